This is an optimization exercise on Yosys and OpenROAD, whose aim is small area, not a production implementation.
Only simulation tests tie the RTL to the original design; equivalence was not proved.
Runs are listed by start time; runs that overlapped did not see each other's results, and the first one shown may already differ from the original design.
Not every run is shown, and edits may drop behaviour that the tests do not exercise.
Power is estimated from default activity; no workload was simulated.

**design/flow/run.sh**
```bash
#!/bin/bash
# synth_recipe.tcl (not shown) runs the flow's synth.tcl, then flattens the netlist and writes it again
# the make line also repeats each setting of config.mk as NAME=value (left out here)
make -C /OpenROAD-flow-scripts/flow DESIGN_CONFIG=/design/flow/config.mk WORK_HOME=/design/flow/orfs CLKGATE_MAP_FILE= SYNTH_SCRIPT=/design/flow/synth_recipe.tcl finish
```
**design/flow/config.mk**
```make
export PLATFORM = sky130hd
export DESIGN_NAME = branch_pred
export DESIGN_NICKNAME = branch_pred
export VERILOG_FILES = /design/flow/design.v
export SDC_FILE = /design/flow/constraint.sdc
export NUM_CORES = 4
export LEC_CHECK = 0
export ABC_AREA = 1
export CAP_MARGIN = 20
export CELL_PAD_IN_SITES_DETAIL_PLACEMENT = 2
export CELL_PAD_IN_SITES_GLOBAL_PLACEMENT = 4
export CORE_MARGIN = 2
export CORE_UTILIZATION = 25
export PLACE_DENSITY = 0.45
export SETUP_SLACK_MARGIN = 0.5
export SLEW_MARGIN = 20
```
**design/flow/constraint.sdc**
```tcl
create_clock -name core_clock -period 12.0 [get_ports {clk_in}]
set_input_delay 2.4000 -clock core_clock [delete_from_list [all_inputs] [get_ports {clk_in}]]
set_output_delay 2.4000 -clock core_clock [all_outputs]
set_load 0.01 [all_outputs]
```
**design/flow/design.v**
```verilog
`timescale 1ns/1ps
module fetch_pc_stage (
  input  logic           clk_in,
  input  logic           rst_N_in,       
  input  logic           next_valid,
  input  logic [63:2]    next_pc,
  input  logic           redirect_valid,
  input  logic [82:0]    redirect,       
  input  logic           l1i_req_ready,
  input  logic           l1i_valid,
  output logic           l1i_req_valid,
  output logic [63:0]    l1i_req_addr,
  output logic           line_valid,
  output logic [63:2]    cur_pc          
);
  logic              boot_q;          
  logic              pend_q;          
  logic [63:2]       addr_q;
  logic              outstanding_q;   
  logic [2:0]        stale_q;         
  logic [2:0]        stale_d;
  logic              req_fire;
  logic              resp_live;
  logic              live_after;
  logic [63:2]       redirect_pc;
  assign redirect_pc = redirect[82:21] + {{43{redirect[18]}}, redirect[18:0]};
  assign l1i_req_valid = pend_q || (next_valid && !redirect_valid);
  assign l1i_req_addr  = {(pend_q ? addr_q : next_pc), 2'b00};
  assign req_fire      = l1i_req_valid && l1i_req_ready;
  assign resp_live  = l1i_valid && outstanding_q && (stale_q == 3'd0);
  assign live_after = (outstanding_q && !resp_live) || req_fire;
  always_comb begin
    stale_d = stale_q;
    if (l1i_valid && stale_q != 3'd0) stale_d = stale_d - 3'd1;
    if (redirect_valid) begin
      stale_d = stale_d + 3'(outstanding_q && !resp_live) + 3'(req_fire);
    end
  end
  assign line_valid = resp_live;
  assign cur_pc     = addr_q;
  always_ff @(posedge clk_in) begin
    if (rst_N_in) begin
      boot_q        <= 1'b1;
      pend_q        <= 1'b0;
      outstanding_q <= 1'b0;
      stale_q       <= 3'd0;
    end else begin
      boot_q  <= 1'b0;
      stale_q <= stale_d;
      if (resp_live) outstanding_q <= 1'b0;
      if (req_fire) outstanding_q <= 1'b1;
      if (redirect_valid) begin
        pend_q <= 1'b1;
        if (live_after) outstanding_q <= 1'b0;
      end else if (boot_q) begin
        pend_q <= 1'b1;
      end else begin
        pend_q <= l1i_req_valid && !l1i_req_ready;
      end
    end
  end
  always_ff @(posedge clk_in) begin
    if (redirect_valid) addr_q <= redirect_pc;
    else if (boot_q) addr_q <= '0;
    else if (!pend_q && next_valid) addr_q <= next_pc;
  end
endmodule
`timescale 1ns/1ps
module predecode_stage (
  input  logic           clk_in,
  input  logic           rst_N_in,       
  input  logic           line_valid,
  input  logic [511:0]   line,           
  input  logic [3:0]     word_idx,       
  input  logic           flush,
  output logic           dec_valid,
  output logic [11:0]    dec_kind,       
  output logic [103:0]   dec_imm         
);
  localparam logic [2:0] K_NONE  = 3'd0;
  localparam logic [2:0] K_B     = 3'd1;
  localparam logic [2:0] K_BL    = 3'd2;
  localparam logic [2:0] K_RET   = 3'd3;
  localparam logic [2:0] K_BCOND = 3'd4;
  logic [11:0]  kind_d;
  logic [103:0] imm_d;
  for (genvar i = 0; i < 4; i++) begin : g_slot
    logic [3:0]  idx;
    logic [31:0] w;
    assign idx = word_idx + 4'(i);              
    assign w   = line[32*idx +: 32];
    always_comb begin
      kind_d[3*i +: 3] = K_NONE;
      if (w[31:26] == 6'b000101) kind_d[3*i +: 3] = K_B;
      else if (w[31:26] == 6'b100101) kind_d[3*i +: 3] = K_BL;
      else if (w[31:10] == 22'b1101011001011111000000 && w[4:0] == 5'd0) kind_d[3*i +: 3] = K_RET;
      else if (w[31:24] == 8'b01010100 && !w[4]) kind_d[3*i +: 3] = K_BCOND;
    end
    assign imm_d[26*i +: 26] = w[25:0];
  end
  always_ff @(posedge clk_in) begin
    if (rst_N_in) dec_valid <= 1'b0;
    else          dec_valid <= line_valid && !flush;
  end
  always_ff @(posedge clk_in) begin
    dec_kind <= kind_d;
    dec_imm  <= imm_d;
  end
endmodule
`timescale 1ns/1ps
module gshare_pht (
  input  logic           clk_in,
  input  logic           rst_N_in,       
  input  logic [1:0]     lookup_grp,     
  input  logic [3:0]     lookup_word,    
  output logic [3:0]     lookup_taken,
  input  logic           train_valid,
  input  logic [5:0]     train_idx,      
  input  logic           train_taken
);
  logic [3:0]    ghr_q;                
  logic [2047:0] pht_q;                
  logic [127:0]  row;                  
  logic [15:0]   grp;                  
  logic [1:0]    ctr;                  
  logic [1:0]    wdata;
  logic [1023:0] we;
  always_comb begin
    row = '0;
    for (int g = 0; g < 16; g++) begin
      if (ghr_q == 4'(g)) row = row | pht_q[128*g +: 128];
    end
  end
  always_comb begin
    for (int k = 0; k < 16; k++) grp[k] = row[2*(16*lookup_grp + k) + 1];
  end
  always_comb begin
    for (int i = 0; i < 4; i++) lookup_taken[i] = grp[lookup_word + 4'(i)];
  end
  assign ctr = row[2*train_idx +: 2];
  always_comb begin
    if (rst_N_in) wdata = 2'b01;
    else wdata = {(ctr[1] & ctr[0]) | (ctr[1] & train_taken) | (ctr[0] & train_taken),
                  (ctr[1] & ~ctr[0]) | (ctr[1] & train_taken) | (~ctr[0] & train_taken)};
  end
  always_comb begin
    for (int e = 0; e < 1024; e++) begin
      we[e] = rst_N_in || (train_valid && ghr_q == 4'(e >> 6) && train_idx == 6'(e));
    end
  end
  always_ff @(posedge clk_in) begin
    for (int e = 0; e < 1024; e++) begin
      if (we[e]) pht_q[2*e +: 2] <= wdata;
    end
  end
  always_ff @(posedge clk_in) begin
    if (rst_N_in) ghr_q <= '0;
    else if (train_valid) ghr_q <= {ghr_q[2:0], train_taken};
  end
endmodule
`timescale 1ns/1ps
module return_stack (
  input  logic           clk_in,
  input  logic           rst_N_in,       
  input  logic           push,
  input  logic [63:2]    push_addr,
  input  logic           pop,
  output logic [63:2]    top
);
  logic [62*8-1:0] mem_q;
  logic [2:0]      tos_q;      
  logic [3:0]      cnt_q;      
  logic [2:0]      tos_up;
  assign tos_up = tos_q + 3'd1;
  always_comb begin
    top = '0;                  
    for (int k = 0; k < 8; k++) begin
      if (cnt_q != 4'd0 && tos_q == 3'(k)) top = top | mem_q[62*k +: 62];
    end
  end
  always_ff @(posedge clk_in) begin
    if (rst_N_in) begin
      tos_q <= '0;
      cnt_q <= '0;
    end else if (push) begin
      tos_q <= tos_up;
      if (cnt_q != 4'd8) cnt_q <= cnt_q + 4'd1;
    end else if (pop && cnt_q != 4'd0) begin
      tos_q <= tos_q - 3'd1;
      cnt_q <= cnt_q - 4'd1;
    end
  end
  always_ff @(posedge clk_in) begin
    for (int k = 0; k < 8; k++) begin
      if (push && tos_up == 3'(k)) mem_q[62*k +: 62] <= push_addr;
    end
  end
endmodule
`timescale 1ns/1ps
module branch_pred (
  input  logic           clk_in,
  input  logic           rst_N_in,           
  output logic           l1i_req_valid,
  output logic [63:0]    l1i_req_addr,
  input  logic           l1i_req_ready,
  input  logic           l1i_valid,
  input  logic [511:0]   l1i_line,           
  input  logic           x_resolve_valid,
  input  logic [64:0]    x_resolve,          
  input  logic           x_redirect_valid,
  input  logic [82:0]    x_redirect,         
  output logic           window_valid,
  output logic [354:0]   window,             
  output logic [63:0]    pred_pc
);
  localparam logic [2:0] K_B     = 3'd1;
  localparam logic [2:0] K_BL    = 3'd2;
  localparam logic [2:0] K_RET   = 3'd3;
  localparam logic [2:0] K_BCOND = 3'd4;
  logic          line_valid;
  logic [63:2]   cur_pc;           
  logic [63:2]   next_pc;
  logic          dec_valid;
  logic [11:0]   dec_kind;
  logic [103:0]  dec_imm;
  logic [3:0]    slot_taken;
  logic [63:2]   ras_top;
  logic          ras_push;
  logic          ras_pop;
  logic [63:2]   push_addr;
  logic [3:0]    s;                
  logic [3:0]    alive;            
  logic [3:0]    term;             
  logic [3:0]    is_bl, is_ret;
  logic [63:2]   tgt [4];          
  logic [63:2]   fall;
  logic [63:6]   line_up;          
  assign s = cur_pc[5:2];
  fetch_pc_stage u_fetch (
    .clk_in(clk_in), .rst_N_in(rst_N_in),
    .next_valid(dec_valid), .next_pc(next_pc),
    .redirect_valid(x_redirect_valid), .redirect(x_redirect),
    .l1i_req_ready(l1i_req_ready), .l1i_valid(l1i_valid),
    .l1i_req_valid(l1i_req_valid), .l1i_req_addr(l1i_req_addr),
    .line_valid(line_valid), .cur_pc(cur_pc)
  );
  predecode_stage u_predecode (
    .clk_in(clk_in), .rst_N_in(rst_N_in),
    .line_valid(line_valid), .line(l1i_line), .word_idx(s),
    .flush(x_redirect_valid),
    .dec_valid(dec_valid), .dec_kind(dec_kind), .dec_imm(dec_imm)
  );
  gshare_pht u_pht (
    .clk_in(clk_in), .rst_N_in(rst_N_in),
    .lookup_grp(cur_pc[7:6]), .lookup_word(s), .lookup_taken(slot_taken),
    .train_valid(x_resolve_valid), .train_idx(x_resolve[8:3]), .train_taken(x_resolve[0])
  );
  return_stack u_ras (
    .clk_in(clk_in), .rst_N_in(rst_N_in),
    .push(ras_push), .push_addr(push_addr),
    .pop(ras_pop), .top(ras_top)
  );
  assign line_up = cur_pc[63:6] + 58'd1;
  always_comb begin
    logic       live;
    logic [2:0] k;
    logic [25:0] imm;
    live    = 1'b1;
    window  = '0;
    window[354:291] = {cur_pc, 2'b00};
    for (int i = 0; i < 4; i++) begin
      k        = dec_kind[3*i +: 3];
      imm      = dec_imm[26*i +: 26];
      live     = live && (i == 0 || 5'(s) + 5'(i) < 5'd16);
      alive[i] = live;
      is_bl[i] = live && k == K_BL;
      is_ret[i] = live && k == K_RET;
      term[i]  = live && (k == K_B || k == K_BL || k == K_RET || (k == K_BCOND && slot_taken[i]));
      if (k == K_RET) tgt[i] = ras_top;
      else if (k == K_BCOND) tgt[i] = {cur_pc[63:6], s + 4'(i)} + {{43{imm[23]}}, imm[23:5]};
      else tgt[i] = {cur_pc[63:6], s + 4'(i)} + {{36{imm[25]}}, imm};
      if (live) begin
        window[290:288]    = 3'(i + 1);
        window[72*i + 69 +: 3] = k;
        window[72*i + 68]  = (k == K_BCOND) && slot_taken[i];
        window[72*i + 64 +: 4] = (k == K_BCOND) ? imm[3:0] : 4'd0;
        window[72*i +: 64] = (k == 3'd0 || k > K_BCOND) ? 64'd0 : {tgt[i], 2'b00};
      end
      live = live && !term[i];
    end
  end
  assign fall = (s >= 4'd12) ? {line_up, 4'd0} : {cur_pc[63:6], s + 4'd4};
  always_comb begin
    next_pc = (term == 4'd0) ? fall : '0;
    for (int i = 0; i < 4; i++) if (term[i]) next_pc = next_pc | tgt[i];
  end
  assign pred_pc = {next_pc, 2'b00};
  always_comb begin
    push_addr = '0;
    for (int i = 0; i < 4; i++) begin
      if (is_bl[i]) push_addr = push_addr | ((5'(s) + 5'(i) == 5'd15) ? {line_up, 4'd0}
                                                                      : {cur_pc[63:6], s + 4'(i + 1)});
    end
  end
  assign ras_push     = dec_valid && (is_bl != 4'd0);
  assign ras_pop      = dec_valid && (is_ret != 4'd0);
  assign window_valid = dec_valid;
endmodule
```
==> impl_metrics.csv, run 1 <==
group,metric,value,unit
outcome,outcome,"no timing/DRC/antenna violations",
clock_network,root_buffer,"clkbuf_16",
die,core_area,0.6148,mm^2
clock_network,cts_tree,"built",
yosys,syn_area_per_cell,8.685,um^2
timing,holdWs,526.7,ps
place,gp_congestion,1.054,
setup_path,critPathBufInv,5,
die,die_w,789.2,um
setup_path,cp-end-kind,"primary output",
timing,fin_skew,162.9,ps
setup_path,cpLargestDelayFamily,"simple AND/OR/NAND/NOR gates",
die,initial_core_util,0.2507,
pwr,p_leak,0.07160,uW
yosys,ys_types,71,
global_route,grt_pass1_wl,1319000,um
yosys,synth_flop_cell,"edfxtp_1",
setup_path,start_kind,"flip-flop",
clock_network,clockBufferDepth,4,
timing,fmax,0.08735,GHz
routing,initialDrtViolationCount,11290,
global_route,overflow,0,
yosys,seq_area_frac_synth,0.5251,
place,io_buffers,1076,
yosys,synth_edf_count,2606,
clock_network,clk_pin_slew_worst_paths,60,ps
timing,worst_slack,551.2,ps
routing,finalWirelength,990900,um
timing,setup_tns,0,ps
layout,num-nets-final,19610,
global_route,met2_usage,0.5249,
routing,drc,0,
die,io_pins,1151,
setup_path,worst_ep_required_time,9600,ps
timing,fin_crit_sh,0.9541,
timing,maxSlewHeadroom,0.1285,
layout,postLayoutCellArea,0.1874,mm^2
global_route,grt_pass1_vias,147700,
yosys,netlist_area,0.1541,mm^2
setup_path,crit_path_max_fanout,39,
place,dp_slack,1513,ps
global_route,grt_max_degree,185,
routing,drt.antenna.violating_nets,0,
setup_path,crit_type,"flip-flop to primary output",
worst_hold_path,hp-class,"flip-flop to flip-flop",
setup_path,critPathSlowestCell,"inv_4",
timing,fin_crit,11450,ps
die,fp.dieH,789.2,um
timing,worst-slew-pin-transition,1295,ps
global_route,gr-usage-all-layers,0.3067,
flow_run,maxCapViolCount,0,
routing,avgViaCountPerCell,5.308,
pwr,p_per_area,316.9,mW/mm^2
routing,wl_per_cell,36.58,um
setup_path,crit_top_cell,"nand2_1",
clock_network,htreeDepth,5,
global_route,grt_util_met1,0.4006,
die,row_count,288,
timing,setup_viol,0,
yosys,ys_seq_elements,2740,
die,dieArea,0.6228,mm^2
pwr,power,59370,uW
routing,vias,143800,
timing,slew_violations,0,
clock_network,cts.sinks,2740,
setup_path,crit_path_max_incr_delay,880,ps
layout,syn2layout_area_growth,21.56,%
yosys,syn_inst,17750,
global_route,antenna_found_initial,243,
global_route,grt_use_met3,0.03325,
clock_network,cts_made_buffers,334,
pwr,max-vdd-ir-drop,0.2296,mV
global_route,grt_most_used_layer,"met2",
timing,hold_viol_final,0,
clock_network,cts_hold_buf,0,
place,dpl_cell_area,0.1765,mm^2
setup_path,crit_arrival,9050,ps
yosys,async_reset_ff_frac,0,
yosys,yosysWarnings,6,
place,dpl.hpwl,734300,um
layout,drive_above_1_share,0.06443,
routing,firstDrtPassIters,6,
clock_network,clk_latency,1040,ps
timing,rsz0062_at_grt,"true",
==> registers in the layout, indices dropped and copies added, names as in the netlist <==
signal / cells
u_ras.mem_q: 496
u_predecode.dec_kind: 12
u_fetch.pend_q: 1
u_fetch.addr_q: 62
u_ras.tos_q: 3
u_predecode.dec_imm: 104
u_pht.ghr_q: 4
u_pht.pht_q: 2048
u_predecode.dec_valid: 1
u_fetch.boot_q: 1
u_fetch.stale_q: 3
u_fetch.outstanding_q: 1
u_ras.cnt_q: 4
==> worst reg2reg max path, stage by stage (launching register included) <==
cell	delay, ps
dfxtp_1	410
nand2_1	450
inv_4	490
nand3_1	260
nand2_1	80
nor2_1	180
nand2_1	90
nor2_1	880
nand2_1	140
nand2_1	200
nand2_1	90
nand3_1	100
nand2_1	170
nand2_1	100
nand3_1	80
nand2_1	170
nand2_1	70
nand3_1	340
nand3_2	220
nor2_4	260
nand3_1	580
nand3_1	950
nand2_1	750
nor3_2	300
buf_4	800
==> metal layers <==
metal	routed length, um	share of wire	vias up
met1	430800	0.43	75270
met2	476500	0.48	3689
met3	41120	0.041	1181
li1	-	-	63620
met5	184	0.00019	-
met4	42400	0.043	28
==> worst paths after layout <==
kind                              start                     to  slack (ps)  cells past startpoint
setup / recovery         u_pht.ghr_q[0]       l1i_req_addr[12]         550                     28
hold / removal    u_fetch.outstanding_q  u_fetch.outstanding_q         530                      2
setup reg to reg         u_pht.ghr_q[0]       u_ras.mem_q[188]        3300                     24
hold reg to reg   u_fetch.outstanding_q  u_fetch.outstanding_q         530                      2
==> cell families (layout without fill, tap and decap cells) <==
group                      after synthesis  after routing  synth area share
xor gates and xnor gates               291            291           0.01654
AOI/OAI and AO/OA                     3914           3914            0.1462
DFF                                   2740           2740            0.5251
buffers and inverters                 2296           3410           0.05719
muxes                                  354            354           0.02299
adders and majority gates              338            338           0.02778
and+or+nand+nor                       7812           7812            0.2041
other                                    1            108        0.00002433
==> stage by stage <==
stage	utilization	std cells
6_report	0.3048	27090
5_1_grt	0.3046	27040
4_1_cts	0.3043	26990
3_5_place_dp	0.2871	26380
3_3_place_gp	0.2867	26360
2_1_floorplan	-	17760
==> placed cells by master, fill, tap and decap left out, types with 341 or more instances in the layout <==
master / instances
edfxtp_1: 2606
inv_1: 1157
nand2_1: 5010
buf_4: 427
nor2_1: 1431
o21ai_0: 1894
a21oi_1: 809
clkdlybuf4s50_1: 1072
nand3_1: 784
clkbuf_16: 341
mux2i_1: 354
==> cell type report <==
class | instances | area [um^2]
tap | 8120 | 10160
sequential | 2740 | 80940
clock buffer | 435 | 8996
timing repair buffer | 1581 | 15480
fill | 68870 | 427400
inverter | 1221 | 4639
multi-input combinational | 12720 | 65420
antenna | 94 | 235.2
clock inverter | 173 | 1494
==> synth_stat cells (24+ instances only) <==
| library cell | count | area share |
|---|---|---|
| a31oi_1 | 276 | 0.011 |
| nand3_1 | 785 | 0.025 |
| a221oi_1 | 174 | 0.0099 |
| o22ai_1 | 96 | 0.0039 |
| o211ai_1 | 145 | 0.0071 |
| nand2_1 | 5037 | 0.12 |
| o2111ai_1 | 48 | 0.0027 |
| o21ai_0 | 1938 | 0.063 |
| o21a_1 | 63 | 0.0031 |
| a2111oi_0 | 24 | 0.0014 |
| nor3_1 | 124 | 0.0040 |
| ha_1 | 331 | 0.027 |
| nor4_1 | 66 | 0.0027 |
| inv_1 | 1182 | 0.029 |
| mux2i_1 | 354 | 0.023 |
| or2_2 | 29 | 0.0012 |
| dfxtp_1 | 134 | 0.017 |
| o21ai_1 | 29 | 0.00094 |
| nand4_1 | 232 | 0.0094 |
| a22o_1 | 55 | 0.0031 |
| xor2_1 | 188 | 0.011 |
| a21boi_0 | 42 | 0.0020 |
| buf_1 | 137 | 0.0033 |
| buf_2 | 99 | 0.0032 |
| clkbuf_1 | 819 | 0.020 |
| xnor2_1 | 103 | 0.0059 |
| a21oi_1 | 820 | 0.027 |
| nor2_1 | 1487 | 0.036 |
| edfxtp_1 | 2606 | 0.51 |
| a311oi_1 | 26 | 0.0015 |
| o221ai_1 | 38 | 0.0022 |
| a21o_1 | 29 | 0.0014 |
| a211oi_1 | 27 | 0.0013 |
==> power breakdown <==
group,internal [uW],switching (uW)
combinational,9370,27200
sequential,12200,665
clock,5580,4360
total,27100,32200
==> what timing repair did <==
| item | in CTS | in global routing |
|---|---|---|
| gates resized for setup | 1 | 5 |
| endpoints found under the setup margin | 5 | 12 |
| hold endpoints to repair | 0 | 0 |
| setup buffers | 6 | 2 |
| pin swaps | 2 | 1 |
==> run 2, diff against run 1 <==
--- a/design/flow/design.v
+++ b/design/flow/design.v
@@ -3,7 +3,7 @@
   input  logic           clk_in,
   input  logic           rst_N_in,       
   input  logic           next_valid,
-  input  logic [63:2]    next_pc,
+  input  logic [63:2]    next_pc,        
   input  logic           redirect_valid,
   input  logic [82:0]    redirect,       
   input  logic           l1i_req_ready,
@@ -25,7 +25,7 @@
   logic [63:2]       redirect_pc;
   assign redirect_pc = redirect[82:21] + {{43{redirect[18]}}, redirect[18:0]};
   assign l1i_req_valid = pend_q || (next_valid && !redirect_valid);
-  assign l1i_req_addr  = {(pend_q ? addr_q : next_pc), 2'b00};
+  assign l1i_req_addr  = {next_pc, 2'b00};
   assign req_fire      = l1i_req_valid && l1i_req_ready;
   assign resp_live  = l1i_valid && outstanding_q && (stale_q == 3'd0);
   assign live_after = (outstanding_q && !resp_live) || req_fire;
@@ -62,7 +62,7 @@
   always_ff @(posedge clk_in) begin
     if (redirect_valid) addr_q <= redirect_pc;
     else if (boot_q) addr_q <= '0;
-    else if (!pend_q && next_valid) addr_q <= next_pc;
+    else addr_q <= next_pc;
   end
 endmodule
 `timescale 1ns/1ps
@@ -84,11 +84,29 @@
   localparam logic [2:0] K_BCOND = 3'd4;
   logic [11:0]  kind_d;
   logic [103:0] imm_d;
+  logic [32*7-1:0] quad;
+  logic [32*4-1:0] wsel;
+  always_comb begin
+    for (int j = 0; j < 7; j++) begin
+      case (word_idx[3:2])
+        2'd0:    quad[32*j +: 32] = line[32*j +: 32];
+        2'd1:    quad[32*j +: 32] = line[32*(j+4) +: 32];
+        2'd2:    quad[32*j +: 32] = line[32*(j+8) +: 32];
+        default: quad[32*j +: 32] = (j < 4) ? line[32*(j+12) +: 32] : 32'd0;   
+      endcase
+    end
+    for (int j = 0; j < 4; j++) begin
+      case (word_idx[1:0])
+        2'd0:    wsel[32*j +: 32] = quad[32*j +: 32];
+        2'd1:    wsel[32*j +: 32] = quad[32*(j+1) +: 32];
+        2'd2:    wsel[32*j +: 32] = quad[32*(j+2) +: 32];
+        default: wsel[32*j +: 32] = quad[32*(j+3) +: 32];
+      endcase
+    end
+  end
   for (genvar i = 0; i < 4; i++) begin : g_slot
-    logic [3:0]  idx;
     logic [31:0] w;
-    assign idx = word_idx + 4'(i);              
-    assign w   = line[32*idx +: 32];
+    assign w = wsel[32*i +: 32];
     always_comb begin
       kind_d[3*i +: 3] = K_NONE;
       if (w[31:26] == 6'b000101) kind_d[3*i +: 3] = K_B;
@@ -143,10 +161,12 @@
     else wdata = {(ctr[1] & ctr[0]) | (ctr[1] & train_taken) | (ctr[0] & train_taken),
                   (ctr[1] & ~ctr[0]) | (ctr[1] & train_taken) | (~ctr[0] & train_taken)};
   end
+  logic [15:0] row_sel;
+  logic [63:0] col_sel;
   always_comb begin
-    for (int e = 0; e < 1024; e++) begin
-      we[e] = rst_N_in || (train_valid && ghr_q == 4'(e >> 6) && train_idx == 6'(e));
-    end
+    for (int g = 0; g < 16; g++) row_sel[g] = rst_N_in || (train_valid && ghr_q == 4'(g));
+    for (int p = 0; p < 64; p++) col_sel[p] = rst_N_in || (train_idx == 6'(p));
+    for (int e = 0; e < 1024; e++) we[e] = row_sel[e >> 6] && col_sel[e % 64];
   end
   always_ff @(posedge clk_in) begin
     for (int e = 0; e < 1024; e++) begin
@@ -233,7 +253,7 @@
   logic [3:0]    term;             
   logic [3:0]    is_bl, is_ret;
   logic [63:2]   tgt [4];          
-  logic [63:2]   fall;
+  logic [63:2]   seq_pc;
   logic [63:6]   line_up;          
   assign s = cur_pc[5:2];
   fetch_pc_stage u_fetch (
@@ -260,48 +280,58 @@
     .push(ras_push), .push_addr(push_addr),
     .pop(ras_pop), .top(ras_top)
   );
-  assign line_up = cur_pc[63:6] + 58'd1;
+  logic [63:28]  hi, hi_up, hi_dn;
+  logic [27:6]   mid_up;
+  assign hi     = cur_pc[63:28];
+  assign hi_up  = hi + 36'd1;
+  assign hi_dn  = hi - 36'd1;
+  assign mid_up = cur_pc[27:6] + 22'd1;
+  assign line_up = (&cur_pc[27:6]) ? {hi_up, 22'd0} : {hi, mid_up};
   always_comb begin
-    logic       live;
-    logic [2:0] k;
+    logic        live;
+    logic [2:0]  k;
     logic [25:0] imm;
+    logic [25:0] off;
+    logic [26:0] lo;
+    logic        jmp, up, dn;
     live    = 1'b1;
     window  = '0;
     window[354:291] = {cur_pc, 2'b00};
     for (int i = 0; i < 4; i++) begin
-      k        = dec_kind[3*i +: 3];
-      imm      = dec_imm[26*i +: 26];
-      live     = live && (i == 0 || 5'(s) + 5'(i) < 5'd16);
-      alive[i] = live;
-      is_bl[i] = live && k == K_BL;
+      k         = dec_kind[3*i +: 3];
+      imm       = dec_imm[26*i +: 26];
+      live      = live && (i == 0 || 5'(s) + 5'(i) < 5'd16);
+      alive[i]  = live;
+      is_bl[i]  = live && k == K_BL;
       is_ret[i] = live && k == K_RET;
-      term[i]  = live && (k == K_B || k == K_BL || k == K_RET || (k == K_BCOND && slot_taken[i]));
-      if (k == K_RET) tgt[i] = ras_top;
-      else if (k == K_BCOND) tgt[i] = {cur_pc[63:6], s + 4'(i)} + {{43{imm[23]}}, imm[23:5]};
-      else tgt[i] = {cur_pc[63:6], s + 4'(i)} + {{36{imm[25]}}, imm};
+      term[i]   = live && (k == K_B || k == K_BL || k == K_RET || (k == K_BCOND && slot_taken[i]));
+      off       = (k == K_BCOND) ? {{7{imm[23]}}, imm[23:5]} : imm;
+      lo        = {1'b0, cur_pc[27:6], s + 4'(i)} + {1'b0, off};
+      jmp       = live && (k == K_B || k == K_BL || k == K_BCOND);
+      up        = lo[26] && !off[25];
+      dn        = !lo[26] && off[25];
+      tgt[i][27:2]  = ({26{jmp}} & lo[25:0]) | ({26{is_ret[i]}} & ras_top[27:2]);
+      tgt[i][63:28] = ({36{jmp && up}} & hi_up) | ({36{jmp && dn}} & hi_dn)
+                    | ({36{jmp && !up && !dn}} & hi) | ({36{is_ret[i]}} & ras_top[63:28]);
       if (live) begin
-        window[290:288]    = 3'(i + 1);
+        window[290:288]        = 3'(i + 1);
         window[72*i + 69 +: 3] = k;
-        window[72*i + 68]  = (k == K_BCOND) && slot_taken[i];
+        window[72*i + 68]      = (k == K_BCOND) && slot_taken[i];
         window[72*i + 64 +: 4] = (k == K_BCOND) ? imm[3:0] : 4'd0;
-        window[72*i +: 64] = (k == 3'd0 || k > K_BCOND) ? 64'd0 : {tgt[i], 2'b00};
       end
+      window[72*i +: 64] = {tgt[i], 2'b00};
       live = live && !term[i];
     end
   end
-  assign fall = (s >= 4'd12) ? {line_up, 4'd0} : {cur_pc[63:6], s + 4'd4};
+  logic [4:0] seq_word;
+  assign seq_word = 5'(s) + 5'(window[290:288]);    
+  assign seq_pc   = seq_word[4] ? {line_up, 4'd0} : {cur_pc[63:6], seq_word[3:0]};
   always_comb begin
-    next_pc = (term == 4'd0) ? fall : '0;
-    for (int i = 0; i < 4; i++) if (term[i]) next_pc = next_pc | tgt[i];
-  end
-  assign pred_pc = {next_pc, 2'b00};
-  always_comb begin
-    push_addr = '0;
-    for (int i = 0; i < 4; i++) begin
-      if (is_bl[i]) push_addr = push_addr | ((5'(s) + 5'(i) == 5'd15) ? {line_up, 4'd0}
-                                                                      : {cur_pc[63:6], s + 4'(i + 1)});
-    end
+    next_pc = (!dec_valid) ? cur_pc : (term == 4'd0) ? seq_pc : '0;
+    for (int i = 0; i < 4; i++) if (dec_valid && term[i]) next_pc = next_pc | tgt[i];
   end
+  assign pred_pc   = {next_pc, 2'b00};
+  assign push_addr = seq_pc;
   assign ras_push     = dec_valid && (is_bl != 4'd0);
   assign ras_pop      = dec_valid && (is_ret != 4'd0);
   assign window_valid = dec_valid;
==> design/flow/flow/run.sh (new file) <==
#!/bin/bash
# The standard layout (standard.sh) with these changes: ABC maps the logic
# with dc2 and the &nf mapper (flow/abc_area_nf.script); the ports are buffered
# with buf_1; the clock tree uses clkbuf_8/clkbuf_16 and no dummy loads.  The
# synthesis script is the standard flow's own with the abc override inserted after its
# first line.
set -euo pipefail
here=$(pwd)
export MY_ABC_SCRIPT=$here/flow/abc_area_nf.script
{ head -n 1 synth_recipe.tcl; cat flow/abc_override.tcl; tail -n +2 synth_recipe.tcl; } > synth_nf.tcl
bash standard.sh SYNTH_SCRIPT=$here/synth_nf.tcl \
  "BUFFER_PORTS_ARGS=-buffer_cell sky130_fd_sc_hd__buf_1" \
  "CTS_ARGS=-sink_clustering_enable -repair_clock_nets -buf_list {sky130_fd_sc_hd__clkbuf_8 sky130_fd_sc_hd__clkbuf_16} -dont_use_dummy_load" \
  finish > $here/make_flow.log 2>&1
==> design/flow/flow/abc_area_nf.script (new file) <==
strash; dc2; &get -n; &st; &dch; &nf -R 1000; &put
==> design/flow/flow/abc_override.tcl (new file) <==
# ABC maps the logic with the script in MY_ABC_SCRIPT instead of the
# platform's; everything else in synthesis, flip-flop mapping included, stays.
proc abc {args} {
  set i [lsearch -exact $args -script]
  if { $i >= 0 && [info exists ::env(MY_ABC_SCRIPT)] } { lset args [expr {$i + 1}] $::env(MY_ABC_SCRIPT) }
  yosys abc {*}$args
}
==> design/flow/standard.sh (new file) <==
#!/bin/bash
# synth_recipe.tcl (not shown) runs the flow's synth.tcl, then flattens the netlist and writes it again
# the make line also repeats each setting of config.mk as NAME=value (left out here)
make -C /OpenROAD-flow-scripts/flow DESIGN_CONFIG=/design/flow/config.mk WORK_HOME=/design/flow/orfs CLKGATE_MAP_FILE= SYNTH_SCRIPT=/design/flow/synth_recipe.tcl "${@:-finish}"
==> design/flow/config.mk (replaced) <==
export PLATFORM = sky130hd
export DESIGN_NAME = branch_pred
export DESIGN_NICKNAME = branch_pred
export VERILOG_FILES = /design/flow/design.v
export SDC_FILE = /design/flow/constraint.sdc
export NUM_CORES = 4
export LEC_CHECK = 0
export ABC_AREA = 1
export CAP_MARGIN = 30
export CELL_PAD_IN_SITES_DETAIL_PLACEMENT = 1
export CELL_PAD_IN_SITES_GLOBAL_PLACEMENT = 2
export CORE_MARGIN = 2
export CORE_UTILIZATION = 35
export PLACE_DENSITY = 0.5
export SETUP_SLACK_MARGIN = 0.2
export SLEW_MARGIN = 45
removed: design/flow/run.sh
==> run 2 against run 1 <==
First-iteration DRC count rose by 20%; largest cell class unchanged; count of clock-buffer cells in the layout shrank 124; via count decreased by 29%; sequential share of layout area grew 11 points; setup slack lost 70 ps; final cell count decreased by 40%; combinational power is 85% lower; still clean on timing, DRC and antenna; hold slack got worse by 48 ps; non-clock buffer count rose by 206; global-route usage is 2.8 points higher; register-to-register slack gained 130 ps; clock power decreased by 18%.
==> impl_metrics.csv, run 2 <==
group,metric,value,unit
layout,postLayoutCellArea,0.1469,mm^2
routing,initialDrtViolationCount,13560,
routing,drt.antenna.violating_nets,0,
setup_path,start_kind,"flip-flop",
layout,layout_common_cells,"edfxtp_1 (2544), nor2_1 (1467), buf_1 (1047), nand2_1 (904), a222oi_1 (691)",
layout,final_common_cell,"edfxtp_1",
timing,fin_crit,11520,ps
timing,maxSlewHeadroom,0.3274,
yosys,synth_edf_count,2544,
pwr,p_leak,0.04967,uW
flow_run,maxCapViolCount,0,
routing,avgViaCountPerCell,6.309,
yosys,synth.top_cells.by_count,"edfxtp_1 (2544), nor2_1 (1519), nand2_1 (920), a222oi_1 (691), a21oi_1 (572)",
layout,regMostFlops,"u_pht.pht_q",
setup_path,crit_type,"flip-flop to primary output",
yosys,seq_area_frac_synth,0.6629,
die,fp.dieH,592.4,um
layout,num-nets-final,12430,
timing,hold_viol_final,0,
yosys,synth_flop_cell,"edfxtp_1",
setup_path,crit_top_cell,"nand2_1",
setup_path,crit_path_max_incr_delay,550,ps
timing,fmax,0.08682,GHz
setup_path,worst_ep_required_time,9600,ps
die,dieArea,0.3509,mm^2
yosys,ys_types,65,
clock_network,clockBufferDepth,4,
clock_network,clk_latency,950,ps
timing,rsz0062_at_grt,"false",
clock_network,clk_pin_slew_worst_paths,60,ps
yosys,ys_seq_elements,2740,
place,gp_congestion,0.9186,
routing,vias,102000,
yosys,syn_inst,9533,
timing,setup_viol,0,
clock_network,htreeDepth,5,
yosys,yosysWarnings,6,
yosys,synth_top_area_share,0.6305,
setup_path,crit_path_max_fanout,13,
die,core_area,0.3454,mm^2
timing,worst-slew-pin-transition,1007,ps
die,die_w,592.4,um
die,row_count,216,
global_route,gr-usage-all-layers,0.3343,
outcome,outcome,"no timing/DRC/antenna violations",
worst_hold_path,hp-class,"flip-flop to flip-flop",
die,initial_core_util,0.3508,
setup_path,critPathSlowestCell,"a222oi_1",
timing,setup_tns,0,ps
global_route,grt_pass1_wl,829800,um
clock_network,cts_tree,"built",
routing,wl_per_cell,37.70,um
yosys,syn_area_per_cell,12.71,um^2
layout,drive_above_1_share,0.1175,
clock_network,cts_made_buffers,311,
yosys,netlist_area,0.1212,mm^2
global_route,grt_max_degree,163,
clock_network,root_buffer,"clkbuf_16",
yosys,post-synth-top-area-cell,"edfxtp_1",
timing,fin_skew,113.4,ps
global_route,antenna_found_initial,56,
place,dpl.hpwl,417400,um
routing,finalWirelength,609600,um
layout,top_regs,"u_pht.pht_q: 2048 flops, u_ras.mem_q: 496 flops, u_predecode.dec_imm: 104 flops",
place,dpl_cell_area,0.1375,mm^2
clock_network,cts.sinks,2740,
die,io_pins,1151,
pwr,max-vdd-ir-drop,0.1193,mV
global_route,overflow,0,
global_route,grt_pass1_vias,102100,
routing,firstDrtPassIters,13,
layout,syn2layout_area_growth,21.28,%
layout,largest_reg_flops,2048,
timing,slew_violations,0,
yosys,async_reset_ff_frac,0,
setup_path,crit_arrival,9120,ps
yosys,synth_area_leaders,"edfxtp_1 (63%), a222oi_1 (5.7%), nor2_1 (4.7%)",
timing,fin_crit_sh,0.9599,
setup_path,cp-end-kind,"primary output",
yosys,yosysMostFrequentCell,"edfxtp_1",
place,io_buffers,1076,
pwr,p_per_area,174.8,mW/mm^2
routing,drc,0,
## run 2: cell count changes in the layout (fill, tap and decap cells not counted), moves of 119 or more
cell             before   now
buf_1                 0  1047
nand2_1            5010   904
xor2_1              186    57
nand3_1             784   167
a21oi_1             809   521
inv_1              1157     0
a222oi_1              0   691
ha_1                328   186
a22oi_1               4   471
o21ai_0            1894   448
clkdlybuf4s50_1    1072     0
o211ai_1            145    26
mux2i_1             354    15
a31oi_1             272    22
## run 2: layout make-up
cell class                      count  area, um^2
Inverter                          123       475.5
Tap cell                         4578        5728
Sequential cell                  2740       80360
Timing Repair Buffer             1787       11000
Clock buffer                      311        7782
Fill cell                       36440      198400
Antenna cell                       27       67.56
Multi-Input combinational cell   6604       41530
## run 2: cell families after synthesis
family                     share of synthesized area
adders and majority gates                    0.02094
AOI/OAI and AO/OA                             0.1832
buffers and inverters                       0.008705
other                                     0.00003095
and+or+nand+nor                               0.1122
DFF                                           0.6629
xor gates and xnor gates                    0.008819
muxes                                       0.003191
## run 2: worst paths after layout
check / from / end / slack, ps / depth (start not counted)
worst max-delay path: u_pht.ghr_q[0] / l1i_req_addr[43] / 480 / 43
worst min-delay path: u_fetch.outstanding_q / u_predecode.dec_valid / 480 / 1
worst max register to register: u_pht.ghr_q[0] / u_fetch.addr_q[56] / 3430 / 46
worst min register to register: u_fetch.outstanding_q / u_predecode.dec_valid / 480 / 1
## run 2: where the power goes
group / switching (uW) / internal (uW)
registers: 403 / 11500
clock network: 3620 / 4520
logic: 4020 / 1590
## run 2: repair_timing
| action | 4_1_cts | 5_1_grt |
|---|---|---|
| gates resized for setup | 112 | 142 |
| setup buffers | 27 | 47 |
| pin swaps | 25 | 62 |
| setup endpoints to repair | 196 | 227 |
| hold endpoints to repair | 0 | 0 |
| hold buffers | 0 | 0 |
| gates cloned | 0 | 3 |
## run 2: critical path, delay by kind of cell (launching register included)
family	cells	cell delay, ps
simple gates	21	3330
flops	1	340
buf+inv	10	1650
fa+ha+maj	2	400
compound gates	10	2440
## run 2: through the flow
step,util,total power [uW],std cells,worst slack (ps),hold slack (ps)
after CTS,0.4225,25620,16090,201.0,480.8
after global placement,0.3943,17280,15700,-8.797,472.2
final,0.4254,25680,16170,481.4,478.6
after detailed placement,0.3981,17460,15750,93.44,472.6
after global routing,0.4253,26490,16150,111.1,485.1
after floorplan,-,14820,9546,-2757,458.6
## run 2: metal layers
layer	global-route usage	share of wire	vias to the layer above
li1	-	-	42940
met1	0.4263	0.40	53620
met2	0.5520	0.47	4549
met3	0.06845	0.079	872
met4	0.1417	0.048	34
met5	0	0.00035	-
==> run 3, diff against run 2 <==
==> design/flow/flow/run.sh (replaced) <==
#!/bin/bash
# The standard layout (standard.sh) with these changes: ABC maps the logic
# with dc2 and the &nf mapper (flow/abc_area_nf.script); the ports are buffered
# with buf_1; the clock tree uses clkbuf_8 in clusters of at most 16 sinks and no dummy loads.  The
# synthesis script is the standard flow's own with the abc override inserted after its
# first line.
set -euo pipefail
here=$(pwd)
export MY_ABC_SCRIPT=$here/flow/abc_area_nf.script
{ head -n 1 synth_recipe.tcl; cat flow/abc_override.tcl; tail -n +2 synth_recipe.tcl; } > synth_nf.tcl
bash standard.sh SYNTH_SCRIPT=$here/synth_nf.tcl \
  "BUFFER_PORTS_ARGS=-buffer_cell sky130_fd_sc_hd__buf_1" \
  "CTS_ARGS=-sink_clustering_enable -repair_clock_nets -buf_list {sky130_fd_sc_hd__clkbuf_8} -dont_use_dummy_load -sink_clustering_size 16 -sink_clustering_max_diameter 60" \
  finish > $here/make_flow.log 2>&1
==> run 3 against run 2 <==
Wire length is 0.31% lower; hold slack improved by 6.0 ps; synthesized cell count unchanged; register-to-register slack better by 120 ps; count of clock-buffer cells in the layout shrank 49; sequential share of layout area up 1.5 points; sequential power about the same; setup slack worse by 73 ps; clock power down 37%; core utilization down 1.1 points; non-clock buffer count is 11 higher; design area shrank 2.7%.
==> impl_metrics.csv, run 3 <==
group,metric,value,unit
die,initial_core_util,0.3508,
timing,rsz0062_at_grt,"false",
yosys,post-synth-top-area-cell,"edfxtp_1",
clock_network,clockBufferDepth,4,
timing,slew_violations,0,
pwr,p_seq_frac,0.525,
die,fp.dieH,592.4,um
setup_path,rr_endpoint,"u_fetch.addr_q[56]",
global_route,grt_max_degree,163,
yosys,yosysMostFrequentCell,"edfxtp_1",
worst_hold_path,hp-start,"u_fetch.outstanding_q",
clock_network,root_buffer,"clkbuf_8",
layout,regMostFlops,"u_pht.pht_q",
pwr,combPwrFrac,0.248,
setup_path,crit_path_max_incr_delay,490,ps
layout,final_common_cell,"edfxtp_1",
global_route,overflow,0,
clock_network,cts_made_buffers,262,
pwr,p_per_area,158.4,mW/mm^2
pwr,switchingPower,7599,uW
outcome,outcome,"no timing/DRC/antenna violations",
yosys,async_reset_ff_frac,0,
yosys,synth_area_leaders,"edfxtp_1 (63%), a222oi_1 (5.7%), nor2_1 (4.7%)",
clock_network,htreeDepth,5,
pwr,p_int,15050,uW
timing,maxSlewHeadroom,0.3377,
worst_hold_path,hp-class,"flip-flop to flip-flop",
timing,fin_skew,147.9,ps
clock_network,cts_tree,"built",
routing,finalWirelength,607600,um
yosys,synth.top_cells.by_count,"edfxtp_1 (2544), nor2_1 (1519), nand2_1 (920), a222oi_1 (691), a21oi_1 (572)",
setup_path,crit_type,"flip-flop to primary output",
global_route,antenna_found_initial,56,
global_route,grt_pass1_wl,828700,um
worst_hold_path,hold-path-endpoint,"u_predecode.dec_valid",
pwr,p_leak,0.04781,uW
yosys,ys_seq_elements,2740,
die,io_pins,1151,
setup_path,critPathBufInv,8,
yosys,seq_area_frac_synth,0.6629,
setup_path,start_kind,"flip-flop",
pwr,switching_share,0.3355,
flow_run,maxCapViolCount,0,
setup_path,reg2reg_from,"u_pht.ghr_q[3]",
setup_path,cp-end-kind,"primary output",
pwr,clock_power_share,0.226,
setup_path,crit_top_cell,"buf_4",
timing,hold_viol_final,0,
routing,wl_per_cell,37.68,um
layout,layout_common_cells,"edfxtp_1 (2544), nor2_1 (1466), buf_1 (1046), nand2_1 (899), a222oi_1 (691)",
place,dpl.hpwl,417400,um
setup_path,reg2regPathDepth,44,
yosys,yosysWarnings,6,
worst_hold_path,holdPathStages,1,
yosys,netlist_area,0.1212,mm^2
place,io_buffers,1076,
layout,top_regs,"u_pht.pht_q: 2048 flops, u_ras.mem_q: 496 flops, u_predecode.dec_imm: 104 flops",
timing,holdWs,484.7,ps
routing,firstDrtPassIters,10,
die,die_w,592.4,um
clock_network,clk_pin_slew_worst_paths,100,ps
global_route,gr-usage-all-layers,0.3338,
setup_path,crit_path_start,"u_pht.ghr_q[3]",
die,core_area,0.3454,mm^2
timing,fin_crit_sh,0.9660,
yosys,ys_types,65,
timing,setup_viol,0,
setup_path,r2r_setup_slack,3550,ps
die,dieArea,0.3509,mm^2
die,row_count,216,
routing,drc,0,
setup_path,cpLargestDelayFamily,"simple AND/OR/NAND/NOR gates",
layout,postLayoutCellArea,0.1430,mm^2
routing,initialDrtViolationCount,13490,
yosys,synth_flop_cell,"edfxtp_1",
yosys,syn_inst,9533,
routing,vias,101500,
setup_path,crit_arrival,9190,ps
yosys,syn_area_per_cell,12.71,um^2
pwr,max-vdd-ir-drop,0.1049,mV
layout,finalCoreUtilization,0.4140,
setup_path,worst_ep_required_time,9600,ps
yosys,synth_top_area_share,0.6305,
timing,fin_crit,11590,ps
routing,drt.antenna.violating_nets,0,
setup_path,critPathSlowestCell,"a222oi_1",
routing,avgViaCountPerCell,6.291,
layout,largest_reg_flops,2048,
pwr,power,22650,uW
clock_network,clk_latency,1100,ps
timing,worst-slew-pin-transition,997.4,ps
place,gp_congestion,0.9186,
yosys,synth_edf_count,2544,
timing,fmax,0.08627,GHz
layout,drive_above_1_share,0.1170,
global_route,grt_pass1_vias,101700,
layout,syn2layout_area_growth,18.01,%
layout,num-nets-final,12390,
setup_path,crit_path_max_fanout,13,
clock_network,cts.sinks,2740,
place,dpl_cell_area,0.1375,mm^2
==> run 3: layout make-up <==
type / count / area (um^2)
sequential: 2740 / 80360
multi-input combinational: 6604 / 41640
inverter: 123 / 475.5
antenna: 23 / 57.56
clock buffer: 262 / 3606
timing repair buffer: 1798 / 11110
tap: 4578 / 5728
fill: 36810 / 202400
==> run 3: how the worst max path moves through the flow <==
stage	to	slack, ps	cells past startpoint
6_report	l1i_req_addr[43]	410	41
5_1_grt	l1i_req_addr[58]	140	52
4_1_cts	l1i_req_addr[43]	200	41
3_5_place_dp	l1i_req_addr[43]	90	46
3_3_place_gp	pred_pc[43]	-9	46
2_1_floorplan	u_pht.pht_q[1001]	-2760	13
==> run 3: stage by stage <==
stage | std cells | setup TNS [ps] | setup slack [ps]
3_5_place_dp | 15750 | 0 | 93.44
4_1_cts | 16060 | 0 | 203.3
5_1_grt | 16120 | 0 | 141.4
2_1_floorplan | 9546 | -4636360 | -2757
3_3_place_gp | 15700 | -16.86 | -8.797
6_report | 16130 | 0 | 408.5
==> run 3: cell families (layout without fill, tap and decap cells) <==
logic type                 Yosys count  count (layout)  share of synthesized area
and+or+nand+nor                   3178            3178                     0.1122
AOI/OAI and AO/OA                 3056            3056                     0.1832
DFF                               2740            2740                     0.6629
buffers and inverters              202            2183                   0.008705
adders and majority gates          198             198                    0.02094
xor gates and xnor gates           122             122                   0.008819
muxes                               36              36                   0.003191
other                                1              37                 0.00003095
==> run 3: per-layer routing <==
layer,GRT usage,share of wire,vias up
li1,-,-,42770
met1,0.4276,0.40,53380
met2,0.5525,0.48,4430
met3,0.06396,0.078,840
met4,0.1403,0.046,34
met5,0,0.00035,-
==> run 3: what timing repair did <==
item                                    CTS  global route
setup buffers                            44            41
gates resized for setup                 143           145
endpoints found under the setup margin  241           223
hold buffers                              0             0
pin swaps                                36            73
gates cloned                              1             1
==> run 3: power by group through the flow <==
stage / Sequential, uW / Combinational, uW / Clock (uW)
after floorplan: 12200 / 2650 / 0
final: 11900 / 5630 / 5120
after CTS: 11900 / 5450 / 5260
after global placement: 12100 / 5190 / 0
after global routing: 12000 / 5950 / 5540
after detailed placement: 12100 / 5360 / 0
==> run 3: worst reg2reg max path, delay by kind of cell, from the launching register on <==
family                     cells  cell delay, ps
AOI/OAI and AO/OA             11            2400
DFF                            1             440
adders and majority gates      2             400
and+or+nand+nor               23            3710
buffers and inverters          8            1380
==> run 4, diff against run 3 <==
--- a/design/flow/design.v
+++ b/design/flow/design.v
@@ -23,7 +23,20 @@
   logic              resp_live;
   logic              live_after;
   logic [63:2]       redirect_pc;
-  assign redirect_pc = redirect[82:21] + {{43{redirect[18]}}, redirect[18:0]};
+  logic [19:0] rc;
+  logic [20:2] rlo;
+  logic [63:21] rhi, rhi_up, rhi_dn;
+  always_comb begin
+    rc[0] = 1'b0;
+    for (int b = 0; b < 19; b++) begin
+      rlo[2 + b] = redirect[21 + b] ^ redirect[b] ^ rc[b];
+      rc[b+1]    = (redirect[21 + b] & redirect[b]) | (redirect[21 + b] & rc[b]) | (redirect[b] & rc[b]);
+    end
+  end
+  assign rhi    = redirect[82:40];
+  assign rhi_up = rhi + 43'd1;
+  assign rhi_dn = rhi - 43'd1;
+  assign redirect_pc = {(rc[19] && !redirect[18]) ? rhi_up : (!rc[19] && redirect[18]) ? rhi_dn : rhi, rlo};
   assign l1i_req_valid = pend_q || (next_valid && !redirect_valid);
   assign l1i_req_addr  = {next_pc, 2'b00};
   assign req_fire      = l1i_req_valid && l1i_req_ready;
@@ -72,10 +85,13 @@
   input  logic           line_valid,
   input  logic [511:0]   line,           
   input  logic [3:0]     word_idx,       
+  input  logic [14:6]    pc_mid,         
   input  logic           flush,
   output logic           dec_valid,
   output logic [11:0]    dec_kind,       
-  output logic [103:0]   dec_imm         
+  output logic [15:0]    dec_cond,       
+  output logic [103:0]   dec_sum,        
+  output logic [3:0]     dec_carry       
 );
   localparam logic [2:0] K_NONE  = 3'd0;
   localparam logic [2:0] K_B     = 3'd1;
@@ -83,7 +99,9 @@
   localparam logic [2:0] K_RET   = 3'd3;
   localparam logic [2:0] K_BCOND = 3'd4;
   logic [11:0]  kind_d;
-  logic [103:0] imm_d;
+  logic [15:0]  cond_d;
+  logic [103:0] sum_d;
+  logic [3:0]   carry_d;
   logic [32*7-1:0] quad;
   logic [32*4-1:0] wsel;
   always_comb begin
@@ -114,15 +132,32 @@
       else if (w[31:10] == 22'b1101011001011111000000 && w[4:0] == 5'd0) kind_d[3*i +: 3] = K_RET;
       else if (w[31:24] == 8'b01010100 && !w[4]) kind_d[3*i +: 3] = K_BCOND;
     end
-    assign imm_d[26*i +: 26] = w[25:0];
+    logic [25:0] off;
+    logic [13:0] c;
+    logic [12:0] a;
+    logic [12:0] sl;
+    assign off = (kind_d[3*i +: 3] == K_BCOND) ? {{7{w[23]}}, w[23:5]} : w[25:0];
+    assign a   = {pc_mid, word_idx + 4'(i)};
+    always_comb begin
+      c[0] = 1'b0;
+      for (int b = 0; b < 13; b++) begin
+        sl[b]  = a[b] ^ off[b] ^ c[b];
+        c[b+1] = (a[b] & off[b]) | (a[b] & c[b]) | (off[b] & c[b]);
+      end
+    end
+    assign sum_d[26*i +: 26] = {off[25:13], sl};
+    assign carry_d[i] = c[13];
+    assign cond_d[4*i +: 4] = w[3:0];
   end
   always_ff @(posedge clk_in) begin
     if (rst_N_in) dec_valid <= 1'b0;
     else          dec_valid <= line_valid && !flush;
   end
   always_ff @(posedge clk_in) begin
-    dec_kind <= kind_d;
-    dec_imm  <= imm_d;
+    dec_kind  <= kind_d;
+    dec_cond  <= cond_d;
+    dec_sum   <= sum_d;
+    dec_carry <= carry_d;
   end
 endmodule
 `timescale 1ns/1ps
@@ -242,7 +277,9 @@
   logic [63:2]   next_pc;
   logic          dec_valid;
   logic [11:0]   dec_kind;
-  logic [103:0]  dec_imm;
+  logic [15:0]   dec_cond;
+  logic [103:0]  dec_sum;
+  logic [3:0]    dec_carry;
   logic [3:0]    slot_taken;
   logic [63:2]   ras_top;
   logic          ras_push;
@@ -266,9 +303,10 @@
   );
   predecode_stage u_predecode (
     .clk_in(clk_in), .rst_N_in(rst_N_in),
-    .line_valid(line_valid), .line(l1i_line), .word_idx(s),
+    .line_valid(line_valid), .line(l1i_line), .word_idx(s), .pc_mid(cur_pc[14:6]),
     .flush(x_redirect_valid),
-    .dec_valid(dec_valid), .dec_kind(dec_kind), .dec_imm(dec_imm)
+    .dec_valid(dec_valid), .dec_kind(dec_kind), .dec_cond(dec_cond),
+    .dec_sum(dec_sum), .dec_carry(dec_carry)
   );
   gshare_pht u_pht (
     .clk_in(clk_in), .rst_N_in(rst_N_in),
@@ -290,8 +328,8 @@
   always_comb begin
     logic        live;
     logic [2:0]  k;
-    logic [25:0] imm;
-    logic [25:0] off;
+    logic [12:0] offh;
+    logic [13:0] c;
     logic [26:0] lo;
     logic        jmp, up, dn;
     live    = 1'b1;
@@ -299,17 +337,22 @@
     window[354:291] = {cur_pc, 2'b00};
     for (int i = 0; i < 4; i++) begin
       k         = dec_kind[3*i +: 3];
-      imm       = dec_imm[26*i +: 26];
       live      = live && (i == 0 || 5'(s) + 5'(i) < 5'd16);
       alive[i]  = live;
       is_bl[i]  = live && k == K_BL;
       is_ret[i] = live && k == K_RET;
       term[i]   = live && (k == K_B || k == K_BL || k == K_RET || (k == K_BCOND && slot_taken[i]));
-      off       = (k == K_BCOND) ? {{7{imm[23]}}, imm[23:5]} : imm;
-      lo        = {1'b0, cur_pc[27:6], s + 4'(i)} + {1'b0, off};
+      offh      = dec_sum[26*i + 13 +: 13];
+      c[0]      = dec_carry[i];
+      for (int b = 0; b < 13; b++) begin
+        lo[13 + b] = cur_pc[15 + b] ^ offh[b] ^ c[b];
+        c[b+1]     = (cur_pc[15 + b] & offh[b]) | (cur_pc[15 + b] & c[b]) | (offh[b] & c[b]);
+      end
+      lo[12:0]  = dec_sum[26*i +: 13];
+      lo[26]    = c[13];
       jmp       = live && (k == K_B || k == K_BL || k == K_BCOND);
-      up        = lo[26] && !off[25];
-      dn        = !lo[26] && off[25];
+      up        = lo[26] && !offh[12];
+      dn        = !lo[26] && offh[12];
       tgt[i][27:2]  = ({26{jmp}} & lo[25:0]) | ({26{is_ret[i]}} & ras_top[27:2]);
       tgt[i][63:28] = ({36{jmp && up}} & hi_up) | ({36{jmp && dn}} & hi_dn)
                     | ({36{jmp && !up && !dn}} & hi) | ({36{is_ret[i]}} & ras_top[63:28]);
@@ -317,7 +360,7 @@
         window[290:288]        = 3'(i + 1);
         window[72*i + 69 +: 3] = k;
         window[72*i + 68]      = (k == K_BCOND) && slot_taken[i];
-        window[72*i + 64 +: 4] = (k == K_BCOND) ? imm[3:0] : 4'd0;
+        window[72*i + 64 +: 4] = (k == K_BCOND) ? dec_cond[4*i +: 4] : 4'd0;
       end
       window[72*i +: 64] = {tgt[i], 2'b00};
       live = live && !term[i];
--- a/design/flow/config.mk
+++ b/design/flow/config.mk
@@ -12,5 +12,5 @@
 export CORE_MARGIN = 2
 export CORE_UTILIZATION = 35
 export PLACE_DENSITY = 0.5
-export SETUP_SLACK_MARGIN = 0.2
+export SETUP_SLACK_MARGIN = 0.1
 export SLEW_MARGIN = 45
==> run 4 against run 3 <==
Via count down 1.4%; final cell count down 2.1%; global-route usage up 1.0 points; hold slack worse by 2.7 ps; largest cell class unchanged; highest routed layer unchanged.
==> impl_metrics.csv, run 4 <==
group,metric,value,unit
routing,firstDrtPassIters,10,
layout,postLayoutCellArea,0.1416,mm^2
yosys,syn_area_per_cell,13.06,um^2
yosys,ys_seq_elements,2760,
yosys,yosysMostFrequentCell,"edfxtp_1",
yosys,post-synth-top-area-cell,"edfxtp_1",
yosys,synth_edf_count,2544,
pwr,switching_share,0.3291,
yosys,synth_top_area_share,0.6380,
global_route,antenna_found_initial,52,
layout,fin_cells,15790,
die,core_area,0.3401,mm^2
setup_path,crit_path_max_fanout,8,
setup_path,cpLargestDelayFamily,"adder cells",
die,io_pins,1151,
timing,fin_crit,11740,ps
timing,slew_violations,0,
clock_network,clk_latency,1110,ps
timing,fin_crit_sh,0.9785,
place,io_buffers,1076,
die,initial_core_util,0.3521,
pwr,switchingPower,7397,uW
timing,rsz0062_at_grt,"true",
yosys,ys_types,68,
routing,initialDrtViolationCount,13690,
yosys,yosysWarnings,6,
clock_network,cts.sinks,2760,
pwr,clock_power_share,0.230,
setup_path,critPathSlowestCell,"nand3_1",
clock_network,cts_made_buffers,268,
routing,drc,0,
routing,drt.antenna.violating_nets,0,
setup_path,crit_arrival,9340,ps
layout,top_regs,"u_pht.pht_q: 2048 flops, u_ras.mem_q: 496 flops, u_predecode.dec_sum: 104 flops",
clock_network,cts_tree,"built",
place,dpl.hpwl,422600,um
routing,finalWirelength,617200,um
layout,drive_above_1_share,0.1189,
clock_network,clockBufferDepth,4,
setup_path,cp-end-kind,"primary output",
timing,setup_viol,0,
timing,holdWs,482.0,ps
die,fp.dieH,588.9,um
pwr,p_seq_frac,0.532,
yosys,synth_flop_cell,"edfxtp_1",
routing,avgViaCountPerCell,6.333,
setup_path,worst_ep_required_time,9600,ps
global_route,grt_pass1_wl,842900,um
global_route,grt_pass1_vias,101000,
setup_path,critPathBufInv,5,
layout,final_common_cell,"edfxtp_1",
yosys,synth.top_cells.by_count,"edfxtp_1 (2544), nor2_1 (1560), nand2_1 (843), a222oi_1 (679), a22oi_1 (498)",
timing,fmax,0.08517,GHz
die,row_count,214,
outcome,outcome,"no timing/DRC/antenna violations",
clock_network,htreeDepth,5,
timing,maxSlewHeadroom,0.3644,
yosys,netlist_area,0.1197,mm^2
routing,wl_per_cell,39.08,um
setup_path,crit_type,"flip-flop to primary output",
setup_path,crit_path_max_incr_delay,650,ps
die,die_w,588.9,um
layout,syn2layout_area_growth,18.25,%
yosys,syn_inst,9166,
layout,layout_common_cells,"edfxtp_1 (2544), nor2_1 (1503), buf_1 (1057), nand2_1 (836), a222oi_1 (679)",
place,gp_congestion,0.9842,
pwr,p_int,15080,uW
clock_network,root_buffer,"clkbuf_8",
setup_path,start_kind,"flip-flop",
global_route,gr-usage-all-layers,0.3440,
global_route,grt_max_degree,173,
pwr,max-vdd-ir-drop,0.1085,mV
setup_path,path_cells,"clkinv_1, fa_1, clkinv_1, fa_1, clkinv_1, fa_1, fa_1, fa_1, fa_1, fa_1, fa_1, fa_1, fa_1, fa_1, fa_1, fa_2, nand3_1, o22ai_1, a221o_1, a222oi_1, nand4_1, buf_12, buf_1",
layout,num-nets-final,12040,
yosys,async_reset_ff_frac,0,
timing,worst-slew-pin-transition,943.4,ps
setup_path,crit_top_cell,"fa_1",
die,dieArea,0.3468,mm^2
layout,regMostFlops,"u_pht.pht_q",
place,dpl_cell_area,0.1363,mm^2
timing,hold_viol_final,0,
flow_run,maxCapViolCount,0,
layout,largest_reg_flops,2048,
yosys,synth_area_leaders,"edfxtp_1 (64%), a222oi_1 (5.7%), nor2_1 (4.9%)",
yosys,seq_area_frac_synth,0.6741,
routing,vias,100000,
pwr,p_per_area,158.7,mW/mm^2
pwr,p_leak,0.04638,uW
place,dpl.cell_count,15420,
global_route,overflow,0,
pwr,combPwrFrac,0.238,
clock_network,cts_hold_buf,0,
timing,fin_skew,170.9,ps
clock_network,clk_pin_slew_worst_paths,80,ps
worst_hold_path,hp-class,"flip-flop to flip-flop",
-- run 4: worst register-to-register path, delay by kind of cell (launching register included) --
kind | cells | cell delay (ps)
fa+ha+maj | 14 | 6080
buf+inv | 6 | 1450
compound gates | 3 | 940
simple gates | 2 | 520
mux | 1 | 290
flops | 1 | 670
-- run 4: what timing repair did --
action                     4_1_cts  5_1_grt
cloned                           2        3
gates resized for setup        102       72
setup endpoints to repair      115      108
pin swaps                       28       46
setup buffers                   38       20
-- run 4: stage by stage --
step	TNS, ps	setup slack (ps)	total power, uW	utilization
2_1_floorplan	-4744840	-3046	14630	-
3_3_place_gp	-31760	-1652	17150	0.3984
3_5_place_dp	-33920	-1663	17280	0.4009
4_1_cts	0	100.6	22460	0.4141
5_1_grt	0	78.22	23230	0.4162
6_report	0	258.4	22480	0.4164
-- run 4: cell type report --
type | instances | area, um^2
inverter | 170 | 639.4
multi-input combinational | 6171 | 39340
tap | 4536 | 5675
antenna | 38 | 95.09
clock buffer | 268 | 3689
sequential | 2760 | 80760
timing repair buffer | 1850 | 11390
fill | 36050 | 198500
-- run 4: worst paths after layout --
kind / startpoint / to / slack (ps) / cells past startpoint
setup reg to reg: u_fetch.addr_q[2] / u_predecode.dec_sum[90] / 1870 / 26
setup / recovery: u_fetch.addr_q[15] / pred_pc[39] / 260 / 23
hold reg to reg: u_ras.cnt_q[3] / u_ras.cnt_q[3] / 480 / 1
hold / removal: u_ras.cnt_q[3] / u_ras.cnt_q[3] / 480 / 1
-- run 4: power groups by stage --
stage	sequential (uW)	combinational (uW)	clock [uW]
finish	12000	5350	5170
global route	12000	5620	5600
CTS	11900	5200	5310
detailed placement	12200	5130	0
global placement	12100	5000	0
floorplan	12300	2370	0
-- run 4: cells by family (layout without fill, tap and decap cells) --
kind of cell / after synthesis / count (layout) / synth area share
flip-flops: 2760 / 2760 / 0.6741
AND/OR/NAND/NOR: 3105 / 3106 / 0.1102
AO/OA/AOI/OAI: 2774 / 2774 / 0.1719
adder cells (fa/ha/maj): 153 / 153 / 0.02357
other: 1 / 52 / 0.00003132
multiplexers: 40 / 40 / 0.003720
XOR/XNOR: 84 / 84 / 0.006144
buffers and inverters: 249 / 2288 / 0.01028
-- run 4: layer usage --
layer,global-route usage,part of all wire,vias to the layer above
met5,0,0.00012,-
met4,0.1527,0.051,12
met3,0.04576,0.069,911
met2,0.5691,0.48,4668
met1,0.4515,0.41,53060
li1,-,-,41370
==> run 5, diff against run 4 <==
--- a/design/flow/config.mk
+++ b/design/flow/config.mk
@@ -6,11 +6,11 @@
 export NUM_CORES = 4
 export LEC_CHECK = 0
 export ABC_AREA = 1
-export CAP_MARGIN = 30
+export CAP_MARGIN = 25
 export CELL_PAD_IN_SITES_DETAIL_PLACEMENT = 1
 export CELL_PAD_IN_SITES_GLOBAL_PLACEMENT = 2
 export CORE_MARGIN = 2
 export CORE_UTILIZATION = 35
 export PLACE_DENSITY = 0.5
 export SETUP_SLACK_MARGIN = 0.1
-export SLEW_MARGIN = 45
+export SLEW_MARGIN = 35
==> run 5 against run 4 <==
Register-to-register slack lost 550 ps; flip-flop and latch count did not move; setup slack gained 48 ps; clock power grew 1%; core utilization fell by 0.089 points; die area unchanged; area after synthesis did not move; total power grew 0.17%; final cell count hardly changed; largest cell class unchanged.
==> impl_metrics.csv, run 5 <==
group,metric,value,unit
layout,layout_common_cells,"edfxtp_1 (2544), nor2_1 (1503), buf_1 (1063), nand2_1 (836), a222oi_1 (679)",
layout,syn2layout_area_growth,18.00,%
routing,finalWirelength,618700,um
pwr,switching_share,0.3299,
clock_network,clockBufferDepth,4,
layout,fin_cells,15780,
pwr,p_leak,0.04627,uW
die,dieArea,0.3468,mm^2
timing,slew_violations,0,
place,io_buffers,1076,
global_route,grt_pass1_wl,842600,um
timing,fin_crit,11690,ps
place,gp_congestion,0.9842,
yosys,yosysWarnings,6,
layout,largest_reg_flops,2048,
place,dp_slack,-1575,ps
clock_network,htreeDepth,5,
timing,fin_skew,139.7,ps
global_route,grt_most_used_layer,"met2",
setup_path,crit_top_cell,"fa_1",
place,dpl.cell_count,15400,
routing,wl_per_cell,39.20,um
routing,firstDrtPassIters,10,
timing,fin_crit_sh,0.9745,
setup_path,critPathSlowestCell,"fa_1",
setup_path,cp-end-kind,"primary output",
pwr,power,22510,uW
pwr,p_per_area,159.3,mW/mm^2
routing,avgViaCountPerCell,6.360,
yosys,ys_types,68,
global_route,met2_usage,0.5683,
global_route,grt_use_met3,0.04836,
routing,drc,0,
setup_path,crit_arrival,9290,ps
pwr,p_int,15090,uW
timing,setup_tns,0,ps
setup_path,crit_path_max_incr_delay,470,ps
yosys,synth_area_leaders,"edfxtp_1 (64%), a222oi_1 (5.7%), nor2_1 (4.9%)",
layout,final_common_cell,"edfxtp_1",
routing,vias,100400,
yosys,synth_flop_cell,"edfxtp_1",
outcome,outcome,"no timing/DRC/antenna violations",
routing,initialDrtViolationCount,14160,
clock_network,clk_pin_slew_worst_paths,70,ps
setup_path,start_kind,"flip-flop",
pwr,clock_power_share,0.232,
timing,hold_viol_final,0,
clock_network,cts_tree,"built",
pwr,combPwrFrac,0.237,
layout,drive_above_1_share,0.1163,
layout,regMostFlops,"u_pht.pht_q",
clock_network,cts_made_buffers,271,
timing,maxSlewHeadroom,0.2584,
global_route,grt_pass1_vias,101000,
die,die_w,588.9,um
clock_network,cts_hold_buf,0,
worst_hold_path,hp-class,"flip-flop to flip-flop",
setup_path,crit_path_max_fanout,16,
timing,rsz0062_at_grt,"false",
yosys,syn_area_per_cell,13.06,um^2
global_route,antenna_found_initial,65,
yosys,netlist_area,0.1197,mm^2
die,fp.dieH,588.9,um
global_route,grt_max_degree,227,
global_route,grt_util_met1,0.4492,
global_route,gr-usage-all-layers,0.3438,
yosys,syn_inst,9166,
timing,setup_viol,0,
yosys,seq_area_frac_synth,0.6741,
pwr,switchingPower,7428,uW
yosys,ys_seq_elements,2760,
yosys,synth.top_cells.by_count,"edfxtp_1 (2544), nor2_1 (1560), nand2_1 (843), a222oi_1 (679), a22oi_1 (498)",
routing,drt.antenna.violating_nets,0,
clock_network,cts.sinks,2760,
die,initial_core_util,0.3521,
timing,worst-slew-pin-transition,1102,ps
pwr,p_seq_frac,0.531,
setup_path,crit_type,"flip-flop to primary output",
yosys,async_reset_ff_frac,0,
die,core_area,0.3401,mm^2
yosys,synth_edf_count,2544,
clock_network,root_buffer,"clkbuf_8",
pwr,max-vdd-ir-drop,0.09672,mV
die,row_count,214,
yosys,synth_top_area_share,0.6380,
layout,top_regs,"u_pht.pht_q: 2048 flops, u_ras.mem_q: 496 flops, u_predecode.dec_sum: 104 flops",
flow_run,maxCapViolCount,0,
yosys,post-synth-top-area-cell,"edfxtp_1",
die,io_pins,1151,
layout,num-nets-final,12040,
global_route,overflow,0,
setup_path,worst_ep_required_time,9600,ps
place,dpl.hpwl,420100,um
clock_network,clk_latency,1100,ps
timing,worst_slack,306.0,ps
timing,fmax,0.08551,GHz
yosys,yosysMostFrequentCell,"edfxtp_1",
[run 5: layout make-up]
type	count	area (um^2)
tap	4536	5675
timing repair buffer	1842	11180
sequential	2760	80750
antenna	33	82.58
multi-input combinational	6172	39240
inverter	170	639.4
clock buffer	271	3730
fill	36040	198800
[run 5: logic make-up after synthesis]
family,count (synthesis),synth area share
AOI/OAI and AO/OA,2774,0.1719
xor gates and xnor gates,84,0.006144
adders and majority gates,153,0.02357
buffers and inverters,249,0.01028
DFF,2760,0.6741
muxes,40,0.003720
other,1,0.00003132
and+or+nand+nor,3105,0.1102
[run 5: worst paths after layout]
path	to	depth (start not counted)	from	slack, ps
worst min-delay path	u_ras.cnt_q[3]	1	u_ras.cnt_q[3]	480
worst max-delay path	pred_pc[46]	25	u_fetch.addr_q[15]	310
worst min register to register	u_ras.cnt_q[3]	1	u_ras.cnt_q[3]	480
worst max register to register	u_predecode.dec_sum[90]	26	u_fetch.addr_q[2]	1320
[run 5: power by group through the flow]
stage | logic [uW] | clock network, uW | registers, uW
finish | 5330 | 5220 | 12000
global route | 5600 | 5640 | 12000
CTS | 5160 | 5360 | 12000
detailed placement | 5080 | 0 | 12200
global placement | 5000 | 0 | 12100
floorplan | 2370 | 0 | 12300
[run 5: repair_timing]
item	4_1_cts	5_1_grt
gates cloned	2	5
pin swaps	29	45
gates resized for setup	95	99
setup endpoints to repair	114	109
setup buffers	36	30
[run 5: critical path, delay by kind of cell, from the launching register on]
family | cells | cell delay, ps
AOI/OAI and AO/OA | 2 | 640
DFF | 1 | 460
xor gates and xnor gates | 1 | 180
adders and majority gates | 13 | 5210
and+or+nand+nor | 3 | 650
buffers and inverters | 6 | 1120
[run 5: per-layer routing]
layer	routed length (um)	part of all wire
met4	31350	0.051
met5	165	0.00027
met2	294300	0.48
met3	42910	0.069
met1	250000	0.40
[run 5: per-stage QoR]
stage	hold WS (ps)	utilization	instance area, um^2
5_1_grt	519.4	0.4153	141200
3_3_place_gp	459.6	0.3984	135500
2_1_floorplan	439.7	-	119900
4_1_cts	490.4	0.4124	140200
6_report	484.4	0.4155	141300
3_5_place_dp	474.0	0.3993	135800
==> run 6, diff against run 5 <==
==> design/flow/flow/run.sh (replaced) <==
#!/bin/bash
# The standard layout (standard.sh) with these changes: ABC maps the logic
# with dc2 and the &nf mapper (flow/abc_area_nf.script); the ports are buffered
# with buf_1; the clock tree uses clkbuf_16 in clusters of at most 30 sinks and no dummy loads.  The
# synthesis script is the standard flow's own with the abc override inserted after its
# first line.
set -euo pipefail
here=$(pwd)
export MY_ABC_SCRIPT=$here/flow/abc_area_nf.script
{ head -n 1 synth_recipe.tcl; cat flow/abc_override.tcl; tail -n +2 synth_recipe.tcl; } > synth_nf.tcl
bash standard.sh SYNTH_SCRIPT=$here/synth_nf.tcl \
  "BUFFER_PORTS_ARGS=-buffer_cell sky130_fd_sc_hd__buf_1" \
  "CTS_ARGS=-sink_clustering_enable -repair_clock_nets -buf_list {sky130_fd_sc_hd__clkbuf_16} -dont_use_dummy_load -sink_clustering_size 30 -sink_clustering_max_diameter 70" \
  finish > $here/make_flow.log 2>&1
--- a/design/flow/config.mk
+++ b/design/flow/config.mk
@@ -6,11 +6,11 @@
 export NUM_CORES = 4
 export LEC_CHECK = 0
 export ABC_AREA = 1
-export CAP_MARGIN = 25
+export CAP_MARGIN = 30
 export CELL_PAD_IN_SITES_DETAIL_PLACEMENT = 1
 export CELL_PAD_IN_SITES_GLOBAL_PLACEMENT = 2
 export CORE_MARGIN = 2
 export CORE_UTILIZATION = 35
 export PLACE_DENSITY = 0.5
 export SETUP_SLACK_MARGIN = 0.1
-export SLEW_MARGIN = 35
+export SLEW_MARGIN = 45
==> run 6 against run 5 <==
Sequential power is essentially flat; design area grew 0.32%; core utilization grew 0.13 points; via count shrank 0.90%; critical path type is now input port to flip-flop; global-route usage shrank 0.16 points; largest power group unchanged; register-to-register slack gained 520 ps; clock power grew 8.0%; clock skew grew 8.6 ps; maximum frequency is essentially flat; first-iteration DRC count shrank 3.9%; final cell count shrank 0.67%; setup slack gained 4.5 ps.
==> impl_metrics.csv, run 6 <==
group,metric,value,unit
outcome,outcome,"no timing/DRC/antenna violations",
clock_network,clk_latency,950,ps
yosys,synth_top_area_share,0.6380,
global_route,gr-usage-all-layers,0.3422,
setup_path,crit_top_cell,"fa_2",
setup_path,start_kind,"input port",
timing,maxSlewHeadroom,0.3653,
clock_network,clockBufferDepth,4,
die,core_area,0.3401,mm^2
timing,setup_tns,0,ps
pwr,p_leak,0.04636,uW
clock_network,htreeDepth,4,
layout,syn2layout_area_growth,18.37,%
timing,slew_violations,0,
yosys,syn_inst,9166,
layout,largest_reg_flops,2048,
routing,firstDrtPassIters,10,
layout,regMostFlops,"u_pht.pht_q",
timing,fmax,0.08555,GHz
setup_path,reg2regPathDepth,26,
yosys,seq_area_frac_synth,0.6741,
clock_network,cts_made_buffers,166,
timing,fin_crit,11690,ps
timing,fin_crit_sh,0.9741,
clock_network,cts.sinks,2760,
die,fp.dieH,588.9,um
layout,final_common_cell,"edfxtp_1",
routing,drc,0,
layout,drive_above_1_share,0.1091,
global_route,overflow,0,
clock_network,clk_pin_slew_worst_paths,100,ps
pwr,p_seq_frac,0.522,
layout,top_regs,"u_pht.pht_q: 2048 flops, u_ras.mem_q: 496 flops, u_predecode.dec_sum: 104 flops",
timing,worst_slack,310.5,ps
place,gp_congestion,0.9842,
pwr,p_per_area,161.6,mW/mm^2
clock_network,cts_tree,"built",
timing,hold_viol_final,0,
yosys,synth_flop_cell,"edfxtp_1",
yosys,yosysWarnings,6,
setup_path,cp-end-kind,"flip-flop",
yosys,syn_area_per_cell,13.06,um^2
global_route,grt_max_degree,173,
clock_network,cts_hold_buf,0,
worst_hold_path,hold-path-endpoint,"u_ras.cnt_q[3]",
yosys,yosysMostFrequentCell,"edfxtp_1",
setup_path,crit_path_max_fanout,4,
worst_hold_path,hp-start,"u_ras.cnt_q[3]",
pwr,switchingPower,7380,uW
yosys,post-synth-top-area-cell,"edfxtp_1",
timing,fin_skew,148.3,ps
die,io_pins,1151,
pwr,switching_share,0.3222,
layout,fillers,35970,
layout,layout_common_cells,"edfxtp_1 (2544), nor2_1 (1508), buf_1 (1057), nand2_1 (835), a222oi_1 (679)",
pwr,clock_power_share,0.246,
setup_path,critPathSlowestCell,"or4_4",
routing,initialDrtViolationCount,13600,
setup_path,worst_ep_required_time,12810,ps
routing,finalWirelength,613200,um
worst_hold_path,hp-class,"flip-flop to flip-flop",
pwr,power,22910,uW
setup_path,crit_type,"input port to flip-flop",
global_route,grt_pass1_wl,839200,um
die,initial_core_util,0.3521,
setup_path,crit_path_max_incr_delay,480,ps
flow_run,maxCapViolCount,0,
routing,vias,99470,
yosys,synth.top_cells.by_count,"edfxtp_1 (2544), nor2_1 (1560), nand2_1 (843), a222oi_1 (679), a22oi_1 (498)",
yosys,ys_types,68,
yosys,synth_edf_count,2544,
die,row_count,214,
timing,rsz0062_at_grt,"true",
place,dpl.hpwl,422600,um
yosys,netlist_area,0.1197,mm^2
setup_path,crit_arrival,12500,ps
routing,wl_per_cell,39.11,um
place,io_buffers,1076,
pwr,p_int,15530,uW
yosys,ys_seq_elements,2760,
setup_path,reg2reg_from,"u_fetch.addr_q[2]",
place,dp_slack,-1663,ps
die,dieArea,0.3468,mm^2
layout,fin_cells,15680,
global_route,grt_pass1_vias,99950,
pwr,max-vdd-ir-drop,0.1627,mV
clock_network,root_buffer,"clkbuf_16",
timing,holdWs,485.2,ps
setup_path,r2r_setup_slack,1840,ps
setup_path,rr_endpoint,"u_predecode.dec_sum[90]",
yosys,synth_area_leaders,"edfxtp_1 (64%), a222oi_1 (5.7%), nor2_1 (4.9%)",
routing,drt.antenna.violating_nets,0,
yosys,async_reset_ff_frac,0,
routing,avgViaCountPerCell,6.345,
die,die_w,588.9,um
timing,setup_viol,0,
timing,worst-slew-pin-transition,942.1,ps
place,dpl.cell_count,15420,
global_route,antenna_found_initial,48,
pwr,combPwrFrac,0.232,
worst_hold_path,holdPathStages,1,
layout,num-nets-final,11930,
run 6: cell counts after synthesis:
Identical to the previous run, type by type.
run 6: area by class of cell:
type | count | area (um^2) | area share
tap | 4536 | 5675 | 0.04004
inverter | 170 | 641.9 | 0.004529
clock buffer | 166 | 4154 | 0.02931
antenna | 34 | 85.08 | 0.0006003
multi-input combinational | 6170 | 39260 | 0.2770
sequential | 2760 | 80750 | 0.5697
timing repair buffer | 1842 | 11170 | 0.07880
run 6: power groups by stage:
stage	Clock (uW)	Sequential [uW]	Combinational (uW)
2_1_floorplan	0	12300	2370
5_1_grt	6030	12000	5590
3_5_place_dp	0	12200	5130
4_1_cts	5770	11900	5180
3_3_place_gp	0	12100	5000
6_report	5640	12000	5310
run 6: worst max-delay path: cells and delay by family:
family / cells / cell delay, ps
AOI/OAI and AO/OA: 4 / 460
adders and majority gates: 19 / 6680
buffers and inverters: 5 / 720
and+or+nand+nor: 10 / 2210
run 6: how the worst max path moves through the flow:
stage,startpoint,end,slack [ps],cells past startpoint
after CTS,u_pht.ghr_q[2],pred_pc[33],120,39
after floorplan,u_pht.ghr_q[1],u_pht.pht_q[1001],-3050,15
final,x_redirect[21],u_fetch.addr_q[52],310,38
after global routing,x_redirect[21],u_fetch.addr_q[52],50,38
after detailed placement,x_redirect[21],u_fetch.addr_q[63],-1660,38
after global placement,x_redirect[21],u_fetch.addr_q[56],-1650,37
run 6: metrics by stage:
step,area [um^2],utilization
2_1_floorplan,119900,-
3_3_place_gp,135500,0.3984
3_5_place_dp,136300,0.4009
4_1_cts,141000,0.4148
5_1_grt,141700,0.4167
6_report,141700,0.4168
run 6: per-layer routing:
| layer | track usage | part of all wire | up-vias |
|---|---|---|---|
| met2 | 0.5641 | 0.47 | 4353 |
| li1 | - | - | 41190 |
| met1 | 0.4491 | 0.41 | 53070 |
| met3 | 0.04666 | 0.066 | 842 |
| met5 | 0 | 0.00020 | - |
| met4 | 0.1547 | 0.051 | 20 |
run 6: cell families after synthesis:
| logic type | Yosys count | synth area share |
|---|---|---|
| DFF | 2760 | 0.6741 |
| AOI/OAI and AO/OA | 2774 | 0.1719 |
| and+or+nand+nor | 3105 | 0.1102 |
| buffers and inverters | 249 | 0.01028 |
| xor gates and xnor gates | 84 | 0.006144 |
| adders and majority gates | 153 | 0.02357 |
| muxes | 40 | 0.003720 |
| other | 1 | 0.00003132 |
run 6: repair_timing:
action	4_1_cts	5_1_grt
pin swaps	24	36
resized for setup	84	64
endpoints found under the setup margin	120	105
gates cloned	0	2
setup buffers	32	22
==> run 7, diff against run 6 <==
--- a/design/flow/design.v
+++ b/design/flow/design.v
@@ -366,9 +366,21 @@
       live = live && !term[i];
     end
   end
-  logic [4:0] seq_word;
-  assign seq_word = 5'(s) + 5'(window[290:288]);    
-  assign seq_pc   = seq_word[4] ? {line_up, 4'd0} : {cur_pc[63:6], seq_word[3:0]};
+  always_comb begin
+    logic [4:0] nw;
+    logic       wrap;
+    logic [3:0] word;
+    wrap = 1'b0;
+    word  = '0;
+    for (int j = 0; j < 4; j++) begin
+      nw = 5'(s) + 5'(j + 1);                         
+      if (alive[j] && (j == 3 || !alive[j + 1])) begin
+        wrap = wrap | nw[4];
+        word  = word | nw[3:0];
+      end
+    end
+    seq_pc = wrap ? {line_up, 4'd0} : {cur_pc[63:6], word};
+  end
   always_comb begin
     next_pc = (!dec_valid) ? cur_pc : (term == 4'd0) ? seq_pc : '0;
     for (int i = 0; i < 4; i++) if (dec_valid && term[i]) next_pc = next_pc | tgt[i];
==> design/flow/flow/run.sh (replaced) <==
#!/bin/bash
# The standard layout (standard.sh) with these changes: ABC maps the logic
# with dc2 and the &nf mapper (flow/abc_area_nf.script); the ports are buffered
# with buf_1; the clock tree uses clkbuf_8 in clusters of at most 16 sinks and no dummy loads.  The
# synthesis script is the standard flow's own with the abc override inserted after its
# first line.
set -euo pipefail
here=$(pwd)
export MY_ABC_SCRIPT=$here/flow/abc_area_nf.script
{ head -n 1 synth_recipe.tcl; cat flow/abc_override.tcl; tail -n +2 synth_recipe.tcl; } > synth_nf.tcl
bash standard.sh SYNTH_SCRIPT=$here/synth_nf.tcl \
  "BUFFER_PORTS_ARGS=-buffer_cell sky130_fd_sc_hd__buf_1" \
  "CTS_ARGS=-sink_clustering_enable -repair_clock_nets -buf_list {sky130_fd_sc_hd__clkbuf_8} -dont_use_dummy_load -sink_clustering_size 16 -sink_clustering_max_diameter 60" \
  finish > $here/make_flow.log 2>&1
==> run 7 against run 6 <==
Area after synthesis shrank 0.39%; combinational power shrank 5.6%; global-route usage shrank 0.52 points; design area shrank 1.7%; clock power shrank 8.7%; setup slack lost 55 ps; die area shrank 0.39%.
==> impl_metrics.csv, run 7 <==
group,metric,value,unit
yosys,yosysWarnings,7,
timing,fin_crit,11740,ps
die,core_area,0.3395,mm^2
global_route,grt_max_degree,184,
setup_path,crit_path_max_fanout,15,
global_route,antenna_found_initial,51,
clock_network,cts_made_buffers,264,
yosys,post-synth-top-area-cell,"edfxtp_1",
layout,drive_above_1_share,0.1038,
yosys,synth_top_area_share,0.6405,
yosys,netlist_area,0.1193,mm^2
flow_run,maxCapViolCount,0,
layout,num-nets-final,11580,
setup_path,crit_path_max_incr_delay,540,ps
routing,firstDrtPassIters,14,
yosys,async_reset_ff_frac,0,
yosys,syn_inst,8891,
routing,drc,0,
layout,top_regs,"u_pht.pht_q: 2048 flops, u_ras.mem_q: 496 flops, u_predecode.dec_sum: 104 flops",
setup_path,crit_type,"flip-flop to primary output",
yosys,synth_edf_count,2544,
layout,final_common_cell,"edfxtp_1",
place,gp_congestion,0.9869,
timing,setup_viol,0,
clock_network,root_buffer,"clkbuf_8",
die,row_count,214,
place,io_buffers,1076,
setup_path,worst_ep_required_time,9600,ps
timing,fmax,0.08515,GHz
setup_path,start_kind,"flip-flop",
clock_network,htreeDepth,5,
timing,fin_crit_sh,0.9787,
clock_network,clk_pin_slew_worst_paths,80,ps
setup_path,critPathBufInv,4,
pwr,p_leak,0.04491,uW
timing,hold_viol_final,0,
routing,wl_per_cell,39.25,um
place,dpl.hpwl,414400,um
yosys,synth_flop_cell,"edfxtp_1",
outcome,outcome,"no timing/DRC/antenna violations",
die,initial_core_util,0.3513,
timing,slew_violations,0,
setup_path,cpLargestDelayFamily,"adder cells",
worst_hold_path,holdPathStages,1,
yosys,synth.top_cells.by_count,"edfxtp_1 (2544), nor2_1 (1522), a222oi_1 (894), nand2_1 (647), a21oi_1 (467)",
yosys,synth_area_leaders,"edfxtp_1 (64%), a222oi_1 (7.5%), nor2_1 (4.8%)",
timing,worst-slew-pin-transition,899.4,ps
die,dieArea,0.3454,mm^2
timing,fin_skew,147.8,ps
layout,layout_common_cells,"edfxtp_1 (2544), nor2_1 (1477), buf_1 (1045), a222oi_1 (894), nand2_1 (640)",
global_route,gr-usage-all-layers,0.3370,
clock_network,clk_latency,1110,ps
routing,finalWirelength,601600,um
global_route,overflow,0,
setup_path,critPathSlowestCell,"fa_1",
clock_network,cts.sinks,2760,
timing,holdWs,478.6,ps
clock_network,cts_hold_buf,0,
place,dpl.cell_count,15010,
setup_path,crit_top_cell,"fa_1",
routing,drt.antenna.violating_nets,0,
setup_path,critical_path_depth,22,
global_route,grt_pass1_wl,825600,um
yosys,yosysMostFrequentCell,"edfxtp_1",
pwr,p_per_area,158.4,mW/mm^2
die,fp.dieH,587.7,um
clock_network,clockBufferDepth,4,
routing,initialDrtViolationCount,15220,
yosys,ys_types,62,
global_route,grt_pass1_vias,99080,
setup_path,reg2regPathDepth,24,
layout,regMostFlops,"u_pht.pht_q",
worst_hold_path,hp-class,"flip-flop to flip-flop",
routing,vias,97970,
timing,maxSlewHeadroom,0.3940,
pwr,max-vdd-ir-drop,0.1140,mV
setup_path,crit_arrival,9340,ps
timing,rsz0062_at_grt,"false",
setup_path,path_cells,"clkinv_1, fa_1, fa_1, fa_1, fa_1, fa_1, fa_1, fa_1, fa_1, fa_1, fa_1, fa_1, fa_1, xnor2_2, nor2_4, buf_8, buf_4, a222oi_1, o21ai_0, a222oi_1, nand3_1, buf_1",
yosys,seq_area_frac_synth,0.6768,
layout,syn2layout_area_growth,16.80,%
die,die_w,587.7,um
layout,fin_cells,15330,
clock_network,cts_tree,"built",
setup_path,cp-end-kind,"primary output",
layout,finalCoreUtilization,0.4103,
yosys,ys_seq_elements,2760,
yosys,syn_area_per_cell,13.41,um^2
die,io_pins,1151,
layout,largest_reg_flops,2048,
routing,avgViaCountPerCell,6.391,
[run 7: cell count changes in the layout (fill, tap and decap cells not counted), sizes merged, moves of 26 or more]
cell    change
a221oi     -60
a22oi     -145
a21oi      -27
a222oi    +215
nand2     -196
nor2       -38
mux2       +30
o21ai      -66
clkbuf     +83
and3       +26
buf       -156
[run 7: final timing paths]
path | endpoint | slack (ps) | start
min | u_ras.cnt_q[3] | 480 | u_ras.cnt_q[3]
max reg2reg | u_predecode.dec_sum[90] | 1810 | u_fetch.addr_q[3]
min reg2reg | u_ras.cnt_q[3] | 480 | u_ras.cnt_q[3]
max | pred_pc[50] | 260 | u_fetch.addr_q[16]
[run 7: cell families (layout without fill, tap and decap cells)]
kind of cell | Yosys count | after routing | synth area share
xor+xnor | 80 | 80 | 0.005875
other cells | 1 | 45 | 0.00003144
buf+inv | 270 | 2128 | 0.01098
mux | 82 | 82 | 0.007365
compound gates | 2690 | 2690 | 0.1731
fa+ha+maj | 153 | 153 | 0.02360
simple gates | 2855 | 2855 | 0.1023
flops | 2760 | 2760 | 0.6768
[run 7: final cells by class]
class	count	area (um^2)
repair buffers	1673	9841
inverters	191	729.5
multi-input cells	5874	38610
flip-flops and latches	2760	80740
fillers	35870	200200
well taps	4536	5675
clock buffers	264	3633
diodes	31	77.57
[run 7: what timing repair did]
| action | 4_1_cts | 5_1_grt |
|---|---|---|
| setup endpoints to repair | 90 | 62 |
| gates resized for setup | 43 | 35 |
| setup buffers | 10 | 5 |
| pin swaps | 14 | 16 |
[run 7: routing by layer]
layer | wire length (um) | vias up | global-route usage
met5 | 65 | - | 0
met4 | 27710 | 10 | 0.1350
met3 | 40660 | 840 | 0.04293
met2 | 286000 | 4518 | 0.5569
met1 | 247200 | 52140 | 0.4494
li1 | - | 40460 | -
[run 7: metrics by stage]
step | TNS [ps] | cell area, um^2 | worst slack [ps] | power (uW)
6_report | 0 | 139300 | 255.7 | 22070
5_1_grt | 0 | 139300 | 90.01 | 22810
4_1_cts | 0 | 138900 | 105.4 | 22140
3_5_place_dp | -36740 | 135000 | -1948 | 17030
3_3_place_gp | -34940 | 134000 | -2032 | 16900
2_1_floorplan | -4295100 | 119500 | -2856 | 14580
[run 7: where the power goes]
group / total, uW / leakage, uW / internal (uW) / switching [uW]
logic: 5010 / 0.0177 / 1360 / 3650
registers: 11900 / 0.0253 / 11600 / 309
clock network: 5150 / 0.00190 / 1970 / 3190
total: 22100 / 0.0449 / 14900 / 7150
==> run 8, diff against run 7 <==
--- a/design/flow/config.mk
+++ b/design/flow/config.mk
@@ -6,11 +6,11 @@
 export NUM_CORES = 4
 export LEC_CHECK = 0
 export ABC_AREA = 1
-export CAP_MARGIN = 30
+export CAP_MARGIN = 25
 export CELL_PAD_IN_SITES_DETAIL_PLACEMENT = 1
 export CELL_PAD_IN_SITES_GLOBAL_PLACEMENT = 2
 export CORE_MARGIN = 2
 export CORE_UTILIZATION = 35
 export PLACE_DENSITY = 0.5
 export SETUP_SLACK_MARGIN = 0.1
-export SLEW_MARGIN = 45
+export SLEW_MARGIN = 35
==> run 8 against run 7 <==
Setup slack improved by 18 ps; flip-flop and latch count unchanged; clock skew increased by 28 ps; global-route usage about the same; design area down 0.40%; wire length increased by 0.26%; critical path depth fell by 1; final cell count shrank 0.18%; synthesized cell count unchanged; largest power group unchanged; highest routed layer unchanged; via count increased by 0.36%.
==> impl_metrics.csv, run 8 <==
group,metric,value,unit
layout,drive_above_1_share,0.09887,
timing,fin_crit,11730,ps
setup_path,crit_path_max_incr_delay,670,ps
setup_path,cp-end-kind,"primary output",
layout,seq_area,0.08074,mm^2
yosys,synth.top_cells.by_count,"edfxtp_1 (2544), nor2_1 (1522), a222oi_1 (894), nand2_1 (647), a21oi_1 (467)",
yosys,netlist_area,0.1193,mm^2
setup_path,crit_path_max_fanout,24,
setup_path,path_cells,"fa_1, clkinv_1, fa_1, fa_1, fa_1, fa_1, fa_1, fa_1, fa_1, fa_1, fa_1, fa_1, fa_1, fa_1, xnor2_2, nor2_4, a222oi_1, o21ai_1, a222oi_1, nand4_1, buf_1",
setup_path,cpLargestDelayFamily,"adder cells",
layout,fin_cells,15300,
timing,setup_viol,0,
global_route,gr-usage-all-layers,0.3373,
routing,initialDrtViolationCount,15300,
global_route,overflow,0,
layout,final_common_cell,"edfxtp_1",
timing,fin_crit_sh,0.9772,
yosys,syn_area_per_cell,13.41,um^2
die,dieArea,0.3454,mm^2
yosys,synth_edf_count,2544,
die,fp.dieH,587.7,um
yosys,seq_area_frac_synth,0.6768,
clock_network,cts.sinks,2760,
timing,maxSlewHeadroom,0.3382,
layout,layout_common_cells,"edfxtp_1 (2544), nor2_1 (1481), buf_1 (1045), a222oi_1 (894), nand2_1 (641)",
die,die_w,587.7,um
global_route,grt_pass1_wl,826000,um
place,gp_congestion,0.9869,
timing,slew_violations,0,
yosys,yosysMostFrequentCell,"edfxtp_1",
yosys,synth_area_leaders,"edfxtp_1 (64%), a222oi_1 (7.5%), nor2_1 (4.8%)",
timing,worst-slew-pin-transition,988.1,ps
layout,largest_reg_flops,2048,
flow_run,maxCapViolCount,0,
pwr,p_leak,0.04467,uW
setup_path,critPathSlowestCell,"nor2_4",
setup_path,critPathBufInv,2,
routing,finalWirelength,603200,um
timing,worst_slack,274.0,ps
clock_network,clk_latency,1110,ps
setup_path,worst_ep_required_time,9600,ps
clock_network,cts_made_buffers,268,
place,dpl.cell_count,14990,
die,row_count,214,
place,dpl_cell_area,0.1344,mm^2
routing,drt.antenna.violating_nets,0,
global_route,grt_max_degree,226,
yosys,post-synth-top-area-cell,"edfxtp_1",
timing,holdWs,473.5,ps
die,initial_core_util,0.3513,
die,core_area,0.3395,mm^2
clock_network,clockBufferDepth,4,
timing,hold_viol_final,0,
pwr,p_per_area,159.3,mW/mm^2
layout,multi_input_area,0.03844,mm^2
setup_path,crit_type,"flip-flop to primary output",
outcome,outcome,"no timing/DRC/antenna violations",
clock_network,cts_hold_buf,0,
yosys,ys_seq_elements,2760,
yosys,synth_flop_cell,"edfxtp_1",
timing,fin_skew,175.8,ps
global_route,antenna_found_initial,54,
layout,top_regs,"u_pht.pht_q: 2048 flops, u_ras.mem_q: 496 flops, u_predecode.dec_sum: 104 flops",
routing,drc,0,
yosys,yosysWarnings,7,
yosys,syn_inst,8891,
layout,num-nets-final,11560,
layout,fillers,35890,
place,dp_slack,-1976,ps
timing,fmax,0.08528,GHz
routing,wl_per_cell,39.42,um
layout,finalCoreUtilization,0.4087,
routing,vias,98310,
place,dpl.hpwl,411400,um
clock_network,root_buffer,"clkbuf_8",
routing,avgViaCountPerCell,6.425,
clock_network,htreeDepth,5,
clock_network,cts_tree,"built",
yosys,async_reset_ff_frac,0,
setup_path,crit_top_cell,"fa_1",
global_route,grt_pass1_vias,98700,
yosys,synth_top_area_share,0.6405,
setup_path,crit_arrival,9330,ps
layout,regMostFlops,"u_pht.pht_q",
die,io_pins,1151,
setup_path,start_kind,"flip-flop",
layout,postLayoutCellArea,0.1387,mm^2
worst_hold_path,hp-class,"flip-flop to flip-flop",
place,io_buffers,1076,
layout,syn2layout_area_growth,16.34,%
timing,rsz0062_at_grt,"false",
clock_network,clk_pin_slew_worst_paths,70,ps
setup_path,r2r_setup_slack,1800,ps
yosys,ys_types,62,
routing,firstDrtPassIters,13,
pwr,max-vdd-ir-drop,0.1128,mV
[run 8: cell count changes in the layout (fill, tap and decap cells not counted), sizes merged]
| cell | previous run | this run |
|---|---|---|
| buf | 1663 | 1643 |
| diode | 31 | 25 |
| clkinvlp | 1 | 0 |
| clkdlybuf4s18 | 3 | 0 |
| clkbuf | 271 | 272 |
| clkinv | 188 | 189 |
| nor2 | 1522 | 1523 |
[run 8: worst reg2reg max path, delay by kind of cell, from the launching register on]
kind                     cells  cell delay, ps
flip-flops                   1             740
AO/OA/AOI/OAI                3             940
adder cells (fa/ha/maj)     13            6000
multiplexers                 1             170
buffers and inverters        4            1380
AND/OR/NAND/NOR              3             830
[run 8: final timing paths]
path,cells past startpoint,from,to
setup / recovery,21,u_fetch.addr_q[15],l1i_req_addr[33]
hold / removal,1,u_ras.cnt_q[3],u_ras.cnt_q[3]
setup reg to reg,24,u_fetch.addr_q[3],u_predecode.dec_sum[90]
hold reg to reg,1,u_ras.cnt_q[3],u_ras.cnt_q[3]
[run 8: cell type report]
class                   count  area share
diodes                     25   0.0004509
clock buffers             268     0.02658
inverters                 191    0.005230
multi-input cells        5875      0.2771
flip-flops and latches   2760      0.5819
well taps                4536     0.04090
repair buffers           1647     0.06787
[run 8: kinds of logic (layout without fill, tap and decap cells)]
logic type / count (synthesis) / after routing / synth area share
DFF: 2760 / 2760 / 0.6768
adders and majority gates: 153 / 153 / 0.02360
muxes: 82 / 82 / 0.007365
buffers and inverters: 270 / 2106 / 0.01098
and+or+nand+nor: 2855 / 2856 / 0.1023
other: 1 / 39 / 0.00003144
AOI/OAI and AO/OA: 2690 / 2690 / 0.1731
xor gates and xnor gates: 80 / 80 / 0.005875
[run 8: repair_timing]
item	in CTS	in global routing
pin swaps	10	12
setup buffers	5	3
gates cloned	1	0
resized for setup	40	34
endpoints found under the setup margin	101	88
[run 8: power breakdown]
group,switching [uW],internal [uW],total [uW]
Sequential,311,11600,11900
Clock,3210,2000,5200
Combinational,3650,1330,4980
[run 8: per-stage QoR]
| stage | total power [uW] | setup TNS (ps) |
|---|---|---|
| 2_1_floorplan | 14580 | -4295100 |
| 3_3_place_gp | 16900 | -34940 |
| 3_5_place_dp | 16980 | -36210 |
| 4_1_cts | 22170 | 0 |
| 5_1_grt | 22850 | 0 |
| 6_report | 22100 | 0 |
[run 8: metal layers]
metal,track usage,share of wire,up-vias,routed length [um]
met5,0,0.00014,-,83
met4,0.1322,0.045,12,27180
met3,0.04374,0.070,791,42260
met2,0.5563,0.47,4854,285800
met1,0.4513,0.41,52240,247800
li1,-,-,40410,-
==> run 9, diff against run 8 <==
==> design/flow/flow/run.sh (replaced) <==
#!/bin/bash
# The standard layout (standard.sh) with these changes: ABC maps the logic
# with dc2 and the &nf mapper (flow/abc_area_nf.script); the ports are buffered
# with buf_1; the clock tree uses clkbuf_8 in clusters of at most 20 sinks and no dummy loads.  The
# synthesis script is the standard flow's own with the abc override inserted after its
# first line.
set -euo pipefail
here=$(pwd)
export MY_ABC_SCRIPT=$here/flow/abc_area_nf.script
{ head -n 1 synth_recipe.tcl; cat flow/abc_override.tcl; tail -n +2 synth_recipe.tcl; } > synth_nf.tcl
bash standard.sh SYNTH_SCRIPT=$here/synth_nf.tcl \
  "BUFFER_PORTS_ARGS=-buffer_cell sky130_fd_sc_hd__buf_1" \
  "CTS_ARGS=-sink_clustering_enable -repair_clock_nets -buf_list {sky130_fd_sc_hd__clkbuf_8} -dont_use_dummy_load -sink_clustering_size 20 -sink_clustering_max_diameter 45" \
  finish > $here/make_flow.log 2>&1
==> run 9 against run 8 <==
Still clean on timing, DRC and antenna; register-to-register slack barely moved; combinational power about the same; flip-flop and latch count did not move; sequential share of layout area shrank 0.66 points; maximum frequency is 0.23% lower; count of clock-buffer cells in the layout increased by 114; total power is 4.4% higher; non-clock buffer count did not move; design area rose by 1.1%; critical path depth fell by 1.
==> impl_metrics.csv, run 9 <==
group,metric,value,unit
pwr,p_per_area,164.4,mW/mm^2
global_route,grt_max_degree,226,
layout,drive_above_1_share,0.1085,
timing,setup_viol,0,
routing,finalWirelength,604400,um
setup_path,crit_path_max_fanout,24,
global_route,gr-usage-all-layers,0.3377,
routing,initialDrtViolationCount,15280,
layout,final_common_cell,"edfxtp_1",
setup_path,crit_top_cell,"fa_1",
setup_path,start_kind,"flip-flop",
pwr,power,23070,uW
layout,regMostFlops,"u_pht.pht_q",
place,gp_congestion,0.9869,
yosys,ys_types,62,
clock_network,clk_latency,1140,ps
timing,rsz0062_at_grt,"true",
yosys,ys_seq_elements,2760,
setup_path,crit_path_max_incr_delay,670,ps
global_route,grt_pass1_wl,827800,um
yosys,async_reset_ff_frac,0,
die,row_count,214,
timing,fin_crit,11750,ps
global_route,overflow,0,
yosys,synth_flop_cell,"edfxtp_1",
layout,num-nets-final,11680,
global_route,antenna_found_initial,54,
routing,firstDrtPassIters,13,
pwr,p_leak,0.04550,uW
flow_run,maxCapViolCount,0,
layout,layout_common_cells,"edfxtp_1 (2544), nor2_1 (1481), buf_1 (1044), a222oi_1 (894), nand2_1 (642)",
die,dieArea,0.3454,mm^2
clock_network,clockBufferDepth,4,
layout,largest_reg_flops,2048,
yosys,syn_inst,8891,
timing,maxSlewHeadroom,0.3470,
routing,drc,0,
die,fp.dieH,587.7,um
setup_path,critPathSlowestCell,"nor2_4",
outcome,outcome,"no timing/DRC/antenna violations",
global_route,grt_pass1_vias,99780,
yosys,synth.top_cells.by_count,"edfxtp_1 (2544), nor2_1 (1522), a222oi_1 (894), nand2_1 (647), a21oi_1 (467)",
timing,setup_tns,0,ps
timing,fin_skew,171.7,ps
clock_network,root_buffer,"clkbuf_8",
die,io_pins,1151,
timing,fin_crit_sh,0.9794,
yosys,synth_edf_count,2544,
yosys,synth_top_area_share,0.6405,
setup_path,cp-end-kind,"primary output",
pwr,max-vdd-ir-drop,0.09784,mV
layout,top_regs,"u_pht.pht_q: 2048 flops, u_ras.mem_q: 496 flops, u_predecode.dec_sum: 104 flops",
setup_path,cpLargestDelayFamily,"adder cells",
yosys,syn_area_per_cell,13.41,um^2
layout,fillers,35840,
setup_path,crit_arrival,9350,ps
setup_path,critPathBufInv,2,
yosys,post-synth-top-area-cell,"edfxtp_1",
yosys,yosysWarnings,7,
layout,seq_area,0.08074,mm^2
timing,worst-slew-pin-transition,979.5,ps
clock_network,clk_pin_slew_worst_paths,70,ps
routing,drt.antenna.violating_nets,0,
place,io_buffers,1076,
place,dpl.hpwl,411400,um
timing,fmax,0.08509,GHz
clock_network,cts_made_buffers,382,
yosys,synth_area_leaders,"edfxtp_1 (64%), a222oi_1 (7.5%), nor2_1 (4.8%)",
clock_network,cts_tree,"built",
setup_path,worst_ep_required_time,9600,ps
yosys,yosysMostFrequentCell,"edfxtp_1",
layout,syn2layout_area_growth,17.67,%
die,core_area,0.3395,mm^2
timing,hold_viol_final,0,
routing,avgViaCountPerCell,6.404,
die,initial_core_util,0.3513,
setup_path,path_cells,"clkinv_1, fa_1, fa_1, fa_1, fa_1, fa_1, fa_1, fa_1, fa_1, fa_1, fa_1, fa_1, fa_1, xnor2_2, nor2_4, a222oi_1, o21ai_1, a222oi_1, nand4_1, buf_1",
routing,vias,98730,
timing,slew_violations,0,
setup_path,crit_type,"flip-flop to primary output",
clock_network,cts.sinks,2760,
routing,wl_per_cell,39.21,um
worst_hold_path,hp-class,"flip-flop to flip-flop",
clock_network,htreeDepth,5,
die,die_w,587.7,um
yosys,netlist_area,0.1193,mm^2
layout,multi_input_area,0.03845,mm^2
yosys,seq_area_frac_synth,0.6768,
run 9: cell counts after synthesis:
Identical to the previous run, type by type.
run 9: layer usage:
layer | GRT usage | part of all wire | wire, um | vias to the layer above
li1 | - | - | - | 40610
met1 | 0.4497 | 0.41 | 248200 | 52500
met2 | 0.5558 | 0.47 | 286400 | 4746
met3 | 0.04546 | 0.069 | 41630 | 868
met4 | 0.1381 | 0.046 | 27990 | 20
met5 | 0 | 0.00024 | 148 | -
run 9: power by group:
part | switching (uW) | leakage (uW) | internal, uW
registers | 311 | 0.0253 | 11600
logic | 3650 | 0.0174 | 1330
clock network | 3370 | 0.00275 | 2790
run 9: final timing paths:
kind                                          from                      end  slack, ps  cells after the start
worst max-delay path            u_fetch.addr_q[16]         l1i_req_addr[33]        250                     20
worst min-delay path                u_ras.cnt_q[3]           u_ras.cnt_q[3]        480                      1
worst max register to register   u_fetch.addr_q[3]  u_predecode.dec_sum[90]       1790                     24
worst min register to register      u_ras.cnt_q[3]           u_ras.cnt_q[3]        480                      1
run 9: timing repair:
| item | 4_1_cts | 5_1_grt |
|---|---|---|
| endpoints found under the setup margin | 101 | 87 |
| setup buffers | 5 | 3 |
| gates cloned | 1 | 0 |
| pin swaps | 10 | 12 |
| resized for setup | 36 | 38 |
| hold buffers | 0 | 0 |
run 9: cells by family (layout without fill, tap and decap cells):
kind of cell	count (synthesis)	after routing	share of synthesized area
simple gates	2855	2856	0.1023
other cells	1	40	0.00003144
fa+ha+maj	153	153	0.02360
xor+xnor	80	80	0.005875
mux	82	82	0.007365
flops	2760	2760	0.6768
compound gates	2690	2690	0.1731
buf+inv	270	2220	0.01098
run 9: cell type report:
cell class | instances | share of cell area
sequential | 2760 | 0.5753
multi-input combinational | 5875 | 0.2740
timing repair buffer | 1647 | 0.06711
clock buffer | 382 | 0.03746
antenna | 26 | 0.0004636
inverter | 191 | 0.005198
tap | 4536 | 0.04044
run 9: through the flow:
step,std cells,setup slack [ps],hold WS [ps],cell area (um^2),util
2_1_floorplan,8904,-2856,439.7,119500,-
3_5_place_dp,14990,-1976,469.4,134400,0.3958
4_1_cts,15380,101.7,484.3,139900,0.4119
5_1_grt,15410,85.28,499.7,140300,0.4133
6_report,15420,247.5,478.7,140300,0.4133
3_3_place_gp,14970,-2032,455.9,134000,0.3946
==> run 10, diff against run 9 <==
--- a/design/flow/config.mk
+++ b/design/flow/config.mk
@@ -12,5 +12,5 @@
 export CORE_MARGIN = 2
 export CORE_UTILIZATION = 35
 export PLACE_DENSITY = 0.5
-export SETUP_SLACK_MARGIN = 0.1
+export SETUP_SLACK_MARGIN = 0.05
 export SLEW_MARGIN = 35
==> run 10 against run 9 <==
Sequential share of layout area hardly changed; via count is 0.21% higher; combinational power hardly changed; total power about the same; wire length hardly changed; setup slack better by 4.2 ps; design area hardly changed.
==> impl_metrics.csv, run 10 <==
group,metric,value,unit
layout,fin_cells,15420,
setup_path,crit_path_max_fanout,25,
layout,top_regs,"u_pht.pht_q: 2048 flops, u_ras.mem_q: 496 flops, u_predecode.dec_sum: 104 flops",
yosys,synth.top_cells.by_count,"edfxtp_1 (2544), nor2_1 (1522), a222oi_1 (894), nand2_1 (647), a21oi_1 (467)",
yosys,synth_flop_cell,"edfxtp_1",
yosys,synth_edf_count,2544,
clock_network,root_buffer,"clkbuf_8",
pwr,combPwrFrac,0.216,
timing,fin_skew,164.2,ps
clock_network,clk_latency,1140,ps
yosys,syn_area_per_cell,13.41,um^2
yosys,synth_top_area_share,0.6405,
pwr,clock_power_share,0.267,
layout,regMostFlops,"u_pht.pht_q",
timing,fin_crit_sh,0.9790,
timing,fmax,0.08512,GHz
die,dieArea,0.3454,mm^2
routing,vias,98950,
setup_path,crit_type,"flip-flop to primary output",
setup_path,path_cells,"clkinv_1, fa_1, fa_1, fa_1, fa_1, fa_1, fa_1, fa_1, fa_1, fa_1, fa_1, fa_1, fa_1, xnor2_2, nor2_4, buf_4, buf_4, nand2_1, o21ai_0, a221o_1, a22oi_1, nand3_1, buf_1",
global_route,grt_pass1_wl,827500,um
setup_path,critPathSlowestCell,"fa_1",
timing,hold_viol_final,0,
pwr,p_int,15740,uW
layout,largest_reg_flops,2048,
yosys,yosysMostFrequentCell,"edfxtp_1",
pwr,power,23080,uW
timing,rsz0062_at_grt,"false",
timing,slew_violations,0,
setup_path,crit_arrival,9350,ps
routing,initialDrtViolationCount,15470,
place,dpl.cell_count,14990,
setup_path,cp-end-kind,"primary output",
die,initial_core_util,0.3513,
die,fp.dieH,587.7,um
routing,highest-signal-layer,"met5",
setup_path,crit_top_cell,"fa_1",
layout,final_common_cell,"edfxtp_1",
setup_path,start_kind,"flip-flop",
flow_run,maxCapViolCount,0,
yosys,yosysWarnings,7,
global_route,antenna_found_initial,56,
routing,wl_per_cell,39.20,um
die,io_pins,1151,
clock_network,cts_made_buffers,382,
place,gp_congestion,0.9869,
setup_path,crit_path_max_incr_delay,510,ps
timing,maxSlewHeadroom,0.2539,
yosys,ys_seq_elements,2760,
pwr,p_leak,0.04549,uW
timing,setup_viol,0,
setup_path,cpLargestDelayFamily,"adder cells",
routing,drc,0,
routing,met2_length,286100,um
yosys,netlist_area,0.1193,mm^2
clock_network,clockBufferDepth,4,
die,die_w,587.7,um
place,dpl.hpwl,411400,um
setup_path,critPathBufInv,4,
setup_path,worst_ep_required_time,9600,ps
worst_hold_path,hp-class,"flip-flop to flip-flop",
yosys,ys_types,62,
outcome,outcome,"no timing/DRC/antenna violations",
timing,worst-slew-pin-transition,1118,ps
routing,wl_met1,247800,um
clock_network,clk_pin_slew_worst_paths,70,ps
routing,avgViaCountPerCell,6.415,
global_route,overflow,0,
routing,drt.antenna.violating_nets,0,
layout,syn2layout_area_growth,17.66,%
pwr,max-vdd-ir-drop,0.09765,mV
clock_network,cts.sinks,2760,
routing,firstDrtPassIters,14,
timing,setup_tns,0,ps
global_route,gr-usage-all-layers,0.3375,
global_route,grt_pass1_vias,99760,
yosys,post-synth-top-area-cell,"edfxtp_1",
yosys,syn_inst,8891,
layout,finalCoreUtilization,0.4133,
global_route,grt_max_degree,226,
pwr,switchingPower,7341,uW
yosys,synth_area_leaders,"edfxtp_1 (64%), a222oi_1 (7.5%), nor2_1 (4.8%)",
layout,drive_above_1_share,0.1082,
timing,fin_crit,11750,ps
die,core_area,0.3395,mm^2
die,row_count,214,
clock_network,htreeDepth,5,
clock_network,cts_tree,"built",
yosys,seq_area_frac_synth,0.6768,
layout,num-nets-final,11680,
routing,route.met3.wl,42230,um
pwr,switching_share,0.3180,
clock_network,cts_hold_buf,0,
place,io_buffers,1076,
layout,fillers,35840,
yosys,async_reset_ff_frac,0,
pwr,p_per_area,164.5,mW/mm^2
layout,layout_common_cells,"edfxtp_1 (2544), nor2_1 (1482), buf_1 (1044), a222oi_1 (894), nand2_1 (642)",
routing,finalWirelength,604500,um
pwr,p_seq_frac,0.517,
## run 10: layout make-up
type,count,area (um^2),area share
Sequential cell,2760,80740,0.5754
Multi-Input combinational cell,5875,38430,0.2739
Timing Repair Buffer,1646,9410,0.06706
Tap cell,4536,5675,0.04045
Clock buffer,382,5258,0.03747
Inverter,191,729.5,0.005198
Antenna cell,33,82.58,0.0005885
## run 10: cells by family after synthesis
| kind of cell | Yosys count | synth area share |
|---|---|---|
| multiplexers | 82 | 0.007365 |
| other | 1 | 0.00003144 |
| adder cells (fa/ha/maj) | 153 | 0.02360 |
| AO/OA/AOI/OAI | 2690 | 0.1731 |
| XOR/XNOR | 80 | 0.005875 |
| AND/OR/NAND/NOR | 2855 | 0.1023 |
| flip-flops | 2760 | 0.6768 |
| buffers and inverters | 270 | 0.01098 |
## run 10: metal layers
layer,GRT usage,vias to the layer above
li1,-,40640
met1,0.4493,52590
met2,0.5548,4771
met3,0.04622,919
met4,0.1384,22
met5,0,-
## run 10: through the flow
| step | setup WS (ps) | hold slack [ps] | area (um^2) |
|---|---|---|---|
| after detailed placement | -1976 | 469.4 | 134400 |
| final | 251.7 | 477.8 | 140300 |
| after global routing | 31.68 | 499.7 | 140300 |
| after CTS | 26.39 | 484.3 | 139800 |
| after floorplan | -2856 | 439.7 | 119500 |
| after global placement | -2032 | 455.9 | 134000 |
## run 10: final timing paths
kind	from	end	slack (ps)	depth (start not counted)
setup / recovery	u_fetch.addr_q[16]	l1i_req_addr[45]	250	23
hold reg to reg	u_ras.cnt_q[3]	u_ras.cnt_q[3]	480	1
setup reg to reg	u_fetch.addr_q[3]	u_predecode.dec_sum[90]	1730	24
hold / removal	u_ras.cnt_q[3]	u_ras.cnt_q[3]	480	1
## run 10: timing repair
action / in CTS / in global routing
gates cloned: 0 / 1
pin swaps: 8 / 13
resized for setup: 32 / 36
setup buffers: 4 / 3
setup endpoints to repair: 92 / 76
endpoints found under the hold margin: 0 / 0
## run 10: power groups by stage
stage	logic [uW]	registers (uW)	clock network, uW
final	4980	11900	6170
after detailed placement	4860	12100	0
after floorplan	2350	12200	0
after CTS	4880	11900	6330
after global placement	4790	12100	0
after global routing	5250	12000	6640
## run 10: worst reg2reg max path: stages, from the launching register on
cell and delay (ps):
dfxtp_1 730, clkinv_1 770, ha_4 610, nand3_1 220, o21ai_0 110, a2111o_1 330
o22ai_1 520, clkinv_1 150, nor2_1 270, and4_1 360, buf_4 390, mux2i_1 180
fa_1 480, fa_1 470, fa_1 480, fa_1 460, fa_1 430, fa_1 430
fa_1 490, fa_1 460, fa_1 460, fa_1 440, fa_1 400, clkinv_1 70
fa_1 400
==> run 11, diff against run 10 <==
==> design/flow/flow/run.sh (replaced) <==
#!/bin/bash
# The standard layout (standard.sh) with these changes: ABC maps the logic
# with dc2 and the &nf mapper (flow/abc_area_nf.script); the ports are buffered
# with buf_1; the clock tree uses clkbuf_8 in clusters of at most 16 sinks and no dummy loads.  The
# synthesis script is the standard flow's own with the abc override inserted after its
# first line.
set -euo pipefail
here=$(pwd)
export MY_ABC_SCRIPT=$here/flow/abc_area_nf.script
{ head -n 1 synth_recipe.tcl; cat flow/abc_override.tcl; tail -n +2 synth_recipe.tcl; } > synth_nf.tcl
bash standard.sh SYNTH_SCRIPT=$here/synth_nf.tcl \
  "BUFFER_PORTS_ARGS=-buffer_cell sky130_fd_sc_hd__buf_1" \
  "CTS_ARGS=-sink_clustering_enable -repair_clock_nets -buf_list {sky130_fd_sc_hd__clkbuf_8} -dont_use_dummy_load -sink_clustering_size 16 -sink_clustering_max_diameter 60" \
  finish > $here/make_flow.log 2>&1
==> run 11 against run 10 <==
Still clean; clock power fell by 16%; critical path depth rose by 14; count of clock-buffer cells in the layout fell by 114; sequential power barely moved; via count fell by 0.95%; setup slack got worse by 29 ps; sequential share of layout area rose by 0.67 points; design area fell by 1.1%; maximum frequency fell by 0.24%; clock skew rose by 13 ps; highest routed layer unchanged.
==> impl_metrics.csv, run 11 <==
group,metric,value,unit
outcome,outcome,"no timing/DRC/antenna violations",
die,core_area,0.3395,mm^2
yosys,yosysMostFrequentCell,"edfxtp_1",
setup_path,critPathSlowestCell,"fa_2",
yosys,syn_inst,8891,
yosys,ys_types,62,
die,dieArea,0.3454,mm^2
setup_path,crit_path_max_incr_delay,480,ps
yosys,netlist_area,0.1193,mm^2
yosys,synth_top_area_share,0.6405,
routing,avgViaCountPerCell,6.405,
yosys,seq_area_frac_synth,0.6768,
place,dpl.cell_count,14990,
timing,fmax,0.08491,GHz
timing,fin_crit_sh,0.9814,
routing,firstDrtPassIters,10,
yosys,syn_area_per_cell,13.41,um^2
routing,initialDrtViolationCount,15240,
timing,setup_tns,0,ps
place,dpl_cell_area,0.1344,mm^2
layout,syn2layout_area_growth,16.31,%
pwr,p_leak,0.04465,uW
place,dpl.hpwl,411400,um
layout,fin_cells,15300,
yosys,synth.top_cells.by_count,"edfxtp_1 (2544), nor2_1 (1522), a222oi_1 (894), nand2_1 (647), a21oi_1 (467)",
yosys,synth_flop_cell,"edfxtp_1",
clock_network,cts.sinks,2760,
timing,slew_violations,0,
yosys,async_reset_ff_frac,0,
global_route,grt_max_degree,226,
routing,drt.antenna.violating_nets,0,
layout,largest_reg_flops,2048,
yosys,yosysWarnings,7,
layout,top_regs,"u_pht.pht_q: 2048 flops, u_ras.mem_q: 496 flops, u_predecode.dec_sum: 104 flops",
timing,worst-slew-pin-transition,988.8,ps
clock_network,cts_tree,"built",
layout,layout_common_cells,"edfxtp_1 (2544), nor2_1 (1482), buf_1 (1045), a222oi_1 (894), nand2_1 (642)",
global_route,overflow,0,
global_route,grt_pass1_vias,98660,
setup_path,crit_arrival,12680,ps
layout,postLayoutCellArea,0.1387,mm^2
global_route,gr-usage-all-layers,0.3373,
yosys,ys_seq_elements,2760,
global_route,grt_pass1_wl,826200,um
yosys,synth_area_leaders,"edfxtp_1 (64%), a222oi_1 (7.5%), nor2_1 (4.8%)",
pwr,p_per_area,159.2,mW/mm^2
layout,regMostFlops,"u_pht.pht_q",
flow_run,maxCapViolCount,0,
clock_network,clockBufferDepth,4,
setup_path,start_kind,"input port",
routing,finalWirelength,602900,um
layout,final_common_cell,"edfxtp_1",
die,die_w,587.7,um
layout,drive_above_1_share,0.09833,
clock_network,clk_pin_slew_worst_paths,50,ps
timing,hold_viol_final,0,
clock_network,cts_hold_buf,0,
timing,fin_skew,176.9,ps
setup_path,crit_path_max_fanout,5,
timing,rsz0062_at_grt,"false",
die,initial_core_util,0.3513,
clock_network,clk_latency,1110,ps
setup_path,crit_type,"input port to flip-flop",
timing,setup_viol,0,
routing,wl_per_cell,39.40,um
layout,num-nets-final,11560,
clock_network,htreeDepth,5,
setup_path,worst_ep_required_time,12900,ps
place,gp_congestion,0.9869,
pwr,power,22090,uW
layout,finalCoreUtilization,0.4086,
global_route,antenna_found_initial,54,
die,io_pins,1151,
worst_hold_path,hp-class,"flip-flop to flip-flop",
die,fp.dieH,587.7,um
timing,fin_crit,11780,ps
pwr,max-vdd-ir-drop,0.1138,mV
clock_network,root_buffer,"clkbuf_8",
yosys,synth_edf_count,2544,
routing,drc,0,
place,io_buffers,1076,
routing,vias,98010,
yosys,post-synth-top-area-cell,"edfxtp_1",
setup_path,crit_top_cell,"fa_2",
timing,maxSlewHeadroom,0.3377,
setup_path,cp-end-kind,"flip-flop",
die,row_count,214,
clock_network,cts_made_buffers,268,
run 11: cell counts after synthesis:
No cell type changed its count.
run 11: power breakdown:
group / switching (uW) / internal [uW]
logic: 3650 / 1330
clock network: 3200 / 2000
registers: 311 / 11600
total: 7160 / 14900
run 11: timing repair:
item,in CTS,in global routing
hold endpoints to repair,0,0
resized for setup,34,32
setup endpoints to repair,93,84
setup buffers,5,1
pin swaps,10,12
gates cloned,1,0
run 11: path summary, 6_finish.rpt:
path | from | endpoint | slack [ps] | depth (start not counted)
worst max register to register | u_fetch.addr_q[3] | u_predecode.dec_sum[90] | 1770 | 24
worst max-delay path | x_redirect[21] | u_fetch.addr_q[63] | 220 | 37
worst min-delay path | u_ras.cnt_q[3] | u_ras.cnt_q[3] | 470 | 1
worst min register to register | u_ras.cnt_q[3] | u_ras.cnt_q[3] | 470 | 1
run 11: cells by family (layout without fill, tap and decap cells):
| family | Yosys count | count (layout) | synth area share |
|---|---|---|---|
| simple gates | 2855 | 2856 | 0.1023 |
| flops | 2760 | 2760 | 0.6768 |
| compound gates | 2690 | 2690 | 0.1731 |
| buf+inv | 270 | 2104 | 0.01098 |
| fa+ha+maj | 153 | 153 | 0.02360 |
| mux | 82 | 82 | 0.007365 |
| xor+xnor | 80 | 80 | 0.005875 |
| other cells | 1 | 40 | 0.00003144 |
run 11: metal layers:
| metal | part of all wire | routed length [um] | track usage |
|---|---|---|---|
| met1 | 0.41 | 248200 | 0.4517 |
| met4 | 0.044 | 26570 | 0.1308 |
| met2 | 0.47 | 286300 | 0.5570 |
| met3 | 0.069 | 41780 | 0.04335 |
| met5 | 0.00011 | 69 | 0 |
run 11: critical path: cells and delay by family:
kind	cells	cell delay, ps
AND/OR/NAND/NOR	9	1950
AO/OA/AOI/OAI	4	730
buffers and inverters	5	680
adder cells (fa/ha/maj)	19	6900
run 11: layout make-up:
type	count	area [um^2]
fill	35900	200800
multi-input combinational	5875	38420
inverter	191	725.7
timing repair buffer	1645	9402
tap	4536	5675
antenna	26	65.06
sequential	2760	80740
clock buffer	268	3689
run 11: per-stage QoR:
step | hold slack [ps] | setup slack, ps
6_report | 473.5 | 223.0
5_1_grt | 503.2 | 9.887
4_1_cts | 481.2 | 73.17
3_5_place_dp | 469.4 | -1976
3_3_place_gp | 455.9 | -2032
2_1_floorplan | 439.7 | -2856

-- what the ideal ports hide --
In the flow no input, the clock included, has a driving cell. The finished layouts below were timed again as built, in two steps. Step 1: set_driving_cell puts a clkbuf_16 on clk_in and a buf_2 on each other input, an assumption about the parent block. Step 2 adds t to the input delays and takes it off the output delays; t is the mean of the earliest and latest rising clock arrival at the registers after step 1. Input paths then give back, and output paths get back, about the clock's delay inside the block. Three values: ideal, step 1, step 2; two values: the first two.
run | t (ns) | slack for setup (ns) | worst setup path after step 2 | cell pins on the clock port's net
run 1 | 1.107 | 0.551 / 0.402 / 1.508 | register to output | 1
run 2 | 0.995 | 0.481 / 0.373 / 1.165 | input to register | 1
run 3 | 1.129 | 0.409 / 0.303 / 1.148 | input to register | 1
run 4 | 1.120 | 0.258 / 0.161 / -0.705 | input to register | 1
run 5 | 1.128 | 0.306 / 0.208 / -0.747 | input to register | 1
run 6 | 0.980 | 0.311 / 0.220 / -0.590 | input to register | 1
run 7 | 1.136 | 0.256 / 0.155 / -0.722 | input to register | 1
run 8 | 1.142 | 0.274 / 0.157 / -0.774 | input to register | 1
run 9 | 1.156 | 0.248 / 0.149 / -0.790 | input to register | 1
run 10 | 1.158 | 0.252 / 0.152 / -0.819 | input to register | 1
run 11 | 1.121 | 0.223 / 0.147 / -0.824 | input to register | 1
Met with ideal ports but missed after step 2: setup timing in 8 of these runs. For run 10, which loses most, drivers alone change the setup slack by -0.100 ns; drivers and shift together by -1.071 ns.
